This design comes from an exercise in tuning for small area on the open sky130 flow, not from production work. In this exercise RTL edits were held to simulation tests only and were not proved equivalent to the original. Order is by start time. A run may have started before the one above it ended, and the first run may already hold edits. The series may have gaps, and a smaller design here may also do less where the tests do not look. Power is estimated from default activity; no workload was simulated.

==> design/flow/design.v <==
package seat_pkg;
  localparam logic [10:0] MINUTES_PER_DAY_M1 = 11'd1439;
endpackage
module tod_to_minutes
(
  input  logic [10:0] tod,
  output logic [10:0] minutes
);
  logic [4:0] hour;
  logic [5:0] mins;
  assign hour = tod[10:6];
  assign mins = tod[5:0];
  always_comb begin
    if (hour > 5'd23 || mins > 6'd59) begin
      minutes = seat_pkg::MINUTES_PER_DAY_M1;
    end else begin
      minutes = {hour, 6'b0} - {4'b0, hour, 2'b0} + {5'b0, mins};
    end
  end
endmodule
module seat_reservation_ctrl
#(
  parameter int unsigned NUM_SEATS = 32,
  parameter int unsigned USER_W    = 8,
  localparam int unsigned SEAT_W   = $clog2(NUM_SEATS)
) (
  input  logic                 clk,
  input  logic                 rst_n,
  input  logic                 rst_timer,
  input  logic [10:0]          time_in,
  input  logic                 req_valid,
  output logic                 req_ready,
  input  logic [1:0]           req_op,
  input  logic [SEAT_W-1:0]    req_seat,
  input  logic [USER_W-1:0]    req_user,
  input  logic [7:0]           req_dur,
  output logic                 rsp_valid,
  output logic [1:0]           rsp_status,
  output logic [NUM_SEATS-1:0] seat_occupied,
  output logic [SEAT_W:0]      free_count
);
  localparam logic [1:0] StIdle = 2'd0, StExec = 2'd1, StClear = 2'd2, StScan = 2'd3;
  logic [1:0]           state_q, state_d;
  logic [NUM_SEATS-1:0] occ_q;
  logic [USER_W-1:0]    owner_q [NUM_SEATS];
  logic [10:0]          end_q   [NUM_SEATS];
  logic                 rst_timer_q, tick_pend_q, rsp_valid_q;
  logic [5:0]           min_q;
  logic [SEAT_W-1:0]    scan_idx_q, ra;
  logic [10:0]          scan_now_q, now, new_end, base, end_rd;
  logic [11:0]          sum;
  logic [USER_W-1:0]    own_rd;
  logic [SEAT_W:0]      free_cnt_q;
  logic [1:0]           rsp_status_q, dec_status;
  logic [NUM_SEATS-1:0] sel;
  logic idle, scanning, clearing;
  logic clr_edge, tick, accept, scan_start, scan_last, scan_hit, occ_rd;
  logic dur_nz, sel_own, dec_set, dec_free, dec_ext;
  tod_to_minutes u_now (
    .tod     (time_in),
    .minutes (now)
  );
  assign idle     = state_q == StIdle;
  assign scanning = state_q == StScan;
  assign clearing = state_q == StClear;
  assign clr_edge   = rst_timer & ~rst_timer_q;
  assign tick       = time_in[5:0] != min_q;
  assign scan_last  = scan_idx_q == SEAT_W'(NUM_SEATS - 1);
  assign scan_start = idle & ~clr_edge & (tick | tick_pend_q);
  assign req_ready  = rst_n & idle & ~clr_edge & ~tick & ~tick_pend_q;
  assign accept     = req_valid & req_ready;
  always_comb begin
    state_d = state_q;
    if (clr_edge) begin
      state_d = StClear;
    end else begin
      case (state_q)
        StIdle: begin
          if (tick || tick_pend_q) state_d = StScan;
          else if (req_valid)      state_d = StExec;
        end
        StScan:  if (scan_last) state_d = StIdle;
        default: state_d = StIdle;
      endcase
    end
  end
  assign ra = scanning ? scan_idx_q : req_seat;
  always_comb begin
    for (int i = 0; i < NUM_SEATS; i++) sel[i] = ra == SEAT_W'(i);
    occ_rd = 1'b0;
    own_rd = '0;
    end_rd = '0;
    for (int i = 0; i < NUM_SEATS; i++) begin
      occ_rd = occ_rd | (sel[i] & occ_q[i]);
      own_rd = own_rd | ({USER_W{sel[i]}} & owner_q[i]);
      end_rd = end_rd | ({11{sel[i]}} & end_q[i]);
    end
  end
  assign scan_hit = scanning & occ_rd & (end_rd <= scan_now_q);
  assign dur_nz  = req_dur != 8'd0;
  assign sel_own = own_rd == req_user;
  always_comb begin
    dec_status = 2'b11;
    dec_set    = 1'b0;
    dec_free   = 1'b0;
    dec_ext    = 1'b0;
    case (req_op)
      2'b00: if (dur_nz) begin
        dec_status = occ_rd ? 2'b01 : 2'b00;
        dec_set    = ~occ_rd;
      end
      2'b01: if (occ_rd) begin
        dec_status = sel_own ? 2'b00 : 2'b10;
        dec_free   = sel_own;
      end
      2'b10: if (dur_nz && occ_rd) begin
        dec_status = sel_own ? 2'b00 : 2'b10;
        dec_ext    = sel_own;
      end
      default: ;
    endcase
  end
  assign base    = req_op[1] ? end_rd : now;
  assign sum     = {1'b0, base} + {4'b0000, req_dur};
  assign new_end = (sum > 12'd1439) ? 11'd1439 : sum[10:0];
  always_ff @(posedge clk or negedge rst_n) begin
    if (!rst_n) begin
      occ_q <= '0;
    end else if (clearing) begin
      occ_q <= '0;
    end else begin
      for (int i = 0; i < NUM_SEATS; i++) begin
        if (sel[i] & accept & dec_set)                 occ_q[i] <= 1'b1;
        else if (sel[i] & ((accept & dec_free) | scan_hit)) occ_q[i] <= 1'b0;
      end
    end
  end
  always_ff @(posedge clk) begin
    for (int i = 0; i < NUM_SEATS; i++) begin
      if (!occ_q[i]) owner_q[i] <= req_user;
      if (!occ_q[i] || (sel[i] & accept & dec_ext)) end_q[i] <= new_end;
    end
  end
  always_ff @(posedge clk or negedge rst_n) begin
    if (!rst_n) begin
      state_q      <= StIdle;
      rst_timer_q  <= 1'b0;
      min_q        <= '0;
      tick_pend_q  <= 1'b0;
      free_cnt_q   <= (SEAT_W + 1)'(NUM_SEATS);
      rsp_valid_q  <= 1'b0;
      rsp_status_q <= 2'b00;
    end else begin
      state_q     <= state_d;
      rst_timer_q <= rst_timer;
      min_q       <= time_in[5:0];
      rsp_valid_q <= accept;
      if (accept) rsp_status_q <= dec_status;
      if (clr_edge || scan_start) tick_pend_q <= 1'b0;
      else if (tick)              tick_pend_q <= 1'b1;
      if (clearing)                              free_cnt_q <= (SEAT_W + 1)'(NUM_SEATS);
      else if (accept && dec_set)                free_cnt_q <= free_cnt_q - (SEAT_W + 1)'(1);
      else if ((accept && dec_free) || scan_hit) free_cnt_q <= free_cnt_q + (SEAT_W + 1)'(1);
    end
  end
  always_ff @(posedge clk) begin
    if (scan_start) begin
      scan_idx_q <= '0;
      scan_now_q <= now;
    end else if (scanning) begin
      scan_idx_q <= scan_idx_q + SEAT_W'(1);
    end
  end
  assign rsp_valid     = rsp_valid_q;
  assign rsp_status    = rsp_status_q;
  assign seat_occupied = occ_q;
  assign free_count    = free_cnt_q;
endmodule
==> design/flow/run.sh <==
#!/bin/bash
# synth_recipe.tcl (not shown) runs the flow's synth.tcl, then flattens the netlist and writes it again
# the make line also repeats each setting of config.mk as NAME=value (left out here)
make -C /OpenROAD-flow-scripts/flow DESIGN_CONFIG=/design/flow/config.mk WORK_HOME=/design/flow/orfs CLKGATE_MAP_FILE= SYNTH_SCRIPT=/design/flow/synth_recipe.tcl finish
==> design/flow/config.mk <==
export PLATFORM = sky130hd
export DESIGN_NAME = seat_reservation_ctrl
export DESIGN_NICKNAME = seat_reservation_ctrl
export VERILOG_FILES = /design/flow/design.v
export SDC_FILE = /design/flow/constraint.sdc
export NUM_CORES = 4
export LEC_CHECK = 0
export ABC_AREA = 1
export CAP_MARGIN = 20
export CORE_MARGIN = 2
export CORE_UTILIZATION = 40
export SLEW_MARGIN = 20
==> design/flow/constraint.sdc <==
create_clock -name core_clock -period 10.0 [get_ports {clk}]
set_input_delay 2.0000 -clock core_clock [delete_from_list [all_inputs] [get_ports {clk}]]
set_output_delay 2.0000 -clock core_clock [all_outputs]
set_load 0.01 [all_outputs]
==> impl_metrics.env, run 1 <==
export IMPL_cpLargestDelayFamily="simple AND/OR/NAND/NOR gates"
export IMPL_power_share_clock_pct=27.9
export IMPL_synth_warnings=4
export IMPL_die_y_um=270.9
export IMPL_crit_slowest_cell="sky130_fd_sc_hd__nor2_2"
export IMPL_die_area_um2=73380
export IMPL_synth_largest_area_cell="sky130_fd_sc_hd__edfxtp_1"
export IMPL_overflow_after_grt=0
export IMPL_tritoncts_num_sinks=675
export IMPL_reg2reg_slack_ps=2360
export IMPL_dpl_worst_slack_ps=847.7
export IMPL_floorplan_rows=97
export IMPL_setup_violations_final=0
export IMPL_outcome="no timing/DRC/antenna violations"
export IMPL_synth_fp_nets=2593
export IMPL_avgSynthCellArea_um2=11.30
export IMPL_floorplan_core_area_um2=70270
export IMPL_dp_hpwl_um=57740
export IMPL_layout_nets=2741
export IMPL_area_fraction_of_the_dominant_cell_type_after_synthesis_pct=65.24
export IMPL_cp_required_ps=10480
export IMPL_post_cts_resized_instances=0
export IMPL_timing_final_crit_share_pct=85.35
export IMPL_numPortBuffers=79
export IMPL_worstSetupStartpointType="input port"
export IMPL_multiInputGateArea_um2=7586
export IMPL_ys_ff_latch=675
export IMPL_gpl_final_weighted_congestion=0.9327
export IMPL_cellLeakagePower_nw=13.31
export IMPL_maximum_number_of_pins_on_one_net_before_global_route_repair=59
export IMPL_finalWorstSetupSlack_ps=1465
export IMPL_timing_critical_path_buf_inv=5
export IMPL_cts_tree="built"
export IMPL_clockRootBuffer="sky130_fd_sc_hd__clkbuf_16"
export IMPL_cts_htree_levels=3
export IMPL_path_max_fanout=58
export IMPL_critical_path_arrival_ps=9020
export IMPL_fin_worst_hold_slack_ps=513.2
export IMPL_clock_path_buffers=3
export IMPL_cp_common_cell="sky130_fd_sc_hd__nand2_1"
export IMPL_synthTopCellsByArea="sky130_fd_sc_hd__edfxtp_1 65%, sky130_fd_sc_hd__nand2_1 11%, sky130_fd_sc_hd__dfrtp_1 4.4%, sky130_fd_sc_hd__nor2_1 3.2%, sky130_fd_sc_hd__nand3_1 2.9%"
export IMPL_worstSkewPairLatency_ps=630
export IMPL_finalHoldViolCount=0
export IMPL_floorplan_initialDensity_pct=40.55
export IMPL_grt_pass1_wl_um=128100
export IMPL_actual_slew_at_the_worst_max_slew_pin_ps=1161
export IMPL_grt_antenna_before_repair=0
export IMPL_hold_path_class="reg2reg"
export IMPL_power_per_cell_area_nw_per_um2=298.4
export IMPL_power_share_combinational_pct=24.7
export IMPL_area_sequential_um2=19970
export IMPL_total_power_mw=9.888
export IMPL_num_io_pins=80
export IMPL_cts_buffers_inserted=72
export IMPL_setup_tns_ps=0
export IMPL_post_drt_via_cell_ratio=5.442
export IMPL_drt_pass1_iterations=6
export IMPL_timing_critical_path_slowest_cell_delay_ps=830
export IMPL_area_growth_synth_to_final_pct=16.32
export IMPL_final_core_utilization_pct=47.16
export IMPL_netlist_area_um2=28490
export IMPL_clk_transition_reported_paths_ps=60
export IMPL_drive_above_1_share_pct=9.461
export IMPL_post_route_min_period_ps=8535
export IMPL_netSwitchingFraction_pct=32.23
export IMPL_postRouteWirelength_um=88110
export IMPL_cell_internal_pwr_mw=6.701
export IMPL_fmaxAchievable_mhz=117.2
export IMPL_post_cts_setup_buffers=0
export IMPL_initialDrtViolationCount=1998
export IMPL_pwr_share_seq_pct=47.4
export IMPL_avgRoutedWirePerCell_um=24.02
export IMPL_finalClockSkew_ps=32.18
export IMPL_num_fill_cells=6225
export IMPL_drc=0
export IMPL_synth_yosys_seq_area_share_pct=70.07
export IMPL_startpoint_to_endpoint_class_of_the_critical_path="in2reg"
export IMPL_slew_violations=0
export IMPL_grtUsageTotal_pct=23.85
export IMPL_max_slew_margin_rel_pct=22.58
export IMPL_ir_drop_v=0.0002752
export IMPL_cts_hold_buf=0
export IMPL_total_switching_power_mw=3.187
export IMPL_unrepaired_setup_endpoints_after_global_routing="no"
export IMPL_fp_dieW_um=270.9
export IMPL_vias_in_the_first_global_route=19130
export IMPL_ant_nets=0
export IMPL_post_synth_inst_count=2521
export IMPL_endpoint_class_of_the_critical_path="flop"
export IMPL_maxCapViolations=0
export IMPL_vias=19960
export IMPL_post_synth_num_cell_types=47
==> power by group through the flow <==
| stage | Sequential (mW) | Clock [mW] | Combinational [mW] |
|---|---|---|---|
| floorplan | 4.70 | 0 | 1.35 |
| global placement | 4.72 | 0 | 2.39 |
| detailed placement | 4.74 | 0 | 2.43 |
| CTS | 4.69 | 2.79 | 2.44 |
| global route | 4.77 | 2.89 | 2.66 |
| finish | 4.69 | 2.76 | 2.44 |
==> through the flow <==
stage	std cells	cell area, um^2
2_1_floorplan	2521	28490
3_3_place_gp	3535	30700
3_5_place_dp	3535	30700
4_1_cts	3667	33140
5_1_grt	3667	33140
6_report	3668	33140
==> cells in the mapped netlist (all sizes together) <==
library cell,number
a2111oi,6
a211oi,16
a21o,1
a21oi,30
a221o,1
a221oi,22
a22o,29
a31oi,1
a32o,11
buf,50
clkbuf,27
dfrtp,50
dfstp,1
dfxtp,5
edfxtp,619
fa,2
ha,32
inv,174
nand2,844
nand3,169
nand3b,9
nand4,42
nor2,272
nor3,10
nor4,3
o2111ai,1
o21ai,63
o21bai,1
o221ai,1
o22a,1
o22ai,5
o31ai,2
or2,4
xnor2,7
xor2,10
==> cell type report <==
cell class | instances | area share, %
Multi-Input combinational cell | 1595 | 22.89
Inverter | 174 | 1.971
Timing Repair Buffer | 151 | 4.002
Clock inverter | 46 | 1.650
Tap cell | 940 | 3.549
Clock buffer | 86 | 5.689
Antenna cell | 1 | 0.007551
Sequential cell | 675 | 60.24
==> registers in the layout, indices dropped and copies added (netlist names), 2 cells and up <==
register,cells
scan_now_q,11
free_cnt_q,6
occ_q,32
state_q,2
end_q,352
owner_q,256
rsp_status_q,2
min_q,6
scan_idx_q,5
==> path summary, 6_finish.rpt <==
kind                                            start                    endpoint  depth (start not counted)
setup / recovery                          req_seat[4]      end_q[25][6]$_DFFE_PP_                         28
hold / removal             scan_idx_q[0]$_SDFFE_PP0P_  scan_idx_q[0]$_SDFFE_PP0P_                          2
setup reg to reg               state_q[0]$_DFFE_PN0P_      end_q[25][6]$_DFFE_PP_                         26
hold reg to reg            scan_idx_q[0]$_SDFFE_PP0P_  scan_idx_q[0]$_SDFFE_PP0P_                          2
max in group asynchronous                       rst_n        occ_q[8]$_DFFE_PN0P_                          2
min in group asynchronous                       rst_n          min_q[5]$_DFF_PN0_                          2
==> placed cells by master, fill, tap and decap left out, drive strengths merged, types with 2 or more instances in the layout <==
master,Yosys,routed
nand3b,9,9
a211oi,16,16
nor2,272,272
clkbuf,27,86
fa,2,2
dfxtp,5,5
dfrtp,50,50
nand3,169,169
nand2,844,844
a2111oi,6,6
inv,174,176
nand4,42,42
clkinv,0,31
ha,32,32
o21ai,63,63
a22o,29,29
o22ai,5,5
xor2,10,10
a21oi,30,30
a221oi,22,22
nor3,10,10
bufinv,0,11
xnor2,7,7
clkdlybuf4s50,0,78
buf,50,73
a32o,11,11
o31ai,2,2
clkinvlp,0,2
nor4,3,3
or2,4,4
edfxtp,619,619
==> cells by family after synthesis <==
kind of cell | count (synthesis) | share of synthesized area (%)
AND/OR/NAND/NOR | 1353 | 19.68
AO/OA/AOI/OAI | 191 | 4.571
adder cells (fa/ha/maj) | 34 | 1.546
buffers and inverters | 251 | 3.605
flip-flops | 675 | 70.07
XOR/XNOR | 17 | 0.5226
==> worst reg2reg max path, cell delays in order (launching register included) <==
cell,delay (ps)
sky130_fd_sc_hd__dfrtp_1,590
sky130_fd_sc_hd__nand2_2,280
sky130_fd_sc_hd__o21ai_4,280
sky130_fd_sc_hd__buf_4,620
sky130_fd_sc_hd__nor2_2,380
sky130_fd_sc_hd__buf_4,310
sky130_fd_sc_hd__nand2_1,100
sky130_fd_sc_hd__nand3_1,100
sky130_fd_sc_hd__a2111oi_0,790
sky130_fd_sc_hd__nand4_1,550
sky130_fd_sc_hd__nand3b_1,350
sky130_fd_sc_hd__nand2_1,100
sky130_fd_sc_hd__nand2_1,90
sky130_fd_sc_hd__ha_1,350
sky130_fd_sc_hd__nand3_1,90
sky130_fd_sc_hd__nand2_1,100
sky130_fd_sc_hd__a21oi_1,70
sky130_fd_sc_hd__nor2_1,90
sky130_fd_sc_hd__nor2_1,60
sky130_fd_sc_hd__o21ai_0,230
sky130_fd_sc_hd__nand3_1,200
sky130_fd_sc_hd__o21ai_1,200
sky130_fd_sc_hd__nand2_1,100
sky130_fd_sc_hd__nand2_1,200
sky130_fd_sc_hd__nand2_1,130
sky130_fd_sc_hd__nor2_2,830
sky130_fd_sc_hd__buf_4,320
==> per-layer routing <==
metal  part of all wire [%]  global-route usage [%]  wire length (um)  vias up
met4                    4.9                   11.30              4339        0
met2                     48                   39.11             42360      881
met5                      0                       0                 0        -
met3                    7.4                   3.754              6490      184
li1                       -                       -                 -     8993
met1                     40                   31.03             34920     9902
==> run 2, diff against run 1 <==
--- a/design/flow/design.v
+++ b/design/flow/design.v
@@ -19,2 +19,14 @@
   end
+endmodule
+module seat_hold
+#(
+  parameter int unsigned W = 1
+) (
+  input  logic [W-1:0] q,
+  input  logic [W-1:0] d,
+  input  logic         hold,
+  input  logic         upd,
+  output logic [W-1:0] y
+);
+  assign y = (q & {W{hold}}) | (d & {W{upd}});
 endmodule
@@ -45,3 +57,5 @@
   logic [USER_W-1:0]    owner_q [NUM_SEATS];
+  logic [USER_W-1:0]    owner_d [NUM_SEATS];
   logic [10:0]          end_q   [NUM_SEATS];
+  logic [10:0]          end_d   [NUM_SEATS];
   logic                 rst_timer_q, tick_pend_q, rsp_valid_q;
@@ -49,3 +63,3 @@
   logic [SEAT_W-1:0]    scan_idx_q, ra;
-  logic [10:0]          scan_now_q, now, new_end, base, end_rd;
+  logic [10:0]          scan_now_q, scan_now_d, now, new_end, base, end_rd;
   logic [11:0]          sum;
@@ -54,6 +68,6 @@
   logic [1:0]           rsp_status_q, dec_status;
-  logic [NUM_SEATS-1:0] sel;
+  logic [NUM_SEATS-1:0] sel, end_upd;
   logic idle, scanning, clearing;
   logic clr_edge, tick, accept, scan_start, scan_last, scan_hit, occ_rd;
-  logic dur_nz, sel_own, dec_set, dec_free, dec_ext;
+  logic dur_nz, sel_own, dec_set, dec_free, dec_ext, ext_go, occ_wr, occ_wd;
   tod_to_minutes u_now (
@@ -125,2 +139,5 @@
   assign new_end = (sum > 12'd1439) ? 11'd1439 : sum[10:0];
+  assign ext_go = accept & dec_ext;
+  assign occ_wr = (accept & (dec_set | dec_free)) | scan_hit;
+  assign occ_wd = accept & dec_set;
   always_ff @(posedge clk or negedge rst_n) begin
@@ -128,10 +145,17 @@
       occ_q <= '0;
-    end else if (clearing) begin
-      occ_q <= '0;
     end else begin
       for (int i = 0; i < NUM_SEATS; i++) begin
-        if (sel[i] & accept & dec_set)                 occ_q[i] <= 1'b1;
-        else if (sel[i] & ((accept & dec_free) | scan_hit)) occ_q[i] <= 1'b0;
-      end
-    end
+        if (clearing)              occ_q[i] <= 1'b0;
+        else if (sel[i] & occ_wr)  occ_q[i] <= occ_wd;
+      end
+    end
+  end
+  for (genvar i = 0; i < NUM_SEATS; i++) begin : g_seat
+    assign end_upd[i] = ~occ_q[i] | (sel[i] & ext_go);
+    seat_hold #(.W(USER_W)) u_own (
+      .q(owner_q[i]), .d(req_user), .hold(occ_q[i]), .upd(~occ_q[i]), .y(owner_d[i])
+    );
+    seat_hold #(.W(11)) u_end (
+      .q(end_q[i]), .d(new_end), .hold(~end_upd[i]), .upd(end_upd[i]), .y(end_d[i])
+    );
   end
@@ -139,4 +163,4 @@
     for (int i = 0; i < NUM_SEATS; i++) begin
-      if (!occ_q[i]) owner_q[i] <= req_user;
-      if (!occ_q[i] || (sel[i] & accept & dec_ext)) end_q[i] <= new_end;
+      owner_q[i] <= owner_d[i];
+      end_q[i]   <= end_d[i];
     end
@@ -165,9 +189,8 @@
   end
+  seat_hold #(.W(11)) u_scan_now (
+    .q(scan_now_q), .d(now), .hold(~scan_start), .upd(scan_start), .y(scan_now_d)
+  );
   always_ff @(posedge clk) begin
-    if (scan_start) begin
-      scan_idx_q <= '0;
-      scan_now_q <= now;
-    end else if (scanning) begin
-      scan_idx_q <= scan_idx_q + SEAT_W'(1);
-    end
+    scan_now_q <= scan_now_d;
+    scan_idx_q <= scan_start ? '0 : scan_idx_q + SEAT_W'(1);
   end
==> design/flow/flow/run.sh (new file) <==
#!/bin/bash
set -uo pipefail
W=$PWD
F=$W/flow
RES=$W/orfs/results/$FLOW_PLATFORM/seat_reservation_ctrl/base
LIB=$FLOW_HOME/platforms/$FLOW_PLATFORM/lib/sky130_fd_sc_hd__tt_025C_1v80.lib

bash standard.sh synth > $W/log_std_synth.txt 2>&1 || { echo "standard synth failed"; exit 1; }
cp $RES/1_2_yosys.v $W/ref_1_2_yosys.v

# 2. own synthesis in a separate ORFS work home
python3 $F/genmodels.py $LIB $W/comb_models.v > $W/log_genmodels.txt 2>&1
sed -e "s#WORK_HOME=[^ ]*#WORK_HOME=$W/own#" -e "s#SYNTH_SCRIPT=[^ ]*#SYNTH_SCRIPT=$F/own_synth.tcl#" \
  -e "s#^if \[\[ -f .*#if false; then#" standard.sh > $W/own_synth.sh
OWN_FLOW_DIR=$F OWN_MODELS=$W/comb_models.v bash $W/own_synth.sh synth > $W/log_own_synth.txt 2>&1
OWN=$W/own/results/$FLOW_PLATFORM/seat_reservation_ctrl/base/1_2_yosys.v
if [[ -f $OWN ]] && python3 $F/check_regs.py $W/ref_1_2_yosys.v $OWN > $W/log_check_regs.txt 2>&1; then
  cp $OWN $RES/1_2_yosys.v
  touch $RES/1_2_yosys.v
  echo "using own synthesis"
else
  echo "own synthesis not used"
fi

# 3. the standard layout steps on that netlist, with a leaner clock tree (no dummy loads,
#    smaller buffers) and small port buffers
export CTS_ARGS="-sink_clustering_enable -repair_clock_nets -dont_use_dummy_load -buf_list {sky130_fd_sc_hd__clkbuf_8} -sink_clustering_size 18 -sink_clustering_max_diameter 45"
export BUFFER_PORTS_ARGS="-buffer_cell sky130_fd_sc_hd__buf_2"
bash standard.sh finish > $W/log_layout.txt 2>&1
==> design/flow/flow/area.abc (new file) <==
strash
dc2
&get -n
&dch -f
&nf -R 1000
&put
strash
dc2
&get -n
&dch -f
&nf -R 1000
&put
topo
==> design/flow/flow/check_regs.py (new file) <==
# check_regs.py REF.v OWN.v: the registers (instance name -> cell type without drive strength)
# of the two netlists must be the same.
import re, sys
def regs(path):
    txt = open(path).read()
    out = {}
    for m in re.finditer(r'^\s*(sky130_fd_sc_hd__(\w+?)_\d+)\s+(\\\S+|\S+)\s*\(', txt, re.M):
        base = m.group(2)
        if re.match(r'(e|s|se)?df|dl', base):
            out[m.group(3)] = base
    return out
a, b = regs(sys.argv[1]), regs(sys.argv[2])
if a != b or not a:
    only_a = sorted(set(a) - set(b))[:5]; only_b = sorted(set(b) - set(a))[:5]
    diff = [k for k in a if k in b and a[k] != b[k]][:5]
    print(f"MISMATCH ref {len(a)} own {len(b)} only_ref {only_a} only_own {only_b} type_diff {diff}")
    sys.exit(1)
print(f"registers match: {len(a)}")
==> design/flow/flow/genmodels.py (new file) <==
# Writes Verilog models of the combinational sky130hd cells from the liberty file.
import re, sys
lib = open(sys.argv[1]).read()
out = []
# split into cells
for m in re.finditer(r'\n\s*cell\s*\(\s*"?(\w+)"?\s*\)\s*\{', lib):
    name = m.group(1)
    start = m.end()
    depth = 1; i = start
    while depth:
        c = lib[i]
        if c == '{': depth += 1
        elif c == '}': depth -= 1
        i += 1
    body = lib[start:i]
    if re.search(r'\b(ff|latch|statetable|ff_bank)\s*\(', body): continue
    if 'three_state' in body: continue
    pins = []
    for pm in re.finditer(r'\n\s*pin\s*\(\s*"?(\w+)"?\s*\)\s*\{', body):
        s = pm.end(); d = 1; j = s
        while d:
            c = body[j]
            if c == '{': d += 1
            elif c == '}': d -= 1
            j += 1
        pb = body[s:j]
        dirm = re.search(r'direction\s*:\s*"?(\w+)"?', pb)
        fm = re.search(r'\bfunction\s*:\s*"([^"]*)"', pb)
        pins.append((pm.group(1), dirm.group(1) if dirm else None, fm.group(1) if fm else None))
    outs = [p for p in pins if p[1] == 'output']
    ins = [p for p in pins if p[1] == 'input']
    if not outs or any(o[2] is None for o in outs): continue
    ports = [p[0] for p in ins] + [o[0] for o in outs]
    lines = [f"module {name}({', '.join(ports)});"]
    for p in ins: lines.append(f"  input {p[0]};")
    for o in outs:
        f = o[2].replace('!', '~').replace('*', '&').replace('+', '|')
        f = re.sub(r'(\w)\s+(?=[\w(~])', r'\1 & ', f)  # implicit AND by space
        lines.append(f"  output {o[0]};")
        lines.append(f"  assign {o[0]} = {f};")
    lines.append("endmodule")
    out.append("\n".join(lines))
open(sys.argv[2], 'w').write("\n\n".join(out) + "\n")
print(len(out), "cells")
==> design/flow/flow/own_synth.tcl (new file) <==
# Own synthesis: the standard synthesis script (ORFS synth.tcl with -nofsm -noshare), then,
# while the module hierarchy is still kept, the combinational cells of every module are mapped
# again by ABC with an area-oriented script. Registers are left exactly as synth.tcl made them.
# Then the design is flattened and renamed as synth_recipe.tcl does.
proc synth {args} { yosys synth -nofsm -noshare {*}$args }
source $::env(SCRIPTS_DIR)/synth.tcl

set own $::env(OWN_FLOW_DIR)
set lib [lindex $::env(LIB_FILES) 0]
# combinational cells back to generic logic (models generated from the liberty file)
techmap -map $::env(OWN_MODELS)
opt -fast
techmap
opt -fast
set dont {}
foreach c $::env(DONT_USE_CELLS) { lappend dont -dont_use $c }
foreach p {*__fa_* *__ha_* *__fah* *lpflow* *clkbuf* *clkinv* *dlygate* *dlymetal* *clkdlybuf* *bufbuf* *bufinv* *probe* *sparecell*} {
  lappend dont -dont_use $p
}
abc -script $own/area.abc -liberty $lib {*}$dont -constr $::env(OBJECTS_DIR)/abc.constr
hilomap -singleton -hicell {*}$::env(TIEHI_CELL_AND_PORT) -locell {*}$::env(TIELO_CELL_AND_PORT)
opt_clean -purge
tee -o $::env(REPORTS_DIR)/own_synth_stat.txt stat -liberty $lib
check -assert -mapped

# left out here: clear keep_hierarchy, flatten, clean up, hide names made inside functions
tee -o $::env(REPORTS_DIR)/own_synth_stat_flat.txt stat -liberty $lib
# left out here: write 1_2_yosys.v
==> design/flow/standard.sh (new file) <==
#!/bin/bash
# synth_recipe.tcl (not shown) runs the flow's synth.tcl, then flattens the netlist and writes it again
# the make line also repeats each setting of config.mk as NAME=value (left out here)
make -C /OpenROAD-flow-scripts/flow DESIGN_CONFIG=/design/flow/config.mk WORK_HOME=/design/flow/orfs CLKGATE_MAP_FILE= SYNTH_SCRIPT=/design/flow/synth_recipe.tcl "${@:-finish}"
--- a/design/flow/config.mk
+++ b/design/flow/config.mk
@@ -7,6 +7,8 @@
 export LEC_CHECK = 0
-export ABC_AREA = 1
-export CAP_MARGIN = 20
+export CAP_MARGIN = 0
 export CORE_MARGIN = 2
-export CORE_UTILIZATION = 40
-export SLEW_MARGIN = 20
+export CORE_UTILIZATION = 60
+export GPL_TIMING_DRIVEN = 0
+export PLACE_DENSITY = 0.7
+export SLEW_MARGIN = 0
+export SYNTH_HIERARCHICAL = 1
removed: design/flow/run.sh
==> run 2 against run 1 <==
Net effect: now fails the layout checks on capacitance limit, slew limit; wire length up 20%; die area shrank 40%; largest cell class unchanged; critical path depth shrank 1.
==> impl_metrics.env, run 2 <==
export IMPL_maximum_number_of_pins_on_one_net_before_global_route_repair=53
export IMPL_critical_path_arrival_ps=9830
export IMPL_area_growth_synth_to_final_pct=12.20
export IMPL_crit_slowest_cell="sky130_fd_sc_hd__a2111oi_2"
export IMPL_grt_pass1_wl_um=151900
export IMPL_path_max_fanout=32
export IMPL_vias_in_the_first_global_route=22430
export IMPL_netlist_area_um2=25270
export IMPL_num_fill_cells=3240
export IMPL_maxCapViolations=2
export IMPL_drt_pass1_iterations=7
export IMPL_ir_drop_v=0.0002721
export IMPL_floorplan_rows=75
export IMPL_floorplan_initialDensity_pct=60.52
export IMPL_finalClockSkew_ps=91.38
export IMPL_avgRoutedWirePerCell_um=34.74
export IMPL_cp_common_cell="sky130_fd_sc_hd__nor2_1"
export IMPL_cts_buffers_inserted=61
export IMPL_post_synth_inst_count=2285
export IMPL_clock_path_buffers=3
export IMPL_post_cts_setup_buffers=0
export IMPL_overflow_after_grt=0
export IMPL_setup_violations_final=0
export IMPL_actual_slew_at_the_worst_max_slew_pin_ps=1594
export IMPL_avgSynthCellArea_um2=11.06
export IMPL_slew_violations=27
export IMPL_synth_warnings=14
export IMPL_postRouteWirelength_um=105300
export IMPL_post_drt_via_cell_ratio=7.809
export IMPL_post_dp_cell_area_um2=27450
export IMPL_cts_tree="built"
export IMPL_fmaxAchievable_mhz=107.6
export IMPL_cp_num_cells=27
export IMPL_layout_nets=2531
export IMPL_initialDrtViolationCount=3715
export IMPL_grtUsageTotal_pct=47.38
export IMPL_finalHoldViolCount=0
export IMPL_timing_final_crit_share_pct=92.95
export IMPL_placed_cell_count=2966
export IMPL_cpLargestDelayFamily="simple AND/OR/NAND/NOR gates"
export IMPL_drive_above_1_share_pct=10.28
export IMPL_num_io_pins=80
export IMPL_hold_path_class="reg2reg"
export IMPL_cts_htree_levels=2
export IMPL_vias=23670
export IMPL_ant_nets=0
export IMPL_endpoint_class_of_the_critical_path="flop"
export IMPL_startpoint_to_endpoint_class_of_the_critical_path="in2reg"
export IMPL_tritoncts_num_sinks=675
export IMPL_outcome="complete, but fails checks"
export IMPL_synth_fp_nets=2323
export IMPL_post_cts_resized_instances=0
export IMPL_die_y_um=209.2
export IMPL_dp_hpwl_um=69980
export IMPL_crit_start="req_seat[4]"
export IMPL_worstSkewPairLatency_ps=750
export IMPL_gpl_final_weighted_congestion=0.9887
export IMPL_fin_worst_hold_slack_ps=486.4
export IMPL_final_cell_mix="706 x sky130_fd_sc_hd__a22o_1, 624 x sky130_fd_sc_hd__dfxtp_1, 125 x sky130_fd_sc_hd__nand2_1"
export IMPL_layout_cell_area_non_filler_um2=28350
export IMPL_layout_commonest_cell="sky130_fd_sc_hd__a22o_1"
export IMPL_setup_tns_ps=0
export IMPL_worstSetupStartpointType="input port"
export IMPL_die_area_um2=43780
export IMPL_timing_critical_path_buf_inv=3
export IMPL_cellLeakagePower_nw=12.99
export IMPL_fp_dieW_um=209.2
export IMPL_drc=0
export IMPL_stdcell_count=3031
export IMPL_unrepaired_setup_endpoints_after_global_routing="no"
export IMPL_power_per_cell_area_nw_per_um2=338.6
export IMPL_clockRootBuffer="sky130_fd_sc_hd__clkbuf_8"
export IMPL_reg2reg_to="end_q[26][2]$_DFF_P_"
export IMPL_clk_transition_reported_paths_ps=60
export IMPL_grt_antenna_before_repair=3
export IMPL_largest_register_ff_count=352
export IMPL_final_core_utilization_pct=67.90
export IMPL_so_faults="capacitance limit, slew limit"
export IMPL_largest_registers="end_q: 352 flops, owner_q: 256 flops, occ_q: 32 flops"
export IMPL_registers_top_by_ff_count="end_q"
export IMPL_timing_critical_path_slowest_cell_delay_ps=890
export IMPL_timing_critical_path_to="end_q[26][2]$_DFF_P_"
export IMPL_worst_r2r_cell_count=27
export IMPL_cp_required_ps=10540
export IMPL_floorplan_core_area_um2=41760
export IMPL_cts_hold_buf=0
export IMPL_post_route_min_period_ps=9295
export IMPL_numPortBuffers=79
export IMPL_worst_r2r_startpoint="state_q[1]$_DFFE_PN0P_"
export IMPL_reg2reg_slack_ps=1060
export IMPL_max_slew_margin_rel_pct=-6.295
run 2: cell types whose count changed in the layout (fill, tap and decap cells not counted), moves of 73 or more:
cell	previous run	this run
sky130_fd_sc_hd__nand2_1	838	125
sky130_fd_sc_hd__a22o_1	29	706
sky130_fd_sc_hd__dfxtp_1	5	624
sky130_fd_sc_hd__edfxtp_1	619	0
sky130_fd_sc_hd__nor2_1	229	70
sky130_fd_sc_hd__nand3_1	167	19
sky130_fd_sc_hd__a22oi_1	0	104
sky130_fd_sc_hd__buf_2	1	79
sky130_fd_sc_hd__clkdlybuf4s50_1	78	0
sky130_fd_sc_hd__inv_1	164	87
sky130_fd_sc_hd__clkbuf_16	73	0
run 2: stage by stage:
| stage | setup WS, ps | power, mW |
|---|---|---|
| after floorplan | 1711 | 6.555 |
| after global placement | -3660 | 7.697 |
| after detailed placement | 158.2 | 7.947 |
| after CTS | 888.3 | 9.333 |
| after global routing | 553.8 | 9.961 |
| final | 704.7 | 9.601 |
run 2: area by class of cell:
class | count | area [um^2] | share of cell area, %
inverters | 87 | 326.6 | 1.152
flip-flops and latches | 675 | 13770 | 48.56
clock buffers | 61 | 839.6 | 2.961
diodes | 1 | 2.502 | 0.008825
well taps | 539 | 674.4 | 2.378
repair buffers | 145 | 1376 | 4.854
multi-input cells | 1523 | 11370 | 40.08
run 2: worst register-to-register path, cell delays in order, from the launching register on:
cell and delay, ps:
sky130_fd_sc_hd__dfrtp_1 410, sky130_fd_sc_hd__and2_0 560, sky130_fd_sc_hd__nor2_1 120, sky130_fd_sc_hd__or2_0 790
sky130_fd_sc_hd__nand2_1 590, sky130_fd_sc_hd__nor2_2 260, sky130_fd_sc_hd__buf_16 250, sky130_fd_sc_hd__a222oi_1 560
sky130_fd_sc_hd__nand4_1 220, sky130_fd_sc_hd__a2111oi_2 890, sky130_fd_sc_hd__nand4_1 180, sky130_fd_sc_hd__inv_1 150
sky130_fd_sc_hd__a21oi_1 120, sky130_fd_sc_hd__maj3_1 410, sky130_fd_sc_hd__o21bai_1 230, sky130_fd_sc_hd__nor2_1 70
sky130_fd_sc_hd__nor2_1 150, sky130_fd_sc_hd__o21bai_1 120, sky130_fd_sc_hd__o21bai_1 230, sky130_fd_sc_hd__nor2_1 70
sky130_fd_sc_hd__nor2_1 160, sky130_fd_sc_hd__nor2_1 60, sky130_fd_sc_hd__nor2_1 150, sky130_fd_sc_hd__nor2b_1 80
sky130_fd_sc_hd__nor2_1 250, sky130_fd_sc_hd__a21o_1 340, sky130_fd_sc_hd__nand2_1 860, sky130_fd_sc_hd__a22o_1 530
run 2: where the power goes:
| part | total, mW | switching, mW | internal, mW |
|---|---|---|---|
| logic | 4.15 | 2.29 | 1.86 |
| clock network | 1.43 | 0.895 | 0.540 |
| registers | 4.02 | 0.451 | 3.57 |
run 2: worst min-delay path by stage:
stage	start	end	slack [ps]	cells past startpoint
after floorplan	owner_q[21][3]$_DFF_P_	owner_q[21][3]$_DFF_P_	450	1
after global placement	owner_q[21][3]$_DFF_P_	owner_q[21][3]$_DFF_P_	460	1
after detailed placement	owner_q[21][3]$_DFF_P_	owner_q[21][3]$_DFF_P_	470	1
after CTS	owner_q[21][3]$_DFF_P_	owner_q[21][3]$_DFF_P_	490	1
after global routing	owner_q[6][2]$_DFF_P_	owner_q[6][2]$_DFF_P_	500	1
final	owner_q[23][7]$_DFF_P_	owner_q[23][7]$_DFF_P_	490	1
run 2: metal layers:
layer / vias to the layer above / wire, um / GRT usage [%]
met2: 2109 / 41670 / 65.02
met5: - / 87 / 1.112
met1: 11450 / 38850 / 62.60
met3: 465 / 18630 / 21.37
li1: 9638 / - / -
met4: 6 / 6069 / 24.09
==> run 3, diff against run 2 <==
--- a/design/flow/design.v
+++ b/design/flow/design.v
@@ -31,2 +31,49 @@
   assign y = (q & {W{hold}}) | (d & {W{upd}});
+endmodule
+module seat_aoi3 (
+  input  logic s0, d0, s1, d1, s2, d2,
+  output logic y
+);
+  assign y = ~((s0 & d0) | (s1 & d1) | (s2 & d2));
+endmodule
+module seat_aoi2 (
+  input  logic s0, d0, s1, d1,
+  output logic y
+);
+  assign y = ~((s0 & d0) | (s1 & d1));
+endmodule
+module seat_nand4 (
+  input  logic a, b, c, d,
+  output logic y
+);
+  assign y = ~(a & b & c & d);
+endmodule
+module seat_nand3 (
+  input  logic a, b, c,
+  output logic y
+);
+  assign y = ~(a & b & c);
+endmodule
+module seat_or3 (
+  input  logic a, b, c,
+  output logic y
+);
+  assign y = a | b | c;
+endmodule
+module seat_rd_bit (
+  input  logic [31:0] s,
+  input  logic [31:0] d,
+  output logic        q
+);
+  logic [10:0] t;
+  logic [2:0]  u;
+  for (genvar k = 0; k < 10; k++) begin : g_t
+    seat_aoi3 u_t (.s0(s[3*k]), .d0(d[3*k]), .s1(s[3*k+1]), .d1(d[3*k+1]), .s2(s[3*k+2]),
+                   .d2(d[3*k+2]), .y(t[k]));
+  end
+  seat_aoi2  u_t10 (.s0(s[30]), .d0(d[30]), .s1(s[31]), .d1(d[31]), .y(t[10]));
+  seat_nand4 u_u0 (.a(t[0]), .b(t[1]), .c(t[2]), .d(t[3]), .y(u[0]));
+  seat_nand4 u_u1 (.a(t[4]), .b(t[5]), .c(t[6]), .d(t[7]), .y(u[1]));
+  seat_nand3 u_u2 (.a(t[8]), .b(t[9]), .c(t[10]), .y(u[2]));
+  seat_or3   u_q  (.a(u[0]), .b(u[1]), .c(u[2]), .y(q));
 endmodule
@@ -103,11 +150,18 @@
     for (int i = 0; i < NUM_SEATS; i++) sel[i] = ra == SEAT_W'(i);
-    occ_rd = 1'b0;
-    own_rd = '0;
-    end_rd = '0;
+  end
+  logic [NUM_SEATS-1:0] rd_data [20];
+  logic [19:0]          rd_q;
+  always_comb begin
     for (int i = 0; i < NUM_SEATS; i++) begin
-      occ_rd = occ_rd | (sel[i] & occ_q[i]);
-      own_rd = own_rd | ({USER_W{sel[i]}} & owner_q[i]);
-      end_rd = end_rd | ({11{sel[i]}} & end_q[i]);
-    end
-  end
+      for (int b = 0; b < 11; b++)     rd_data[b][i]      = end_q[i][b];
+      for (int b = 0; b < USER_W; b++) rd_data[11 + b][i] = owner_q[i][b];
+      rd_data[19][i] = occ_q[i];
+    end
+  end
+  for (genvar b = 0; b < 20; b++) begin : g_rd
+    seat_rd_bit u_rd (.s(sel), .d(rd_data[b]), .q(rd_q[b]));
+  end
+  assign end_rd = rd_q[10:0];
+  assign own_rd = rd_q[18:11];
+  assign occ_rd = rd_q[19];
   assign scan_hit = scanning & occ_rd & (end_rd <= scan_now_q);
--- a/design/flow/config.mk
+++ b/design/flow/config.mk
@@ -7,3 +7,3 @@
 export LEC_CHECK = 0
-export CAP_MARGIN = 0
+export CAP_MARGIN = 20
 export CORE_MARGIN = 2
@@ -12,3 +12,3 @@
 export PLACE_DENSITY = 0.7
-export SLEW_MARGIN = 0
+export SLEW_MARGIN = 20
 export SYNTH_HIERARCHICAL = 1
==> run 3 against run 2 <==
Net effect: now clean on timing, DRC and antenna; register-to-register slack got worse by 70 ps; critical path depth increased by 2; combinational power increased by 1%; synthesized cell count decreased by 9.2%; sequential cell count unchanged; power increased by 1.4%; first-iteration DRC count decreased by 7.5%; critical path type unchanged.
==> impl_metrics.env, run 3 <==
export IMPL_crit_start="req_seat[3]"
export IMPL_die_area_um2=42430
export IMPL_post_synth_inst_count=2074
export IMPL_postRouteWirelength_um=77270
export IMPL_multiInputGateArea_um2=10520
export IMPL_largest_register_ff_count=352
export IMPL_setup_violations_final=0
export IMPL_initialDrtViolationCount=3436
export IMPL_drt_pass1_iterations=8
export IMPL_power_share_clock_pct=14.9
export IMPL_area_growth_synth_to_final_pct=10.96
export IMPL_outcome="no timing/DRC/antenna violations"
export IMPL_netlist_area_um2=24480
export IMPL_floorplan_core_area_um2=40010
export IMPL_fmaxAchievable_mhz=103.8
export IMPL_ir_drop_v=0.0005711
export IMPL_num_io_pins=80
export IMPL_total_switching_power_mw=3.437
export IMPL_overflow_after_grt=0
export IMPL_timing_critical_path_buf_inv=7
export IMPL_critical_path_arrival_ps=10120
export IMPL_worst_r2r_startpoint="state_q[1]$_DFFE_PN0P_"
export IMPL_clock_path_buffers=3
export IMPL_maximum_number_of_pins_on_one_net_before_global_route_repair=53
export IMPL_synth_fp_nets=2112
export IMPL_tritoncts_num_sinks=675
export IMPL_registers_top_by_ff_count="end_q"
export IMPL_timing_critical_path_slowest_cell_delay_ps=630
export IMPL_numPortBuffers=79
export IMPL_hold_path_class="reg2reg"
export IMPL_startpoint_to_endpoint_class_of_the_critical_path="in2reg"
export IMPL_clockRootBuffer="sky130_fd_sc_hd__clkbuf_8"
export IMPL_crit_slowest_cell="sky130_fd_sc_hd__a2bb2oi_2"
export IMPL_power_share_combinational_pct=43.0
export IMPL_die_y_um=206.0
export IMPL_cell_internal_pwr_mw=6.299
export IMPL_drive_above_1_share_pct=9.884
export IMPL_stdcell_count=2773
export IMPL_avgSynthCellArea_um2=11.80
export IMPL_cts_buffers_inserted=66
export IMPL_post_drt_via_cell_ratio=7.496
export IMPL_floorplan_initialDensity_pct=61.19
export IMPL_worstSkewPairLatency_ps=650
export IMPL_path_max_fanout=22
export IMPL_clk_transition_reported_paths_ps=50
export IMPL_fin_worst_hold_slack_ps=480.1
export IMPL_netSwitchingFraction_pct=35.30
export IMPL_holdCritStartpoint="scan_now_q[0]$_DFF_P_"
export IMPL_pwr_share_seq_pct=42.1
export IMPL_actual_slew_at_the_worst_max_slew_pin_ps=1194
export IMPL_timing_final_crit_share_pct=96.30
export IMPL_final_cell_mix="624 x sky130_fd_sc_hd__dfxtp_1, 623 x sky130_fd_sc_hd__a22o_1, 200 x sky130_fd_sc_hd__a222oi_1"
export IMPL_avgRoutedWirePerCell_um=27.87
export IMPL_grt_antenna_before_repair=1
export IMPL_fp_dieW_um=206.0
export IMPL_cts_hold_buf=0
export IMPL_maxCapViolations=0
export IMPL_worstSetupStartpointType="input port"
export IMPL_gpl_final_weighted_congestion=0.8713
export IMPL_grt_pass1_wl_um=117400
export IMPL_total_power_mw=9.736
export IMPL_largest_registers="end_q: 352 flops, owner_q: 256 flops, occ_q: 32 flops"
export IMPL_grtUsageTotal_pct=35.81
export IMPL_finalHoldViolCount=0
export IMPL_post_route_min_period_ps=9630
export IMPL_cts_tree="built"
export IMPL_floorplan_rows=73
export IMPL_post_cts_resized_instances=2
export IMPL_vias=20790
export IMPL_synth_warnings=16
export IMPL_num_fill_cells=3114
export IMPL_layout_commonest_cell="sky130_fd_sc_hd__dfxtp_1"
export IMPL_cpLargestDelayFamily="compound AO/OA/AOI/OAI gates"
export IMPL_cp_required_ps=10490
export IMPL_area_sequential_um2=13770
export IMPL_endpoint_class_of_the_critical_path="flop"
export IMPL_power_per_cell_area_nw_per_um2=358.4
export IMPL_drc=0
export IMPL_post_cts_setup_buffers=0
export IMPL_vias_in_the_first_global_route=19540
export IMPL_unrepaired_setup_endpoints_after_global_routing="no"
export IMPL_cellLeakagePower_nw=12.42
export IMPL_cts_htree_levels=3
export IMPL_max_slew_margin_rel_pct=20.40
export IMPL_finalClockSkew_ps=58.20
export IMPL_layout_nets=2286
export IMPL_dp_hpwl_um=50170
export IMPL_placed_cell_count=2704
export IMPL_slew_violations=0
export IMPL_ant_nets=0
-- run 3: cell count changes in the layout (fill, tap and decap cells not counted), moves of 22 or more --
cell / delta
sky130_fd_sc_hd__a222oi_1: +184
sky130_fd_sc_hd__a221oi_1: -85
sky130_fd_sc_hd__a22o_1: -83
sky130_fd_sc_hd__a22oi_1: -83
sky130_fd_sc_hd__nand2_1: -65
sky130_fd_sc_hd__nor2_1: -44
sky130_fd_sc_hd__o21ai_0: -29
sky130_fd_sc_hd__o21ai_1: -23
sky130_fd_sc_hd__inv_1: +22
-- run 3: area by class of cell --
cell class | instances | area share [%]
Sequential cell | 675 | 50.69
Clock buffer | 66 | 3.344
Inverter | 109 | 1.506
Multi-Input combinational cell | 1290 | 38.73
Timing Repair Buffer | 106 | 3.289
Tap cell | 525 | 2.418
Antenna cell | 2 | 0.01843
-- run 3: per-stage QoR --
stage	instance area [um^2]	TNS [ps]	setup WS [ps]	util [%]
floorplan	24480	0	1104	-
global placement	25530	-522050	-2343	63.82
detailed placement	26200	-132920	-923.5	65.50
CTS	27120	0	151.7	67.80
global route	27160	0	34.89	67.89
finish	27160	0	369.9	67.90
-- run 3: routing by layer --
layer | wire [um] | up-vias | global-route usage (%)
met4 | 2718 | 0 | 13.55
met5 | 0 | - | 0
met3 | 7964 | 151 | 6.481
li1 | - | 9022 | -
met2 | 33300 | 1191 | 52.23
met1 | 33290 | 10420 | 52.78
-- run 3: worst paths after layout --
path	slack [ps]	end	cells past startpoint
setup / recovery	370	end_q[20][3]$_DFF_P_	29
hold / removal	480	scan_now_q[0]$_DFF_P_	1
setup reg to reg	990	end_q[20][3]$_DFF_P_	30
hold reg to reg	480	scan_now_q[0]$_DFF_P_	1
max in group asynchronous	8040	occ_q[19]$_DFFE_PN0P_	1
min in group asynchronous	1420	free_cnt_q[3]$_DFFE_PN0P_	1
-- run 3: power by group through the flow --
stage	sequential (mW)	combinational (mW)	clock, mW
finish	4.09	4.19	1.46
global placement	4.08	3.80	0
detailed placement	4.12	4.10	0
floorplan	4.00	2.75	0
CTS	4.07	4.12	1.47
global route	4.18	4.48	1.57
==> run 4, diff against run 3 <==
--- a/design/flow/design.v
+++ b/design/flow/design.v
@@ -31,2 +31,14 @@
   assign y = (q & {W{hold}}) | (d & {W{upd}});
+endmodule
+module seat_hold_n
+#(
+  parameter int unsigned W = 1
+) (
+  input  logic [W-1:0] q,
+  input  logic [W-1:0] d,
+  input  logic         hold,
+  input  logic         upd,
+  output logic [W-1:0] y
+);
+  assign y = ~((q | {W{upd}}) & (d | {W{hold}}));
 endmodule
@@ -104,5 +116,3 @@
   logic [USER_W-1:0]    owner_q [NUM_SEATS];
-  logic [USER_W-1:0]    owner_d [NUM_SEATS];
   logic [10:0]          end_q   [NUM_SEATS];
-  logic [10:0]          end_d   [NUM_SEATS];
   logic                 rst_timer_q, tick_pend_q, rsp_valid_q;
@@ -116,3 +126,3 @@
   logic [NUM_SEATS-1:0] sel, end_upd;
-  logic idle, scanning, clearing;
+  logic idle, scanning, clearing, ph_q;
   logic clr_edge, tick, accept, scan_start, scan_last, scan_hit, occ_rd;
@@ -163,3 +173,3 @@
   end
-  assign end_rd = rd_q[10:0];
+  assign end_rd = rd_q[10:0] ^ {11{ph_q}};
   assign own_rd = rd_q[18:11];
@@ -168,3 +178,3 @@
   assign dur_nz  = req_dur != 8'd0;
-  assign sel_own = own_rd == req_user;
+  assign sel_own = own_rd == rec_w[USER_W+10:11];    
   always_comb begin
@@ -206,16 +216,20 @@
   end
+  logic [USER_W+10:0] rec_q [NUM_SEATS];
+  logic [USER_W+10:0] rec_d [NUM_SEATS];
+  logic [USER_W+10:0] rec_w;
+  assign rec_w = {req_user, new_end} ^ {(USER_W + 11){ph_q}};
   for (genvar i = 0; i < NUM_SEATS; i++) begin : g_seat
     assign end_upd[i] = ~occ_q[i] | (sel[i] & ext_go);
-    seat_hold #(.W(USER_W)) u_own (
-      .q(owner_q[i]), .d(req_user), .hold(occ_q[i]), .upd(~occ_q[i]), .y(owner_d[i])
+    seat_hold_n #(.W(USER_W + 11)) u_seat (
+      .q(rec_q[i]), .d(rec_w), .hold(~end_upd[i]), .upd(end_upd[i]), .y(rec_d[i])
     );
-    seat_hold #(.W(11)) u_end (
-      .q(end_q[i]), .d(new_end), .hold(~end_upd[i]), .upd(end_upd[i]), .y(end_d[i])
-    );
+    assign owner_q[i] = rec_q[i][USER_W+10:11];
+    assign end_q[i]   = rec_q[i][10:0];
   end
   always_ff @(posedge clk) begin
-    for (int i = 0; i < NUM_SEATS; i++) begin
-      owner_q[i] <= owner_d[i];
-      end_q[i]   <= end_d[i];
-    end
+    for (int i = 0; i < NUM_SEATS; i++) rec_q[i] <= rec_d[i];
+  end
+  always_ff @(posedge clk or negedge rst_n) begin
+    if (!rst_n) ph_q <= 1'b0;
+    else        ph_q <= ~ph_q;
   end
--- a/design/flow/flow/run.sh
+++ b/design/flow/flow/run.sh
@@ -26,4 +26,4 @@
 #    smaller buffers) and small port buffers
-export CTS_ARGS="-sink_clustering_enable -repair_clock_nets -dont_use_dummy_load -buf_list {sky130_fd_sc_hd__clkbuf_8} -sink_clustering_size 18 -sink_clustering_max_diameter 45"
-export BUFFER_PORTS_ARGS="-buffer_cell sky130_fd_sc_hd__buf_2"
+export CTS_ARGS="-sink_clustering_enable -repair_clock_nets -dont_use_dummy_load -buf_list {sky130_fd_sc_hd__clkbuf_8} -sink_clustering_size 16 -sink_clustering_max_diameter 75"
+export BUFFER_PORTS_ARGS="-buffer_cell sky130_fd_sc_hd__buf_1"
 bash standard.sh finish > $W/log_layout.txt 2>&1
--- a/design/flow/config.mk
+++ b/design/flow/config.mk
@@ -7,3 +7,3 @@
 export LEC_CHECK = 0
-export CAP_MARGIN = 20
+export CAP_MARGIN = 10
 export CORE_MARGIN = 2
@@ -12,3 +12,3 @@
 export PLACE_DENSITY = 0.7
-export SLEW_MARGIN = 20
+export SLEW_MARGIN = 10
 export SYNTH_HIERARCHICAL = 1
==> run 4 against run 3 <==
Net effect: still clean; cell count rose by 1.8%; power fell by 9.7%; setup slack improved by 320 ps; sequential power fell by 3%; global-route usage rose by 4.2 points; critical path type unchanged; largest power group is now sequential cells.
==> impl_metrics.env, run 4 <==
export IMPL_avgSynthCellArea_um2=10.90
export IMPL_vias_in_the_first_global_route=19850
export IMPL_fp_dieW_um=200.4
export IMPL_critical_path_arrival_ps=9790
export IMPL_layout_commonest_cell="sky130_fd_sc_hd__dfxtp_1"
export IMPL_endpoint_class_of_the_critical_path="flop"
export IMPL_dp_hpwl_um=56040
export IMPL_total_power_mw=8.787
export IMPL_pwr_share_seq_pct=45.1
export IMPL_cp_required_ps=10490
export IMPL_die_y_um=200.4
export IMPL_gpl_final_weighted_congestion=0.9259
export IMPL_overflow_after_grt=0
export IMPL_floorplan_rows=71
export IMPL_crit_start="req_seat[3]"
export IMPL_cts_hold_buf=0
export IMPL_largest_registers="rec_q: 608 flops, occ_q: 32 flops, scan_now_q: 11 flops"
export IMPL_initialDrtViolationCount=4090
export IMPL_registers_top_by_ff_count="rec_q"
export IMPL_worstSetupStartpointType="input port"
export IMPL_grt_antenna_before_repair=9
export IMPL_floorplan_core_area_um2=37840
export IMPL_maximum_number_of_pins_on_one_net_before_global_route_repair=33
export IMPL_holdPathEnd="rec_q[11][15]$_DFF_P_"
export IMPL_reg2reg_slack_ps=1360
export IMPL_postRouteWirelength_um=82890
export IMPL_drive_above_1_share_pct=7.149
export IMPL_netSwitchingFraction_pct=39.54
export IMPL_max_slew_margin_rel_pct=18.70
export IMPL_worst_r2r_startpoint="state_q[0]$_DFFE_PN0P_"
export IMPL_hold_path_class="reg2reg"
export IMPL_maxCapViolations=0
export IMPL_power_per_cell_area_nw_per_um2=337.6
export IMPL_fmaxAchievable_mhz=107.5
export IMPL_final_cell_mix="624 x sky130_fd_sc_hd__dfxtp_1, 616 x sky130_fd_sc_hd__o22ai_1, 201 x sky130_fd_sc_hd__a222oi_1"
export IMPL_cts_tree="built"
export IMPL_avgRoutedWirePerCell_um=29.35
export IMPL_outcome="no timing/DRC/antenna violations"
export IMPL_cts_htree_levels=2
export IMPL_path_max_fanout=17
export IMPL_clk_transition_reported_paths_ps=100
export IMPL_post_drt_via_cell_ratio=7.636
export IMPL_total_switching_power_mw=3.474
export IMPL_cellLeakagePower_nw=9.728
export IMPL_vias=21560
export IMPL_ant_nets=0
export IMPL_post_cts_resized_instances=0
export IMPL_setup_violations_final=0
export IMPL_slew_violations=0
export IMPL_holdCritStartpoint="rec_q[11][15]$_DFF_P_"
export IMPL_floorplan_initialDensity_pct=61.14
export IMPL_die_area_um2=40150
export IMPL_placed_cell_count=2771
export IMPL_netlist_area_um2=23140
export IMPL_reg2reg_to="rec_q[27][0]$_DFF_P_"
export IMPL_post_cts_setup_buffers=0
export IMPL_layout_nets=2348
export IMPL_stdcell_count=2824
export IMPL_min_path_cells=1
export IMPL_drc=0
export IMPL_cts_buffers_inserted=48
export IMPL_startpoint_to_endpoint_class_of_the_critical_path="in2reg"
export IMPL_worst_r2r_cell_count=29
export IMPL_num_io_pins=80
export IMPL_grtUsageTotal_pct=40.00
export IMPL_actual_slew_at_the_worst_max_slew_pin_ps=1215
export IMPL_synth_fp_nets=2161
export IMPL_power_share_combinational_pct=40.5
export IMPL_finalClockSkew_ps=55.35
export IMPL_post_synth_inst_count=2123
export IMPL_clockRootBuffer="sky130_fd_sc_hd__clkbuf_8"
export IMPL_grt_pass1_wl_um=123500
export IMPL_tritoncts_num_sinks=676
export IMPL_cell_internal_pwr_mw=5.313
export IMPL_power_share_clock_pct=14.3
export IMPL_synth_warnings=17
export IMPL_clock_path_buffers=3
export IMPL_post_route_min_period_ps=9306
export IMPL_unrepaired_setup_endpoints_after_global_routing="no"
export IMPL_drt_pass1_iterations=7
export IMPL_largest_register_ff_count=608
export IMPL_worstSkewPairLatency_ps=690
export IMPL_numPortBuffers=79
export IMPL_timing_final_crit_share_pct=93.06
export IMPL_finalHoldViolCount=0
export IMPL_ir_drop_v=0.0002388
export IMPL_setup_tns_ps=0
export IMPL_area_growth_synth_to_final_pct=12.51
run 4: worst max-delay path by stage:
| stage | endpoint |
|---|---|
| final | rec_q[27][0]$_DFF_P_ |
| after global placement | rec_q[19][2]$_DFF_P_ |
| after floorplan | rec_q[0][2]$_DFF_P_ |
| after CTS | rec_q[2][5]$_DFF_P_ |
| after detailed placement | rec_q[6][5]$_DFF_P_ |
| after global routing | rec_q[26][0]$_DFF_P_ |
run 4: critical path, cell delays in order:
cell	delay (ps)
sky130_fd_sc_hd__buf_1	280
sky130_fd_sc_hd__nor2_1	120
sky130_fd_sc_hd__a22oi_1	840
sky130_fd_sc_hd__nor2_2	340
sky130_fd_sc_hd__buf_6	260
sky130_fd_sc_hd__a222oi_1	570
sky130_fd_sc_hd__nand4_1	390
sky130_fd_sc_hd__or3_1	480
sky130_fd_sc_hd__xnor2_1	200
sky130_fd_sc_hd__nand2_1	160
sky130_fd_sc_hd__o211ai_1	150
sky130_fd_sc_hd__maj3_1	460
sky130_fd_sc_hd__nor2_1	120
sky130_fd_sc_hd__nor2_1	90
sky130_fd_sc_hd__maj3_1	370
sky130_fd_sc_hd__or2_0	270
sky130_fd_sc_hd__nand2_1	110
sky130_fd_sc_hd__a32o_1	180
sky130_fd_sc_hd__maj3_1	220
sky130_fd_sc_hd__nor2_1	60
sky130_fd_sc_hd__or3_1	380
sky130_fd_sc_hd__nand2_1	90
sky130_fd_sc_hd__nand2_1	100
sky130_fd_sc_hd__o31ai_1	120
sky130_fd_sc_hd__xnor2_2	310
sky130_fd_sc_hd__a21oi_4	740
sky130_fd_sc_hd__buf_16	250
sky130_fd_sc_hd__o22ai_1	100
run 4: power by group through the flow:
stage / registers, mW / clock network, mW / logic [mW]
CTS: 3.95 / 1.26 / 3.40
finish: 3.96 / 1.26 / 3.56
global route: 4.05 / 1.37 / 3.73
floorplan: 3.91 / 0 / 2.00
global placement: 3.97 / 0 / 3.02
detailed placement: 4.00 / 0 / 3.41
run 4: through the flow:
stage	worst slack (ps)	hold WS [ps]	instance area, um^2	utilization, %
after floorplan	1316	420.6	23140	-
after global placement	-2688	428.3	24070	63.61
after detailed placement	-113.9	435.8	25350	66.99
after CTS	560.7	449.1	26010	68.73
after global routing	523.8	458.8	26020	68.77
final	693.9	446.6	26030	68.79
run 4: metal layers:
metal  routed length [um]  global-route usage [%]  share of wire (%)
met5                   26                       0              0.031
met4                 4342                   19.42                5.2
met2                35200                   56.80                 42
met3                10810                   10.17                 13
met1                32500                   56.91                 39
run 4: final cells by class:
type	instances	area, um^2
sequential	676	13800
fill	2932	11810
multi-input combinational	1390	9443
timing repair buffer	137	1266
clock buffer	48	660.6
tap	511	639.4
inverter	57	214.0
antenna	5	12.51
==> run 5, diff against run 4 <==
--- a/design/flow/flow/run.sh
+++ b/design/flow/flow/run.sh
@@ -28,2 +28,4 @@
 export BUFFER_PORTS_ARGS="-buffer_cell sky130_fd_sc_hd__buf_1"
+# downsize cells with timing slack after global routing
+export RECOVER_POWER=100
 bash standard.sh finish > $W/log_layout.txt 2>&1
==> run 5 against run 4 <==
Net effect: global-route usage unchanged; cell count unchanged; critical path depth decreased by 1; via count increased by 0.54%; first-iteration DRC count decreased by 5.4%; sequential share of layout area increased by 0.42 points; power decreased by 0.61%; synthesized cell count unchanged; design area decreased by 0.79%; largest cell class unchanged; critical endpoint is now rec_q[2][7]$_DFF_P_; the layout now fails its checks (capacitance limit, slew limit); register-to-register slack got worse by 220 ps; maximum frequency decreased by 2.4%.
==> impl_metrics.env, run 5 <==
export IMPL_outcome="complete, but fails checks"
export IMPL_so_faults="capacitance limit, slew limit"
export IMPL_vias_in_the_first_global_route=19850
export IMPL_clockRootBuffer="sky130_fd_sc_hd__clkbuf_8"
export IMPL_cts_htree_levels=2
export IMPL_hold_path_class="reg2reg"
export IMPL_floorplan_initialDensity_pct=61.14
export IMPL_post_synth_inst_count=2123
export IMPL_cts_tree="built"
export IMPL_holdCritStartpoint="rec_q[26][15]$_DFF_P_"
export IMPL_netlist_area_um2=23140
export IMPL_path_max_fanout=12
export IMPL_final_core_utilization_pct=68.24
export IMPL_unrepaired_setup_endpoints_after_global_routing="no"
export IMPL_actual_slew_at_the_worst_max_slew_pin_ps=2149
export IMPL_gpl_final_weighted_congestion=0.9259
export IMPL_max_slew_margin_rel_pct=-43.29
export IMPL_crit_start="req_seat[3]"
export IMPL_worstSkewPairLatency_ps=690
export IMPL_grt_antenna_before_repair=9
export IMPL_power_per_cell_area_nw_per_um2=338.2
export IMPL_largest_registers="rec_q: 608 flops, occ_q: 32 flops, scan_now_q: 11 flops"
export IMPL_post_route_min_period_ps=9535
export IMPL_tritoncts_num_sinks=676
export IMPL_clock_path_buffers=3
export IMPL_layout_cell_area_non_filler_um2=25830
export IMPL_ant_nets=0
export IMPL_floorplan_core_area_um2=37840
export IMPL_worstSetupStartpointType="input port"
export IMPL_startpoint_to_endpoint_class_of_the_critical_path="in2reg"
export IMPL_timing_final_crit_share_pct=95.35
export IMPL_cellLeakagePower_nw=9.631
export IMPL_post_cts_setup_buffers=0
export IMPL_avgRoutedWirePerCell_um=29.46
export IMPL_registers_top_by_ff_count="rec_q"
export IMPL_postRouteWirelength_um=83190
export IMPL_initialDrtViolationCount=3870
export IMPL_grt_pass1_wl_um=123500
export IMPL_synth_fp_nets=2161
export IMPL_setup_violations_final=0
export IMPL_drc=0
export IMPL_cts_hold_buf=0
export IMPL_clk_transition_reported_paths_ps=100
export IMPL_post_dp_cell_area_um2=25350
export IMPL_floorplan_rows=71
export IMPL_vias=21680
export IMPL_post_cts_resized_instances=0
export IMPL_die_y_um=200.4
export IMPL_endpoint_class_of_the_critical_path="flop"
export IMPL_fmaxAchievable_mhz=104.9
export IMPL_dp_hpwl_um=56040
export IMPL_slew_violations=129
export IMPL_grtUsageTotal_pct=40.00
export IMPL_setup_tns_ps=0
export IMPL_area_growth_synth_to_final_pct=11.62
export IMPL_drt_pass1_iterations=17
export IMPL_num_io_pins=80
export IMPL_maxCapViolations=5
export IMPL_worst_r2r_startpoint="state_q[0]$_DFFE_PN0P_"
export IMPL_fin_worst_hold_slack_ps=447.4
export IMPL_layout_nets=2348
export IMPL_largest_register_ff_count=608
export IMPL_ir_drop_v=0.0002290
export IMPL_maximum_number_of_pins_on_one_net_before_global_route_repair=33
export IMPL_finalHoldViolCount=0
export IMPL_final_cell_mix="624 x sky130_fd_sc_hd__dfxtp_1, 616 x sky130_fd_sc_hd__o22ai_1, 201 x sky130_fd_sc_hd__a222oi_1"
export IMPL_die_area_um2=40150
export IMPL_avgSynthCellArea_um2=10.90
export IMPL_overflow_after_grt=0
export IMPL_post_drt_via_cell_ratio=7.677
export IMPL_numPortBuffers=79
export IMPL_cp_required_ps=10480
export IMPL_layout_commonest_cell="sky130_fd_sc_hd__dfxtp_1"
export IMPL_finalClockSkew_ps=53.02
export IMPL_cts_buffers_inserted=48
export IMPL_critical_path_arrival_ps=10020
export IMPL_drive_above_1_share_pct=6.109
export IMPL_fp_dieW_um=200.4
export IMPL_synth_warnings=17
==> run 5: where the power goes <==
group	internal (mW)	total [mW]	switching, mW
clock	0.431	1.25	0.823
sequential	3.56	3.97	0.405
combinational	1.28	3.51	2.23
total	5.27	8.73	3.46
==> run 5: final timing paths <==
kind	endpoint	slack, ps	cells past startpoint
worst min-delay path	rec_q[26][15]$_DFF_P_	450	1
worst max register to register	rec_q[2][7]$_DFF_P_	1140	28
max in group asynchronous	state_q[1]$_DFFE_PN0P_	5610	2
min in group asynchronous	min_q[1]$_DFF_PN0_	1850	1
worst max-delay path	rec_q[2][7]$_DFF_P_	470	27
worst min register to register	rec_q[26][15]$_DFF_P_	450	1
==> run 5: layout make-up <==
class	instances	area, um^2
inverter	57	214.0
multi-input combinational	1390	9364
antenna	5	12.51
fill	2969	12020
tap	511	639.4
clock buffer	48	660.6
sequential	676	13790
timing repair buffer	137	1141
==> run 5: stage by stage <==
stage          power, mW  std cells  worst slack [ps]
6_report           8.734       2824             465.3
5_1_grt            9.076       2821             262.5
4_1_cts            8.611       2819             560.7
3_5_place_dp       7.412       2771            -113.9
3_3_place_gp       6.989       2713             -2688
2_1_floorplan      5.905       2123              1316
==> run 5: critical path, stage by stage <==
cell and delay, ps:
sky130_fd_sc_hd__clkbuf_1 290, sky130_fd_sc_hd__nor2_1 120, sky130_fd_sc_hd__a22oi_1 810, sky130_fd_sc_hd__nor2_2 340
sky130_fd_sc_hd__buf_6 260, sky130_fd_sc_hd__a222oi_1 580, sky130_fd_sc_hd__nand4_1 390, sky130_fd_sc_hd__or3_1 480
sky130_fd_sc_hd__xnor2_1 330, sky130_fd_sc_hd__nand2_1 120, sky130_fd_sc_hd__o211ai_1 210, sky130_fd_sc_hd__maj3_1 290
sky130_fd_sc_hd__nor2_1 60, sky130_fd_sc_hd__nor2_1 200, sky130_fd_sc_hd__maj3_1 240, sky130_fd_sc_hd__or2_0 160
sky130_fd_sc_hd__nand2_1 100, sky130_fd_sc_hd__a32o_1 250, sky130_fd_sc_hd__maj3_1 400, sky130_fd_sc_hd__nor2_1 130
sky130_fd_sc_hd__or3_1 160, sky130_fd_sc_hd__nand2_1 70, sky130_fd_sc_hd__nand2_1 110, sky130_fd_sc_hd__nand2_1 80
sky130_fd_sc_hd__xnor2_1 820, sky130_fd_sc_hd__clkbuf_1 850, sky130_fd_sc_hd__o22ai_1 160
==> run 5: per-layer routing <==
| layer | GRT usage [%] | vias up | part of all wire [%] |
|---|---|---|---|
| li1 | - | 9282 | - |
| met1 | 56.91 | 10620 | 39 |
| met4 | 19.42 | 4 | 5.4 |
| met3 | 10.17 | 234 | 13 |
| met2 | 56.80 | 1541 | 42 |
| met5 | 0 | - | 0.026 |
==> run 6, diff against run 5 <==
--- a/design/flow/design.v
+++ b/design/flow/design.v
@@ -127,4 +127,6 @@
   logic idle, scanning, clearing, ph_q;
+  logic [USER_W+10:0]   rec_w;
   logic clr_edge, tick, accept, scan_start, scan_last, scan_hit, occ_rd;
-  logic dur_nz, sel_own, dec_set, dec_free, dec_ext, ext_go, occ_wr, occ_wd;
+  logic dur_nz, sel_own, dec_set, dec_free, dec_ext, ext_go, occ_hit, occ_set;
+  logic [NUM_SEATS-1:0] keep;
   tod_to_minutes u_now (
@@ -203,5 +205,8 @@
   assign new_end = (sum > 12'd1439) ? 11'd1439 : sum[10:0];
-  assign ext_go = accept & dec_ext;
-  assign occ_wr = (accept & (dec_set | dec_free)) | scan_hit;
-  assign occ_wd = accept & dec_set;
+  assign ext_go  = accept & dec_ext;
+  assign occ_hit = ext_go | (accept & dec_free) | scan_hit;
+  assign occ_set = ext_go | (accept & dec_set);
+  for (genvar i = 0; i < NUM_SEATS; i++) begin : g_keep
+    assign keep[i] = occ_q[i] & ~(sel[i] & occ_hit);
+  end
   always_ff @(posedge clk or negedge rst_n) begin
@@ -210,6 +215,3 @@
     end else begin
-      for (int i = 0; i < NUM_SEATS; i++) begin
-        if (clearing)              occ_q[i] <= 1'b0;
-        else if (sel[i] & occ_wr)  occ_q[i] <= occ_wd;
-      end
+      for (int i = 0; i < NUM_SEATS; i++) occ_q[i] <= ~clearing & (keep[i] | (sel[i] & occ_set));
     end
@@ -218,6 +220,5 @@
   logic [USER_W+10:0] rec_d [NUM_SEATS];
-  logic [USER_W+10:0] rec_w;
   assign rec_w = {req_user, new_end} ^ {(USER_W + 11){ph_q}};
   for (genvar i = 0; i < NUM_SEATS; i++) begin : g_seat
-    assign end_upd[i] = ~occ_q[i] | (sel[i] & ext_go);
+    assign end_upd[i] = ~keep[i];
     seat_hold_n #(.W(USER_W + 11)) u_seat (
--- a/design/flow/flow/run.sh
+++ b/design/flow/flow/run.sh
@@ -28,4 +28,2 @@
 export BUFFER_PORTS_ARGS="-buffer_cell sky130_fd_sc_hd__buf_1"
-# downsize cells with timing slack after global routing
-export RECOVER_POWER=100
 bash standard.sh finish > $W/log_layout.txt 2>&1
==> run 6 against run 5 <==
Net effect: the run now finishes clean; clock power about the same; setup slack worse by 70 ps; wire length down 2.1%; combinational power down 15%; maximum frequency down 0.73%; die area down 1.1%; synthesized cell count down 3.3%; sequential cell count unchanged; core utilization up 1.2 points; count of clock-buffer cells in the layout up 1; global-route usage up 0.30 points; largest cell class unchanged.
==> impl_metrics.env, run 6 <==
export IMPL_area_growth_synth_to_final_pct=14.11
export IMPL_dp_hpwl_um=55630
export IMPL_endpoint_class_of_the_critical_path="flop"
export IMPL_die_y_um=199.3
export IMPL_setup_violations_final=0
export IMPL_total_power_mw=8.154
export IMPL_timing_critical_path_slowest_cell_delay_ps=720
export IMPL_cellLeakagePower_nw=10.14
export IMPL_ant_nets=0
export IMPL_dpl_worst_slack_ps=-524.3
export IMPL_largest_registers="rec_q: 608 flops, occ_q: 32 flops, scan_now_q: 11 flops"
export IMPL_overflow_after_grt=0
export IMPL_drc=0
export IMPL_avgSynthCellArea_um2=11.15
export IMPL_fp_dieW_um=199.3
export IMPL_synth_fp_nets=2091
export IMPL_drt_pass1_iterations=9
export IMPL_clockRootBuffer="sky130_fd_sc_hd__clkbuf_8"
export IMPL_power_per_cell_area_nw_per_um2=312.3
export IMPL_drive_above_1_share_pct=8.359
export IMPL_fmaxAchievable_mhz=104.1
export IMPL_vias_in_the_first_global_route=19410
export IMPL_finalHoldViolCount=0
export IMPL_post_drt_via_cell_ratio=7.563
export IMPL_worstSetupStartpointType="input port"
export IMPL_registers_top_by_ff_count="rec_q"
export IMPL_cp_common_cell="sky130_fd_sc_hd__maj3_1"
export IMPL_netSwitchingFraction_pct=37.54
export IMPL_netlist_area_um2=22880
export IMPL_largest_register_ff_count=608
export IMPL_vias=20990
export IMPL_grt_antenna_before_repair=4
export IMPL_post_route_min_period_ps=9605
export IMPL_cts_htree_levels=2
export IMPL_power_share_clock_pct=15.5
export IMPL_initialDrtViolationCount=3245
export IMPL_maximum_number_of_pins_on_one_net_before_global_route_repair=34
export IMPL_hold_path_class="reg2reg"
export IMPL_timing_final_crit_share_pct=96.05
export IMPL_slew_violations=0
export IMPL_total_switching_power_mw=3.061
export IMPL_grtUsageTotal_pct=40.30
export IMPL_clk_transition_reported_paths_ps=100
export IMPL_final_cell_mix="646 x sky130_fd_sc_hd__o22ai_1, 624 x sky130_fd_sc_hd__dfxtp_1, 202 x sky130_fd_sc_hd__a222oi_1"
export IMPL_gpl_final_weighted_congestion=0.9076
export IMPL_fin_worst_hold_slack_ps=448.2
export IMPL_floorplan_rows=71
export IMPL_cp_required_ps=10500
export IMPL_max_slew_margin_rel_pct=17.41
export IMPL_cts_hold_buf=0
export IMPL_ir_drop_v=0.0001564
export IMPL_num_fill_cells=2837
export IMPL_synth_warnings=17
export IMPL_numPortBuffers=79
export IMPL_cell_internal_pwr_mw=5.093
export IMPL_power_share_combinational_pct=36.4
export IMPL_postRouteWirelength_um=81420
export IMPL_post_synth_inst_count=2053
export IMPL_avgRoutedWirePerCell_um=29.34
export IMPL_unrepaired_setup_endpoints_after_global_routing="no"
export IMPL_startpoint_to_endpoint_class_of_the_critical_path="in2reg"
export IMPL_floorplan_initialDensity_pct=60.90
export IMPL_grt_pass1_wl_um=120000
export IMPL_layout_commonest_cell="sky130_fd_sc_hd__o22ai_1"
export IMPL_finalClockSkew_ps=56.58
export IMPL_outcome="no timing/DRC/antenna violations"
export IMPL_path_max_fanout=12
export IMPL_tritoncts_num_sinks=676
export IMPL_actual_slew_at_the_worst_max_slew_pin_ps=1234
export IMPL_cts_buffers_inserted=49
export IMPL_die_area_um2=39720
export IMPL_critical_path_arrival_ps=10110
export IMPL_layout_nets=2301
export IMPL_floorplan_core_area_um2=37580
export IMPL_crit_slowest_cell="sky130_fd_sc_hd__a222oi_1"
export IMPL_pwr_share_seq_pct=48.1
export IMPL_clock_path_buffers=3
export IMPL_maxCapViolations=0
export IMPL_num_io_pins=80
export IMPL_cts_tree="built"
export IMPL_worstSkewPairLatency_ps=680
export IMPL_finalWorstSetupSlack_ps=395.3
## run 6: final cells by class
class | count | area (um^2) | share of cell area (%)
timing repair inverter | 1 | 5.005 | 0.01917
antenna | 3 | 7.507 | 0.02875
tap | 511 | 639.4 | 2.449
timing repair buffer | 158 | 1466 | 5.616
inverter | 88 | 334.1 | 1.279
sequential | 676 | 13800 | 52.83
multi-input combinational | 1289 | 9189 | 35.19
clock buffer | 49 | 674.4 | 2.583
## run 6: critical path, delay by kind of cell
kind / cells / cell delay, ps
buffers and inverters: 11 / 1810
AND/OR/NAND/NOR: 12 / 2400
adder cells (fa/ha/maj): 6 / 2020
XOR/XNOR: 2 / 540
AO/OA/AOI/OAI: 4 / 1310
## run 6: power by group through the flow
stage | combinational [mW] | clock (mW) | sequential, mW
floorplan | 1.62 | 0 | 3.86
global placement | 2.45 | 0 | 3.93
detailed placement | 2.73 | 0 | 3.96
CTS | 2.74 | 1.27 | 3.91
global route | 3.10 | 1.36 | 4.00
finish | 2.97 | 1.27 | 3.92
## run 6: per-stage QoR
stage / utilization, % / area (um^2) / TNS, ps / instances
finish: 69.49 / 26110 / 0 / 2775
global route: 69.47 / 26100 / 0 / 2772
CTS: 69.09 / 25960 / 0 / 2763
detailed placement: 67.30 / 25290 / -63150 / 2714
global placement: 63.39 / 23820 / -1380860 / 2643
floorplan: - / 22880 / 0 / 2053
## run 6: layer usage
| layer | GRT usage, % | part of all wire [%] | vias to the layer above |
|---|---|---|---|
| li1 | - | - | 9061 |
| met1 | 57.54 | 40 | 10330 |
| met2 | 56.95 | 42 | 1359 |
| met3 | 9.570 | 12 | 230 |
| met5 | 0 | 0.032 | - |
| met4 | 20.40 | 5.5 | 4 |
## run 6: final timing paths
path,slack [ps],cells after the start,to,start
setup reg to reg,990,35,rec_q[13][1]$_DFF_P_,state_q[0]$_DFFE_PN0P_
hold / removal,450,1,rec_q[15][4]$_DFF_P_,rec_q[15][4]$_DFF_P_
hold reg to reg,450,1,rec_q[15][4]$_DFF_P_,rec_q[15][4]$_DFF_P_
min in group asynchronous,1350,1,occ_q[29]$_DFF_PN0_,rst_n
max in group asynchronous,7980,2,free_cnt_q[5]$_DFFE_PN1P_,rst_n
setup / recovery,400,35,rec_q[13][1]$_DFF_P_,req_seat[1]
## run 6: timing repair
| item | CTS | global route |
|---|---|---|
| setup buffers | 0 | 7 |
| endpoints found under the setup margin | 0 | 210 |
| gates resized for setup | 0 | 7 |
==> run 7, diff against run 6 <==
--- a/design/flow/design.v
+++ b/design/flow/design.v
@@ -120,3 +120,3 @@
   logic [SEAT_W-1:0]    scan_idx_q, ra;
-  logic [10:0]          scan_now_q, scan_now_d, now, new_end, base, end_rd;
+  logic [10:0]          scan_now_q, scan_now_d, now, new_end, rb, end_rd;
   logic [11:0]          sum;
@@ -202,5 +202,6 @@
   end
-  assign base    = req_op[1] ? end_rd : now;
-  assign sum     = {1'b0, base} + {4'b0000, req_dur};
-  assign new_end = (sum > 12'd1439) ? 11'd1439 : sum[10:0];
+  assign rb      = req_op[1] ? rd_q[10:0] : (now ^ {11{ph_q}});
+  assign sum     = {1'b0, rb} + ({4'b0000, req_dur} ^ {12{ph_q}}) + {11'b0, ph_q};
+  assign new_end = ph_q ? ((sum[10:0] < 11'd608) ? 11'd608 : sum[10:0])
+                        : ((sum > 12'd1439) ? 11'd1439 : sum[10:0]);
   assign ext_go  = accept & dec_ext;
@@ -220,3 +221,3 @@
   logic [USER_W+10:0] rec_d [NUM_SEATS];
-  assign rec_w = {req_user, new_end} ^ {(USER_W + 11){ph_q}};
+  assign rec_w = {req_user ^ {USER_W{ph_q}}, new_end};
   for (genvar i = 0; i < NUM_SEATS; i++) begin : g_seat
--- a/design/flow/flow/run.sh
+++ b/design/flow/flow/run.sh
@@ -28,2 +28,4 @@
 export BUFFER_PORTS_ARGS="-buffer_cell sky130_fd_sc_hd__buf_1"
+# the timing and design repair may use only the small buffers (buf_1, buf_2, buf_4)
+for step in FLOORPLAN RESIZE CTS GLOBAL_ROUTE DETAIL_ROUTE; do export PRE_${step}_TCL=$F/small_bufs.tcl; done
 bash standard.sh finish > $W/log_layout.txt 2>&1
==> design/flow/flow/small_bufs.tcl (new file) <==
# Sourced before the repair steps: design and timing repair may use only the small buffers.
set_dont_use [get_lib_cells {*/sky130_fd_sc_hd__buf_6 */sky130_fd_sc_hd__buf_8 */sky130_fd_sc_hd__buf_12 */sky130_fd_sc_hd__buf_16 */sky130_fd_sc_hd__bufbuf_8 */sky130_fd_sc_hd__bufbuf_16 */sky130_fd_sc_hd__bufinv_8 */sky130_fd_sc_hd__bufinv_16}]
puts "small_bufs: big buffers marked dont_use"
--- a/design/flow/config.mk
+++ b/design/flow/config.mk
@@ -9,5 +9,6 @@
 export CORE_MARGIN = 2
-export CORE_UTILIZATION = 60
+export CORE_UTILIZATION = 70
 export GPL_TIMING_DRIVEN = 0
-export PLACE_DENSITY = 0.7
+export PLACE_DENSITY = 0.8
+export SETUP_SLACK_MARGIN = 0.35
 export SLEW_MARGIN = 10
==> run 7 against run 6 <==
Net effect: worst hold slack lost 7.8 ps; combinational power grew about 20%; power grew 7.4%; still clean; highest routed layer unchanged.
==> impl_metrics.env, run 7 <==
export IMPL_finalClockSkew_ps=87.89
export IMPL_numPortBuffers=79
export IMPL_post_dp_cell_area_um2=24790
export IMPL_worst_r2r_cell_count=27
export IMPL_grtUsageTotal_pct=44.28
export IMPL_grt_pass1_wl_um=115600
export IMPL_path_max_fanout=20
export IMPL_endpoint_class_of_the_critical_path="flop"
export IMPL_floorplan_core_area_um2=32540
export IMPL_vias_in_the_first_global_route=19190
export IMPL_drive_above_1_share_pct=7.868
export IMPL_cts_buffers_inserted=48
export IMPL_largest_register_ff_count=608
export IMPL_power_per_cell_area_nw_per_um2=343.0
export IMPL_clk_transition_reported_paths_ps=90
export IMPL_worstSkewPairLatency_ps=650
export IMPL_actual_slew_at_the_worst_max_slew_pin_ps=1332
export IMPL_stdcell_count=2720
export IMPL_largest_registers="rec_q: 608 flops, occ_q: 32 flops, scan_now_q: 11 flops"
export IMPL_post_route_min_period_ps=9539
export IMPL_grt_antenna_before_repair=6
export IMPL_setup_violations_final=0
export IMPL_timing_final_crit_share_pct=95.39
export IMPL_ir_drop_v=0.0002936
export IMPL_reg2reg_slack_ps=1030
export IMPL_drc=0
export IMPL_final_cell_mix="646 x sky130_fd_sc_hd__o22ai_1, 624 x sky130_fd_sc_hd__dfxtp_1, 201 x sky130_fd_sc_hd__a222oi_1"
export IMPL_cp_common_cell="sky130_fd_sc_hd__nand2_1"
export IMPL_timing_critical_path_slowest_cell_delay_ps=880
export IMPL_vias=21740
export IMPL_crit_slowest_cell="sky130_fd_sc_hd__a222oi_1"
export IMPL_max_slew_margin_rel_pct=10.25
export IMPL_clock_path_buffers=3
export IMPL_overflow_after_grt=0
export IMPL_post_drt_via_cell_ratio=7.992
export IMPL_num_io_pins=80
export IMPL_worst_r2r_startpoint="state_q[0]$_DFFE_PN0P_"
export IMPL_cts_hold_buf=0
export IMPL_unrepaired_setup_endpoints_after_global_routing="no"
export IMPL_cts_htree_levels=2
export IMPL_cts_tree="built"
export IMPL_num_fill_cells=2107
export IMPL_critical_path_arrival_ps=9990
export IMPL_synth_fp_nets=2129
export IMPL_post_synth_inst_count=2091
export IMPL_floorplan_initialDensity_pct=71.04
export IMPL_outcome="no timing/DRC/antenna violations"
export IMPL_maxCapViolations=0
export IMPL_hold_path_class="reg2reg"
export IMPL_dp_hpwl_um=51730
export IMPL_registers_top_by_ff_count="rec_q"
export IMPL_fin_worst_hold_slack_ps=440.3
export IMPL_layout_nets=2315
export IMPL_floorplan_rows=66
export IMPL_fp_dieW_um=185.7
export IMPL_ant_nets=0
export IMPL_clockRootBuffer="sky130_fd_sc_hd__clkbuf_8"
export IMPL_die_area_um2=34490
export IMPL_postRouteWirelength_um=78990
export IMPL_area_growth_synth_to_final_pct=10.50
export IMPL_netlist_area_um2=23110
export IMPL_initialDrtViolationCount=4187
export IMPL_die_y_um=185.7
export IMPL_gpl_final_weighted_congestion=0.9356
export IMPL_startpoint_to_endpoint_class_of_the_critical_path="in2reg"
export IMPL_layout_cell_area_non_filler_um2=25540
export IMPL_finalHoldViolCount=0
export IMPL_drt_pass1_iterations=16
export IMPL_slew_violations=0
export IMPL_tritoncts_num_sinks=676
export IMPL_crit_start="req_seat[2]"
export IMPL_timing_critical_path_to="rec_q[31][2]$_DFF_P_"
export IMPL_placed_cell_count=2667
export IMPL_avgSynthCellArea_um2=11.05
export IMPL_avgRoutedWirePerCell_um=29.04
export IMPL_maximum_number_of_pins_on_one_net_before_global_route_repair=34
export IMPL_cellLeakagePower_nw=9.789
export IMPL_layout_commonest_cell="sky130_fd_sc_hd__o22ai_1"
export IMPL_worstSetupStartpointType="input port"
export IMPL_synth_warnings=17
export IMPL_fmaxAchievable_mhz=104.8
export IMPL_reg2reg_to="rec_q[22][6]$_DFF_P_"
export IMPL_cp_required_ps=10450
run 7: per-stage QoR:
stage / power [mW] / setup TNS [ps] / setup slack [ps] / utilization [%]
final: 8.760 / 0 / 460.6 / 78.50
after global routing: 9.055 / 0 / 259.3 / 78.49
after CTS: 8.468 / 0 / 374.9 / 78.21
after detailed placement: 7.288 / -12560 / -421.1 / 76.18
after global placement: 7.147 / -1040070 / -2775 / 73.65
after floorplan: 6.039 / 0 / 1410 / -
run 7: layer usage:
layer  global-route usage (%)  vias to the layer above  part of all wire [%]
met5                        0                        -                 0.065
met4                    26.74                        8                   7.3
met3                    12.25                      357                    15
met2                    61.41                     1783                    41
met1                    61.55                    10430                    36
li1                         -                     9164                     -
run 7: worst min-delay path by stage:
stage                               start               endpoint  depth (start not counted)
finish                rec_q[9][3]$_DFF_P_    rec_q[9][3]$_DFF_P_                          1
global placement     rec_q[5][16]$_DFF_P_   rec_q[5][16]$_DFF_P_                          1
global route         rec_q[29][7]$_DFF_P_   rec_q[29][7]$_DFF_P_                          1
CTS                  rec_q[11][3]$_DFF_P_   rec_q[11][3]$_DFF_P_                          1
floorplan            rec_q[11][0]$_DFF_P_   rec_q[11][0]$_DFF_P_                          1
detailed placement  rec_q[17][15]$_DFF_P_  rec_q[17][15]$_DFF_P_                          1
run 7: area by class of cell:
cell class	count	area, um^2	area share (%)
Tap cell	442	553.0	2.165
Sequential cell	676	13800	54.02
Timing Repair Buffer	135	700.7	2.743
Antenna cell	3	7.507	0.02939
Multi-Input combinational cell	1334	9473	37.09
Clock buffer	48	660.6	2.586
Inverter	82	349.1	1.367
run 7: timing repair:
item	4_1_cts	5_1_grt
gates resized for setup	1	17
endpoints found under the setup margin	15	147
cloned	0	1
pin swaps	0	2
setup buffers	0	1
run 7: power breakdown:
group          leakage, nW  switching [mW]  internal (mW)
combinational         3.45            2.38           1.18
clock                0.345           0.804          0.431
sequential            5.99           0.396           3.57
total                 9.79            3.58           5.18
run 7: critical path: cells and delay by family:
family / cells / cell delay [ps]
and+or+nand+nor: 10 / 2220
buffers and inverters: 5 / 1350
muxes: 2 / 460
AOI/OAI and AO/OA: 10 / 3450
adders and majority gates: 2 / 470
==> run 8, diff against run 7 <==
==> design/flow/flow/small_bufs.tcl (replaced) <==
# Sourced before the repair steps: design and timing repair may use only the small buffers,
# and no wide XOR/XNOR gates or low-power clock inverters for data nets.
set_dont_use [get_lib_cells {*/sky130_fd_sc_hd__buf_6 */sky130_fd_sc_hd__buf_8 */sky130_fd_sc_hd__buf_12 */sky130_fd_sc_hd__buf_16 */sky130_fd_sc_hd__bufbuf_8 */sky130_fd_sc_hd__bufbuf_16 */sky130_fd_sc_hd__bufinv_8 */sky130_fd_sc_hd__bufinv_16 */sky130_fd_sc_hd__xor2_2 */sky130_fd_sc_hd__xor2_4 */sky130_fd_sc_hd__xnor2_2 */sky130_fd_sc_hd__xnor2_4 */sky130_fd_sc_hd__clkinvlp_2 */sky130_fd_sc_hd__clkinvlp_4}]
puts "small_bufs: big buffers and wide XOR cells marked dont_use"
==> run 8 against run 7 <==
Net effect: power hardly changed; combinational power hardly changed; clock power is essentially flat; maximum frequency grew 0.46%; worst hold slack better by 8.4 ps; highest routed layer unchanged.
==> impl_metrics.env, run 8 <==
export IMPL_final_cell_mix="646 x sky130_fd_sc_hd__o22ai_1, 624 x sky130_fd_sc_hd__dfxtp_1, 201 x sky130_fd_sc_hd__a222oi_1"
export IMPL_cell_internal_pwr_mw=5.174
export IMPL_dp_hpwl_um=52190
export IMPL_pwr_share_seq_pct=45.3
export IMPL_initialDrtViolationCount=4082
export IMPL_slew_violations=0
export IMPL_clock_path_buffers=3
export IMPL_final_core_utilization_pct=78.06
export IMPL_critical_path_arrival_ps=9990
export IMPL_layout_nets=2332
export IMPL_area_sequential_um2=13800
export IMPL_crit_start="req_seat[1]"
export IMPL_post_drt_via_cell_ratio=7.957
export IMPL_post_route_min_period_ps=9496
export IMPL_grtUsageTotal_pct=44.24
export IMPL_reg2reg_slack_ps=1180
export IMPL_finalClockSkew_ps=57.73
export IMPL_ant_nets=0
export IMPL_gpl_final_weighted_congestion=0.9356
export IMPL_largest_registers="rec_q: 608 flops, occ_q: 32 flops, scan_now_q: 11 flops"
export IMPL_cellLeakagePower_nw=9.896
export IMPL_die_y_um=185.7
export IMPL_floorplan_rows=66
export IMPL_drive_above_1_share_pct=8.072
export IMPL_cts_tree="built"
export IMPL_floorplan_initialDensity_pct=71.04
export IMPL_synth_warnings=17
export IMPL_drt_pass1_iterations=11
export IMPL_worst_r2r_cell_count=27
export IMPL_cp_required_ps=10490
export IMPL_crit_slowest_cell="sky130_fd_sc_hd__nor2b_2"
export IMPL_vias_in_the_first_global_route=19330
export IMPL_unrepaired_setup_endpoints_after_global_routing="no"
export IMPL_cts_hold_buf=0
export IMPL_numPortBuffers=79
export IMPL_total_switching_power_mw=3.587
export IMPL_avgRoutedWirePerCell_um=28.75
export IMPL_power_share_combinational_pct=40.6
export IMPL_num_io_pins=80
export IMPL_largest_register_ff_count=608
export IMPL_registers_top_by_ff_count="rec_q"
export IMPL_reg2reg_to="rec_q[1][6]$_DFF_P_"
export IMPL_clockRootBuffer="sky130_fd_sc_hd__clkbuf_8"
export IMPL_maximum_number_of_pins_on_one_net_before_global_route_repair=34
export IMPL_max_slew_margin_rel_pct=25.76
export IMPL_cp_common_cell="sky130_fd_sc_hd__nand2_1"
export IMPL_timing_critical_path_slowest_cell_delay_ps=640
export IMPL_finalHoldViolCount=0
export IMPL_fmaxAchievable_mhz=105.3
export IMPL_setup_violations_final=0
export IMPL_layout_cell_area_non_filler_um2=25400
export IMPL_netlist_area_um2=23110
export IMPL_path_max_fanout=21
export IMPL_worstSkewPairLatency_ps=690
export IMPL_total_power_mw=8.761
export IMPL_startpoint_to_endpoint_class_of_the_critical_path="in2reg"
export IMPL_cts_buffers_inserted=48
export IMPL_worstSetupStartpointType="input port"
export IMPL_dpl_worst_slack_ps=-393.0
export IMPL_num_fill_cells=2144
export IMPL_timing_final_crit_share_pct=94.96
export IMPL_synth_fp_nets=2129
export IMPL_clk_transition_reported_paths_ps=100
export IMPL_maxCapViolations=0
export IMPL_finalWorstSetupSlack_ps=504.0
export IMPL_layout_commonest_cell="sky130_fd_sc_hd__o22ai_1"
export IMPL_grt_pass1_wl_um=115400
export IMPL_fp_dieW_um=185.7
export IMPL_outcome="no timing/DRC/antenna violations"
export IMPL_overflow_after_grt=0
export IMPL_netSwitchingFraction_pct=40.94
export IMPL_hold_path_class="reg2reg"
export IMPL_post_synth_inst_count=2091
export IMPL_die_area_um2=34490
export IMPL_ir_drop_v=0.0003294
export IMPL_power_per_cell_area_nw_per_um2=345.0
export IMPL_cts_htree_levels=2
export IMPL_drc=0
export IMPL_grt_antenna_before_repair=4
export IMPL_tritoncts_num_sinks=676
export IMPL_vias=21760
export IMPL_avgSynthCellArea_um2=11.05
export IMPL_power_share_clock_pct=14.1
export IMPL_endpoint_class_of_the_critical_path="flop"
export IMPL_postRouteWirelength_um=78640
export IMPL_timing_critical_path_to="rec_q[1][6]$_DFF_P_"
export IMPL_area_growth_synth_to_final_pct=9.874
export IMPL_floorplan_core_area_um2=32540
export IMPL_actual_slew_at_the_worst_max_slew_pin_ps=1109
export IMPL_worst_r2r_startpoint="state_q[0]$_DFFE_PN0P_"
export IMPL_multiInputGateArea_um2=9306
export IMPL_post_dp_cell_area_um2=24700
run 8: worst min path at each step:
stage / depth (start not counted) / end / slack (ps) / start
after floorplan: 1 / rec_q[11][0]$_DFF_P_ / 420 / rec_q[11][0]$_DFF_P_
after global placement: 1 / rec_q[5][16]$_DFF_P_ / 430 / rec_q[5][16]$_DFF_P_
after detailed placement: 1 / rec_q[29][1]$_DFF_P_ / 440 / rec_q[29][1]$_DFF_P_
after CTS: 1 / rec_q[11][3]$_DFF_P_ / 450 / rec_q[11][3]$_DFF_P_
after global routing: 1 / rec_q[19][16]$_DFF_P_ / 460 / rec_q[19][16]$_DFF_P_
final: 1 / rec_q[14][4]$_DFF_P_ / 450 / rec_q[14][4]$_DFF_P_
run 8: routing by layer:
| layer | GRT usage [%] | vias to the layer above | part of all wire, % |
|---|---|---|---|
| li1 | - | 9183 | - |
| met1 | 60.57 | 10440 | 37 |
| met2 | 62.54 | 1796 | 42 |
| met3 | 12.84 | 344 | 15 |
| met4 | 25.45 | 4 | 7.0 |
| met5 | 0 | - | 0.025 |
run 8: repair_timing:
| item | 4_1_cts | 5_1_grt |
|---|---|---|
| resized for setup | 1 | 11 |
| cloned | 0 | 1 |
| setup buffers | 0 | 0 |
| endpoints found under the setup margin | 12 | 64 |
run 8: critical path, delay by kind of cell:
| kind | cells | cell delay, ps |
|---|---|---|
| simple gates | 10 | 2250 |
| mux | 2 | 430 |
| compound gates | 10 | 3150 |
| fa+ha+maj | 2 | 800 |
| buf+inv | 4 | 1330 |
run 8: power groups by stage:
stage / Clock (mW) / Sequential [mW] / Combinational (mW)
floorplan: 0 / 3.91 / 2.13
global placement: 0 / 3.97 / 3.17
detailed placement: 0 / 4.00 / 3.28
CTS: 1.23 / 3.95 / 3.28
global route: 1.33 / 4.04 / 3.67
finish: 1.24 / 3.97 / 3.56
run 8: final cells by class:
cell class                 count  area share [%]
sequential                   676           54.32
multi-input combinational   1334           36.64
timing repair buffer         152           3.035
clock buffer                  48           2.601
tap                          442           2.178
inverter                      82           1.212
antenna                        1        0.009853
run 8: stage by stage:
| stage | setup TNS [ps] | std cells | hold WS (ps) |
|---|---|---|---|
| after floorplan | 0 | 2091 | 420.6 |
| after global placement | -1040070 | 2612 | 427.8 |
| after detailed placement | -11030 | 2684 | 435.8 |
| after CTS | 0 | 2732 | 445.8 |
| after global routing | 0 | 2735 | 459.2 |
| final | 0 | 2735 | 448.7 |
==> run 9, diff against run 8 <==
==> design/flow/flow/small_bufs.tcl (replaced) <==
# Sourced before the repair steps: design and timing repair may use only the small buffers,
# and no wide XOR/XNOR gates or low-power clock inverters for data nets.
set_dont_use [get_lib_cells {*/sky130_fd_sc_hd__buf_4 */sky130_fd_sc_hd__buf_6 */sky130_fd_sc_hd__buf_8 */sky130_fd_sc_hd__buf_12 */sky130_fd_sc_hd__buf_16 */sky130_fd_sc_hd__bufbuf_8 */sky130_fd_sc_hd__bufbuf_16 */sky130_fd_sc_hd__bufinv_8 */sky130_fd_sc_hd__bufinv_16 */sky130_fd_sc_hd__xor2_2 */sky130_fd_sc_hd__xor2_4 */sky130_fd_sc_hd__xnor2_2 */sky130_fd_sc_hd__xnor2_4 */sky130_fd_sc_hd__clkinvlp_2 */sky130_fd_sc_hd__clkinvlp_4}]
puts "small_bufs: big buffers and wide XOR cells marked dont_use"
==> run 9 against run 8 <==
Net effect: cell count hardly changed; sequential share of layout area rose by 0.22 points; count of clock-buffer cells in the layout unchanged; first-iteration DRC count up 8.1%; via count is 0.27% lower; still clean on timing, DRC and antenna; design area shrank 0.40%; sequential cell count unchanged; core utilization fell by 0.31 points; die area stayed put; clock power about the same; critical path type unchanged; critical endpoint is now rec_q[2][5]$_DFF_P_; power is 0.12% lower; critical path depth unchanged; largest cell class unchanged.
==> impl_metrics.env, run 9 <==
export IMPL_fmaxAchievable_mhz=107.3
export IMPL_area_growth_synth_to_final_pct=9.435
export IMPL_worstSetupStartpointType="input port"
export IMPL_grt_antenna_before_repair=7
export IMPL_wirelength_met1_um=28640
export IMPL_cp_required_ps=10490
export IMPL_finalWorstSetupSlack_ps=680.0
export IMPL_holdPathEnd="rec_q[14][4]$_DFF_P_"
export IMPL_holdCritStartpoint="rec_q[14][4]$_DFF_P_"
export IMPL_post_cts_setup_buffers=0
export IMPL_postRouteWirelength_um=78880
export IMPL_vias=21700
export IMPL_overflow_after_grt=0
export IMPL_unrepaired_setup_endpoints_after_global_routing="no"
export IMPL_netSwitchingFraction_pct=41.14
export IMPL_netlist_area_um2=23110
export IMPL_clock_path_buffers=3
export IMPL_registers_top_by_ff_count="rec_q"
export IMPL_power_share_clock_pct=14.1
export IMPL_post_synth_inst_count=2091
export IMPL_top_layer_used="met5"
export IMPL_routed_wl_met3_um=11580
export IMPL_ant_nets=0
export IMPL_cts_tree="built"
export IMPL_pwr_share_seq_pct=45.4
export IMPL_timing_final_crit_share_pct=93.20
export IMPL_largest_registers="rec_q: 608 flops, occ_q: 32 flops, scan_now_q: 11 flops"
export IMPL_worstSkewPairLatency_ps=650
export IMPL_timing_critical_path_slowest_cell_delay_ps=660
export IMPL_cp_common_cell="sky130_fd_sc_hd__nand2_1"
export IMPL_min_path_cells=1
export IMPL_drt_pass1_iterations=7
export IMPL_cts_buffers_inserted=48
export IMPL_clockRootBuffer="sky130_fd_sc_hd__clkbuf_8"
export IMPL_worst_r2r_startpoint="state_q[0]$_DFFE_PN0P_"
export IMPL_max_slew_margin_rel_pct=17.44
export IMPL_avgSynthCellArea_um2=11.05
export IMPL_timing_critical_path_buf_inv=4
export IMPL_die_y_um=185.7
export IMPL_stdcell_count=2734
export IMPL_floorplan_rows=66
export IMPL_power_per_cell_area_nw_per_um2=345.9
export IMPL_slew_violations=0
export IMPL_cts_htree_levels=2
export IMPL_total_power_mw=8.750
export IMPL_clk_transition_reported_paths_ps=100
export IMPL_grt_pass1_wl_um=115900
export IMPL_layout_commonest_cell="sky130_fd_sc_hd__o22ai_1"
export IMPL_outcome="no timing/DRC/antenna violations"
export IMPL_finalHoldViolCount=0
export IMPL_wl_met2_um=32940
export IMPL_crit_start="req_seat[1]"
export IMPL_cpLargestDelayFamily="compound AO/OA/AOI/OAI gates"
export IMPL_cts_hold_buf=0
export IMPL_reg2reg_slack_ps=1350
export IMPL_synth_warnings=17
export IMPL_floorplan_initialDensity_pct=71.04
export IMPL_maximum_number_of_pins_on_one_net_before_global_route_repair=34
export IMPL_die_area_um2=34490
export IMPL_vias_in_the_first_global_route=19440
export IMPL_avgRoutedWirePerCell_um=28.85
export IMPL_placed_cell_count=2684
export IMPL_layout_nets=2331
export IMPL_numPortBuffers=79
export IMPL_power_share_combinational_pct=40.5
export IMPL_cell_internal_pwr_mw=5.150
export IMPL_crit_slowest_cell="sky130_fd_sc_hd__a21boi_4"
export IMPL_reg2reg_to="rec_q[2][5]$_DFF_P_"
export IMPL_ir_drop_v=0.0002919
export IMPL_endpoint_class_of_the_critical_path="flop"
export IMPL_grtUsageTotal_pct=44.33
export IMPL_floorplan_core_area_um2=32540
export IMPL_critical_path_arrival_ps=9810
export IMPL_setup_violations_final=0
export IMPL_path_max_fanout=20
export IMPL_synth_fp_nets=2129
export IMPL_drc=0
export IMPL_dpl_worst_slack_ps=-508.7
export IMPL_tritoncts_num_sinks=676
export IMPL_final_cell_mix="646 x sky130_fd_sc_hd__o22ai_1, 624 x sky130_fd_sc_hd__dfxtp_1, 201 x sky130_fd_sc_hd__a222oi_1"
export IMPL_maxCapViolations=0
export IMPL_drive_above_1_share_pct=8.293
export IMPL_fin_worst_hold_slack_ps=447.5
export IMPL_fp_dieW_um=185.7
export IMPL_initialDrtViolationCount=4413
export IMPL_total_switching_power_mw=3.600
export IMPL_cellLeakagePower_nw=9.821
export IMPL_final_core_utilization_pct=77.75
export IMPL_largest_register_ff_count=608
export IMPL_dp_hpwl_um=52260
export IMPL_worst_r2r_cell_count=29
export IMPL_num_io_pins=80
export IMPL_finalClockSkew_ps=51.15
export IMPL_gpl_final_weighted_congestion=0.9356
export IMPL_startpoint_to_endpoint_class_of_the_critical_path="in2reg"
export IMPL_actual_slew_at_the_worst_max_slew_pin_ps=1229
export IMPL_post_drt_via_cell_ratio=7.939
export IMPL_post_route_min_period_ps=9320
export IMPL_hold_path_class="reg2reg"
[run 9: what timing repair did]
action                     in CTS  in global routing
setup endpoints to repair      33                129
gates resized for setup         2                 21
pin swaps                       0                  1
cloned                          0                  1
[run 9: area by class of cell]
class | count | area (um^2)
Timing Repair Buffer | 151 | 660.6
Antenna cell | 1 | 2.502
Sequential cell | 676 | 13800
Fill cell | 2207 | 7241
Tap cell | 442 | 553.0
Multi-Input combinational cell | 1334 | 9315
Inverter | 82 | 307.8
Clock buffer | 48 | 660.6
[run 9: worst max path at each step]
| stage | endpoint | cells past startpoint |
|---|---|---|
| after floorplan | rec_q[0][5]$_DFF_P_ | 26 |
| after global placement | rec_q[8][6]$_DFF_P_ | 27 |
| after detailed placement | rec_q[2][5]$_DFF_P_ | 28 |
| after global routing | rec_q[11][3]$_DFF_P_ | 29 |
| final | rec_q[2][5]$_DFF_P_ | 28 |
| after CTS | rec_q[5][5]$_DFF_P_ | 28 |
[run 9: worst reg2reg max path: cells and delay by family, from the launching register on]
| family | cells | cell delay, ps |
|---|---|---|
| adder cells (fa/ha/maj) | 2 | 800 |
| multiplexers | 2 | 420 |
| AND/OR/NAND/NOR | 13 | 2860 |
| AO/OA/AOI/OAI | 9 | 2780 |
| buffers and inverters | 3 | 1170 |
| flip-flops | 1 | 480 |
[run 9: power by group through the flow]
stage          Combinational, mW  Clock (mW)  Sequential, mW
5_1_grt                     3.66        1.33            4.04
2_1_floorplan               2.13           0            3.91
6_report                    3.55        1.23            3.97
4_1_cts                     3.27        1.24            3.95
3_5_place_dp                3.26           0            4.01
3_3_place_gp                3.17           0            3.97
[run 9: per-layer routing]
metal | GRT usage (%) | vias to the layer above
met4 | 25.83 | 4
met2 | 62.81 | 1757
li1 | - | 9181
met3 | 12.64 | 331
met1 | 60.61 | 10430
met5 | 0 | -
[run 9: stage by stage]
stage | TNS [ps] | cell area, um^2
6_report | 0 | 25300
5_1_grt | 0 | 25290
4_1_cts | 0 | 25260
3_5_place_dp | -19780 | 24590
3_3_place_gp | -1040070 | 23960
2_1_floorplan | 0 | 23110
==> run 10, diff against run 9 <==
--- a/design/flow/flow/run.sh
+++ b/design/flow/flow/run.sh
@@ -26,3 +26,3 @@
 #    smaller buffers) and small port buffers
-export CTS_ARGS="-sink_clustering_enable -repair_clock_nets -dont_use_dummy_load -buf_list {sky130_fd_sc_hd__clkbuf_8} -sink_clustering_size 16 -sink_clustering_max_diameter 75"
+export CTS_ARGS="-sink_clustering_enable -repair_clock_nets -dont_use_dummy_load -buf_list {sky130_fd_sc_hd__clkbuf_8} -sink_clustering_size 18 -sink_clustering_max_diameter 75"
 export BUFFER_PORTS_ARGS="-buffer_cell sky130_fd_sc_hd__buf_1"
==> run 10 against run 9 <==
Net effect: highest routed layer unchanged; core utilization fell by 0.22 points; largest power group unchanged; clock power fell by 4%; maximum frequency decreased by 1.4%; sequential power barely moved; die area unchanged; combinational power hardly changed; critical path type unchanged; clock skew is 2.6 ps lower.
==> impl_metrics.env, run 10 <==
export IMPL_outcome="no timing/DRC/antenna violations"
export IMPL_clk_transition_reported_paths_ps=110
export IMPL_groute_layer_met3_usage_pct=12.70
export IMPL_setup_violations_final=0
export IMPL_cts_buffers_inserted=43
export IMPL_timing_critical_path_slowest_cell_delay_ps=620
export IMPL_synth_warnings=17
export IMPL_cp_common_cell="sky130_fd_sc_hd__nand2_1"
export IMPL_maxCapViolations=0
export IMPL_vias=21680
export IMPL_cellLeakagePower_nw=9.788
export IMPL_netlist_area_um2=23110
export IMPL_floorplan_core_area_um2=32540
export IMPL_hold_path_class="reg2reg"
export IMPL_crit_slowest_cell="sky130_fd_sc_hd__a21boi_4"
export IMPL_min_path_cells=1
export IMPL_worst_r2r_cell_count=27
export IMPL_floorplan_initialDensity_pct=71.04
export IMPL_critical_path_arrival_ps=9930
export IMPL_avgRoutedWirePerCell_um=28.76
export IMPL_num_io_pins=80
export IMPL_numPortBuffers=79
export IMPL_grt_antenna_before_repair=7
export IMPL_ant_nets=0
export IMPL_grt_busiest_layer="met2"
export IMPL_unrepaired_setup_endpoints_after_global_routing="no"
export IMPL_timing_final_crit_share_pct=94.50
export IMPL_drive_above_1_share_pct=8.005
export IMPL_fmaxAchievable_mhz=105.8
export IMPL_finalHoldViolCount=0
export IMPL_cp_required_ps=10480
export IMPL_die_y_um=185.7
export IMPL_clock_path_buffers=3
export IMPL_maximum_number_of_pins_on_one_net_before_global_route_repair=34
export IMPL_use_met2_pct=63.38
export IMPL_timing_critical_path_buf_inv=5
export IMPL_largest_register_ff_count=608
export IMPL_dp_hpwl_um=52260
export IMPL_actual_slew_at_the_worst_max_slew_pin_ps=1326
export IMPL_fp_dieW_um=185.7
export IMPL_max_slew_margin_rel_pct=10.65
export IMPL_drc=0
export IMPL_drt_pass1_iterations=8
export IMPL_endpoint_class_of_the_critical_path="flop"
export IMPL_tritoncts_num_sinks=676
export IMPL_total_power_mw=8.689
export IMPL_registers_top_by_ff_count="rec_q"
export IMPL_initialDrtViolationCount=4140
export IMPL_postRouteWirelength_um=78540
export IMPL_path_max_fanout=20
export IMPL_post_route_min_period_ps=9450
export IMPL_clockRootBuffer="sky130_fd_sc_hd__clkbuf_8"
export IMPL_finalClockSkew_ps=48.58
export IMPL_post_drt_via_cell_ratio=7.937
export IMPL_die_area_um2=34490
export IMPL_cts_tree="built"
export IMPL_overflow_after_grt=0
export IMPL_grtUsageTotal_pct=44.03
export IMPL_worstSkewPairLatency_ps=640
export IMPL_power_per_cell_area_nw_per_um2=344.5
export IMPL_largest_registers="rec_q: 608 flops, occ_q: 32 flops, scan_now_q: 11 flops"
export IMPL_final_core_utilization_pct=77.53
export IMPL_cts_htree_levels=2
export IMPL_avgSynthCellArea_um2=11.05
export IMPL_layout_nets=2326
export IMPL_worstSetupStartpointType="input port"
export IMPL_startpoint_to_endpoint_class_of_the_critical_path="in2reg"
export IMPL_layout_commonest_cell="sky130_fd_sc_hd__o22ai_1"
export IMPL_synth_fp_nets=2129
export IMPL_gpl_final_weighted_congestion=0.9356
export IMPL_vias_in_the_first_global_route=19340
export IMPL_grt_met1_usage_pct=60.55
export IMPL_cpLargestDelayFamily="compound AO/OA/AOI/OAI gates"
export IMPL_post_synth_inst_count=2091
export IMPL_final_cell_mix="646 x sky130_fd_sc_hd__o22ai_1, 624 x sky130_fd_sc_hd__dfxtp_1, 201 x sky130_fd_sc_hd__a222oi_1"
export IMPL_ir_drop_v=0.0003168
export IMPL_floorplan_rows=66
export IMPL_cp_num_cells=28
export IMPL_num_fill_cells=2195
export IMPL_area_growth_synth_to_final_pct=9.126
export IMPL_slew_violations=0
export IMPL_grt_pass1_wl_um=115300
## run 10: repair_timing
item / CTS / global route
pin swaps: 0 / 1
hold buffers: 0 / 0
setup endpoints to repair: 33 / 126
gates resized for setup: 2 / 18
setup buffers: 0 / 0
endpoints found under the hold margin: 0 / 0
cloned: 0 / 1
## run 10: routing by layer
layer	wire length (um)	vias to the layer above
met3	11510	319
met5	44	-
met1	28610	10390
met2	33490	1774
met4	4887	6
li1	-	9191
## run 10: layout make-up
type / count / area [um^2] / share of cell area (%)
antenna: 3 / 7.507 / 0.02976
clock buffer: 43 / 591.8 / 2.346
inverter: 82 / 307.8 / 1.220
multi-input combinational: 1334 / 9308 / 36.90
sequential: 676 / 13800 / 54.69
tap: 442 / 553.0 / 2.192
timing repair buffer: 151 / 660.6 / 2.619
## run 10: stage by stage
| step | setup TNS (ps) | hold slack (ps) | setup WS, ps | cells | cell area [um^2] |
|---|---|---|---|---|---|
| 6_report | 0 | 447.3 | 550.0 | 2731 | 25220 |
| 5_1_grt | 0 | 460.0 | 324.1 | 2728 | 25220 |
| 4_1_cts | 0 | 449.2 | 449.6 | 2727 | 25190 |
| 3_5_place_dp | -19780 | 435.9 | -508.7 | 2684 | 24590 |
| 3_3_place_gp | -1040070 | 427.8 | -2775 | 2612 | 23960 |
| 2_1_floorplan | 0 | 420.6 | 1410 | 2091 | 23110 |
## run 10: worst paths after layout
check | startpoint | to | slack, ps
worst max-delay path | req_seat[0] | rec_q[2][5]$_DFF_P_ | 550
worst min-delay path | rec_q[10][15]$_DFF_P_ | rec_q[10][15]$_DFF_P_ | 450
worst max register to register | state_q[0]$_DFFE_PN0P_ | rec_q[2][5]$_DFF_P_ | 1000
worst min register to register | rec_q[10][15]$_DFF_P_ | rec_q[10][15]$_DFF_P_ | 450
max in group asynchronous | rst_n | occ_q[22]$_DFF_PN0_ | 7330
min in group asynchronous | rst_n | free_cnt_q[3]$_DFFE_PN0P_ | 1350
## run 10: power breakdown
group / switching, mW / total (mW) / internal, mW
sequential: 0.398 / 3.97 / 3.57
clock: 0.793 / 1.18 / 0.389
combinational: 2.39 / 3.54 / 1.15
total: 3.58 / 8.69 / 5.10

-- port drivers added, routing unchanged --
No port has a modelled driver above. Below, the same layouts with a new extraction and two added sets of constraints.
Step 1: set_driving_cell puts a clkbuf_16 on clk and a buf_2 on each other input, an assumption about the parent block.
Step 2 adds t to the input delays and takes it off the output delays; t is the mean of the earliest and latest rising clock arrival at the registers after step 1. Input paths then give back, and output paths get back, about the clock's delay inside the block.
Slacks: ideal / step 1 / step 2; pairs: ideal / step 1.
run | t, ns | setup slack, ns | worst data-port slew with drivers (ns)
run 1 | 0.673 | 1.465 / 1.501 / 0.828 | 0.04
run 2 | 0.756 | 0.705 / 0.732 / -0.023 | 0.04
run 3 | 0.679 | 0.370 / 0.345 / -0.335 | 0.07
run 4 | 0.718 | 0.694 / 0.715 / -0.002 | 0.11
run 5 | 0.716 | 0.465 / 0.485 / -0.230 | 0.11
run 6 | 0.705 | 0.395 / 0.422 / -0.283 | 0.08
run 7 | 0.664 | 0.461 / 0.492 / -0.172 | 0.05
run 8 | 0.713 | 0.504 / 0.536 / -0.177 | 0.04
run 9 | 0.675 | 0.680 / 0.707 / 0.031 | 0.04
run 10 | 0.665 | 0.550 / 0.581 / -0.084 | 0.04
The setup slack of run 2, which loses most, moves by +0.027 ns with the drivers and by -0.728 ns with both steps.
